This is an optimization exercise on Yosys and OpenROAD, whose aim is small area, not a production implementation.
The RTL was checked by simulation tests, not by an equivalence proof against the original design.
The runs stand in the order in which they began. Some may have run side by side, so a run need not build on the results above it, and the first need not be the original design.
The series may have gaps, and a smaller design here may also do less where the tests do not look.
Power is estimated from default activity; no workload was simulated.

==> design.v <==
package ts_pkg;
    localparam int TS_PKT_LEN  = 188;
    localparam int PID_INDEX_W = 12;
    typedef struct packed {
        logic [3:0] except_idx;
        logic       descram;
        logic [6:0] match_idx;
    } pid_index_t;
    typedef enum logic [2:0] {
        RD_IDLE  = 3'b001,
        RD_PRIME = 3'b010,
        RD_SEND  = 3'b100
    } rd_state_e;
endpackage
module pkt_dpram #(
    parameter int DEPTH  = 188,
    parameter int DATA_W = 8
) (
    input  logic              clk,
    input  logic              shift,
    input  logic [DATA_W-1:0] din,
    output logic [DATA_W-1:0] dout
);
    logic [DEPTH*DATA_W-1:0] sr;
    always_ff @(posedge clk) begin
        if (shift) begin
            sr <= {sr[(DEPTH-1)*DATA_W-1:0], din};
        end
    end
    assign dout = sr[DEPTH*DATA_W-1 -: DATA_W];
endmodule
module filter_pkt_out #(
    parameter int PKT_LEN    = ts_pkg::TS_PKT_LEN,
    parameter int ADDR_W     = 9,
    parameter int DROP_CNT_W = 16
) (
    input  logic                   clk,
    input  logic                   rst,
    input  logic                   ts_valid,
    input  logic [7:0]             ts_data,
    input  logic                   ts_sop,
    input  logic [ADDR_W-1:0]      dram_waddr,
    input  logic                   filter_eop,
    input  logic                   pid_find,
    input  logic [ts_pkg::PID_INDEX_W-1:0] pid_index,
    input  logic                   out_ready,
    output logic                   out_valid,
    output logic [7:0]             out_data,
    output logic                   out_sop,
    output logic                   out_eop,
    output logic [ts_pkg::PID_INDEX_W-1:0] out_index,
    output logic [DROP_CNT_W-1:0]  drop_cnt
);
    localparam int               OFF_W    = ADDR_W - 1;
    localparam logic [OFF_W-1:0] LAST_OFF = OFF_W'(PKT_LEN - 1);
    ts_pkg::rd_state_e              state_q, state_d;
    logic [1:0]             bank_full_q, bank_full_d;
    logic [1:0][ts_pkg::PID_INDEX_W-1:0] idx_q;
    logic                   wr_drop_q, wr_drop_d;
    logic                   older_q;
    logic                   rd_bank_q;
    logic [OFF_W-1:0]       rd_off_q;
    logic [DROP_CNT_W-1:0]  drop_cnt_q, drop_cnt_d;
    logic                   wr_bank;
    logic                   sop_in;
    logic                   wr_en;
    logic                   rd_en;
    logic                   commit;
    logic                   last_beat;
    logic                   sending;
    logic [7:0]             head0, head1;
    assign wr_bank = dram_waddr[ADDR_W-1];
    assign sop_in  = ts_valid & ts_sop;
    assign wr_drop_d = sop_in ? bank_full_q[wr_bank] : wr_drop_q;
    assign wr_en     = ts_valid & ~wr_drop_d;
    assign sending   = (state_q == ts_pkg::RD_SEND);
    assign last_beat = (rd_off_q == LAST_OFF);
    assign rd_en     = sending & out_ready;
    assign commit    = filter_eop & pid_find & ~wr_drop_q;
    pkt_dpram #(.DEPTH(PKT_LEN), .DATA_W(8)) u_bank0 (
        .clk   (clk),
        .shift ((wr_en & ~wr_bank) | (rd_en & ~rd_bank_q)),
        .din   (ts_data),
        .dout  (head0)
    );
    pkt_dpram #(.DEPTH(PKT_LEN), .DATA_W(8)) u_bank1 (
        .clk   (clk),
        .shift ((wr_en & wr_bank) | (rd_en & rd_bank_q)),
        .din   (ts_data),
        .dout  (head1)
    );
    always_comb begin
        bank_full_d = bank_full_q;
        drop_cnt_d  = drop_cnt_q;
        if (rd_en && last_beat) begin
            bank_full_d[rd_bank_q] = 1'b0;
        end
        if (commit) begin
            bank_full_d[wr_bank] = 1'b1;
        end
        if (filter_eop && pid_find && wr_drop_q && drop_cnt_q != '1) begin
            drop_cnt_d = drop_cnt_q + DROP_CNT_W'(1);
        end
    end
    always_comb begin
        state_d = state_q;
        unique case (state_q)
            ts_pkg::RD_IDLE:  if (|bank_full_q) state_d = ts_pkg::RD_PRIME;
            ts_pkg::RD_PRIME: state_d = ts_pkg::RD_SEND;
            ts_pkg::RD_SEND:  if (out_ready && last_beat) state_d = ts_pkg::RD_IDLE;
            default:          state_d = ts_pkg::RD_IDLE;
        endcase
    end
    assign out_valid = sending;
    assign out_sop   = (rd_off_q == '0);
    assign out_eop   = last_beat;
    assign out_data  = rd_bank_q ? head1 : head0;
    assign out_index = idx_q[rd_bank_q];
    assign drop_cnt  = drop_cnt_q;
    always_ff @(posedge clk or posedge rst) begin
        if (rst) begin
            state_q     <= ts_pkg::RD_IDLE;
            bank_full_q <= '0;
            drop_cnt_q  <= '0;
        end else begin
            state_q     <= state_d;
            bank_full_q <= bank_full_d;
            drop_cnt_q  <= drop_cnt_d;
        end
    end
    always_ff @(posedge clk) begin
        wr_drop_q <= wr_drop_d;
        if (commit) begin
            idx_q[wr_bank] <= pid_index;
            if (bank_full_q[~wr_bank]) older_q <= ~wr_bank;
        end
        if (state_q == ts_pkg::RD_IDLE) begin
            rd_bank_q <= (&bank_full_q) ? older_q : bank_full_q[1];
            rd_off_q  <= '0;
        end else if (rd_en && !last_beat) begin
            rd_off_q  <= rd_off_q + OFF_W'(1);
        end
    end
endmodule
==> run.sh <==
#!/bin/bash
# synth_recipe.tcl (not shown) runs the flow's synth.tcl, then flattens the netlist and writes it again
# the make line also repeats each setting of config.mk as NAME=value (left out here)
make -C /OpenROAD-flow-scripts/flow DESIGN_CONFIG=/design/flow/config.mk WORK_HOME=/design/flow/orfs CLKGATE_MAP_FILE= SYNTH_SCRIPT=/design/flow/synth_recipe.tcl finish
==> config.mk <==
export PLATFORM = sky130hd
export DESIGN_NAME = filter_pkt_out
export DESIGN_NICKNAME = filter_pkt_out
export VERILOG_FILES = /design/flow/design.v
export SDC_FILE = /design/flow/constraint.sdc
export NUM_CORES = 4
export LEC_CHECK = 0
export CAP_MARGIN = 20
export CORE_MARGIN = 2
export CORE_UTILIZATION = 30
export SLEW_MARGIN = 20
==> constraint.sdc <==
create_clock -name core_clock -period 8.0 [get_ports {clk}]
set_input_delay 1.6000 -clock core_clock [delete_from_list [all_inputs] [get_ports {clk}]]
set_output_delay 1.6000 -clock core_clock [all_outputs]
set_load 0.01 [all_outputs]
==> impl_metrics.ini, run 1 <==
[status]
status = no timing/DRC/antenna violations

[sta]
worst_clock_skew_ns = 0.0662
finalSetupViolCount = 0
rsz0062_at_grt = no
final_max_slew_viol_count = 0
fin_tns_setup_ns = 0
timing.final.crit_period_ns = 4.38
actual_slew_at_the_worst_max_slew_pin_ns = 1.15
timing_hold_violations_final = 0
period_share_pct = 54.7
max-slew-margin-rel_pct = 23.1
maxClockFrequency_mhz = 228

[yosys]
post_synth_inst_count = 3211
adder_cell_fraction_of_synth_area_pct = 0.0404
synthesized_cell_area_um2 = 92900
post_synthesis_simple_gate_area_fraction_pct = 0.504
synth-async-reset-ratio_pct = 0.685
avgSynthCellArea_um2 = 28.9
synthesis.nets = 3250
synth.ff_latch_count = 3064
register_area_share_after_synthesis_pct = 98.8
synth_comb_area_leader = simple AND/OR/NAND/NOR gates
synth_top_cell_area_share_pct = 98.1
mux_share_of_post_synthesis_cell_area_pct = 0.303
netlist-cell-type-count = 47
number_of_synthesized_flops_with_an_enable_pin = 3034
synth_xor_area_share_pct = 0.179
complex_gate_fraction_of_the_synthesized_area_pct = 0.106
netlist.top_cell.by_area = sky130_fd_sc_hd__edfxtp_1
synth-warning-count = 2
synth.area.top_cells = sky130_fd_sc_hd__edfxtp_1 (98%), sky130_fd_sc_hd__dfrtp_1 (0.54%), sky130_fd_sc_hd__mux2_2 (0.25%)
synthFlopType = sky130_fd_sc_hd__edfxtp_1

[grt]
grt.total_usage_pct = 6.24
grt_remaining_overflow = 0
first_pass_grt_wire_length_um = 166000
grt_antenna_before_repair = 3
first_global_vias = 29981
pin_count_of_the_biggest_net_entering_global_routing = 183

[detailed_routing]
drt.antenna.violating_nets = 0
drt-total-wl_um = 103000
wl_met2_um = 40300
route.detailed.wl_per_inst_um = 13.0
detail_route.wirelength.met1_um = 54500
first_iter_violations = 3228
routed.top_layer = met4
drt_pre_antenna_iters = 5
dr_vias = 30514
detail_route.drc_violations = 0
routed_via_density = 3.85
met3RoutedLength_um = 5240

[job]
cap_viol_max_count = 0

[final_layout]
n_fill_cell = 27835
post_layout_nonfiller_instances = 7923
regArea_um2 = 91800
area_occupied_by_multi_input_gates_um2 = 1080
final_net_count = 3646
final_util_pct = 34.9
drive_gt1_share_pct = 11.6
layout-area-overhead-vs-synth_pct = 15.9

[floorplan]
initial_core_util_pct = 30.1
die_span_in_x_um = 561
row_count = 204
dieArea_um2 = 314000
count_of_pins_on_the_block_boundary = 75
floorplan.core_area_um2 = 309000
chipHeight_um = 561

[power]
switching_power_uw = 6730
seqPwrFrac_pct = 60.0
cell_internal_pwr_uw = 26900
share_clk_of_total_power_pct = 36.5
p_per_area_nw_per_um2 = 312
p_comb_share_pct = 3.4
power.ir.vdd_worst_uv = 175
static-leakage-power_uw = 0.0342
netSwitchingFraction_pct = 20.0

[setup_path]
cp-end-kind = primary output
worst_setup_path_start_kind = register
slowest_stage_delay_on_critical_path_ns = 1.05
required_time_at_the_worst_slack_endpoint_ns = 6.40
cpMaxStageDelayCell = sky130_fd_sc_hd__edfxtp_1
worst-path-max-fanout = 24
critPathKind = reg2out
critical-path-top-delay-family = flip-flops
critPathArrivalTime_ns = 2.78
critical_path.cell_chain = mux2_2, clkdlybuf4s50_1
timing.critical_path.buf_inv = 1

[placed_design]
gp_routability_congestion = 0.683
buffer_ports.inserted = 66
numPlacedInstances = 7445
dp_hpwl_um = 42800

[clock_network]
clock_latency_ns = 0.83
ctsHtreeMaxLevel = 5
worst_setup_hold_path_clk_slew_ns = 0.06
postCtsSetupBuffers = 0
cts_num_sinks = 3064
tritoncts = built
cts.path.max_buffers = 4
cts_repair_resize_count = 0
cts_made_buffers = 280
clk_root_buffer_cell = sky130_fd_sc_hd__clkbuf_16
total_of_hold_buffers_inserted_after_clock_tree_synthesis = 0

[hold_path]
worst_hold_path_type = reg2reg
[sequential cells by signal (all words and copies together), names as in the netlist, named ones only]
name / flops
older_q: 1
u_bank0.sr: 1504
drop_cnt_q: 16
rd_off_q: 8
bank_full_q: 2
u_bank1.sr: 1504
wr_drop_q: 1
state_q: 3
rd_bank_q: 1
[area by class of cell]
type / instances / area share, %
Timing Repair Buffer: 117 / 1.18
Antenna cell: 1 / 0.00232
Clock inverter: 123 / 0.841
Clock buffer: 354 / 6.90
Sequential cell: 3064 / 85.3
Multi-Input combinational cell: 135 / 1.00
Inverter: 9 / 0.0314
Tap cell: 4120 / 4.79
[cells in the mapped netlist, types with 2 or more instances]
master and number:
sky130_fd_sc_hd__xor2_1 15, sky130_fd_sc_hd__nor2_1 11, sky130_fd_sc_hd__inv_1 9, sky130_fd_sc_hd__dfxtp_1 9
sky130_fd_sc_hd__nor3_1 11, sky130_fd_sc_hd__edfxtp_1 3034, sky130_fd_sc_hd__nand2_1 12, sky130_fd_sc_hd__ha_1 3
sky130_fd_sc_hd__clkbuf_1 3, sky130_fd_sc_hd__dfrtp_1 20, sky130_fd_sc_hd__nor3b_1 3, sky130_fd_sc_hd__nor4_1 6
sky130_fd_sc_hd__nand2b_1 3, sky130_fd_sc_hd__o21ai_0 3, sky130_fd_sc_hd__nand4bb_1 2, sky130_fd_sc_hd__nand4_1 2
sky130_fd_sc_hd__xnor2_1 4, sky130_fd_sc_hd__a21oi_1 3, sky130_fd_sc_hd__mux2i_1 3, sky130_fd_sc_hd__and3_1 3
sky130_fd_sc_hd__nand3_1 6, sky130_fd_sc_hd__mux2_2 21
[per-layer routing]
metal	vias up	global-route usage, %
met5	-	0
met4	0	2.59
met3	279	1.75
met2	530	7.85
met1	15813	9.87
li1	13892	-
[worst reg2reg max path, stage by stage (launching register included)]
cell,delay (ns)
sky130_fd_sc_hd__dfrtp_1,0.42
sky130_fd_sc_hd__mux2i_1,0.14
sky130_fd_sc_hd__a31oi_1,0.12
sky130_fd_sc_hd__or2_4,0.27
sky130_fd_sc_hd__o21ai_4,0.77
sky130_fd_sc_hd__buf_4,0.44
sky130_fd_sc_hd__buf_12,0.55
[layout by cell type, fill, tap and decap left out, types with 4 or more instances in the layout]
cell type and count:
sky130_fd_sc_hd__inv_6 9, sky130_fd_sc_hd__clkbuf_1 67, sky130_fd_sc_hd__inv_1 9, sky130_fd_sc_hd__nor4_1 6, sky130_fd_sc_hd__xor2_1 15, sky130_fd_sc_hd__mux2_2 21
sky130_fd_sc_hd__clkbuf_16 287, sky130_fd_sc_hd__xnor2_1 4, sky130_fd_sc_hd__nor3_1 11, sky130_fd_sc_hd__clkinvlp_4 8, sky130_fd_sc_hd__nand3_1 6, sky130_fd_sc_hd__bufinv_16 11
sky130_fd_sc_hd__dfrtp_1 20, sky130_fd_sc_hd__edfxtp_1 3034, sky130_fd_sc_hd__dfxtp_1 9, sky130_fd_sc_hd__nor2_1 11, sky130_fd_sc_hd__buf_4 33, sky130_fd_sc_hd__buf_12 18
sky130_fd_sc_hd__nand2_1 12, sky130_fd_sc_hd__clkinv_1 55, sky130_fd_sc_hd__clkdlybuf4s50_1 66, sky130_fd_sc_hd__clkinv_2 36
[worst paths after layout]
check | from | end | slack (ns) | cells past startpoint
hold reg to reg | u_bank1.sr[1384]$_DFFE_PP_ | u_bank1.sr[1392]$_DFFE_PP_ | 0.37 | 0
min in group asynchronous | rst | bank_full_q[1]$_DFF_PP0_ | 1.31 | 2
setup / recovery | rd_bank_q$_DFFE_PN_ | out_data[7] | 3.62 | 2
hold / removal | u_bank1.sr[1384]$_DFFE_PP_ | u_bank1.sr[1392]$_DFFE_PP_ | 0.37 | 0
max in group asynchronous | rst | drop_cnt_q[14]$_DFFE_PP0P_ | 6.15 | 2
setup reg to reg | bank_full_q[1]$_DFF_PP0_ | u_bank1.sr[860]$_DFFE_PP_ | 4.77 | 6
[cell families after synthesis]
family	count (synthesis)
and+or+nand+nor	73
xor gates and xnor gates	19
buffers and inverters	12
DFF	3064
muxes	25
AOI/OAI and AO/OA	15
adders and majority gates	3
[power by group through the flow]
stage	sequential, uW	clock, uW	combinational (uW)
after floorplan	22400	0	753
after global placement	20400	0	1130
after CTS	20200	12800	1200
after detailed placement	20500	0	1210
final	20200	12300	1160
after global routing	20300	13500	1300
[stage by stage]
stage	hold slack (ns)	setup WS [ns]	cell area [um^2]	power (uW)
after floorplan	0.400	-19.37	92900	23200
after global placement	0.400	2.89	99400	21600
after detailed placement	0.405	2.83	99400	21700
after CTS	0.351	3.50	108000	34200
after global routing	0.360	3.45	108000	35100
final	0.367	3.62	108000	33600
==> inputs of run 2 (changes only) <==
--- a/config.mk
+++ b/config.mk
@@ -9,3 +9,3 @@
 export CORE_MARGIN = 2
-export CORE_UTILIZATION = 30
+export CORE_UTILIZATION = 65
 export SLEW_MARGIN = 20
==> run 2 against run 1 <==
  * Clock-buffer cell count increased by 13
  * First-iteration DRC count decreased by 14%
  * Global-route usage increased by 7.8 points
  * Total power increased by 1.5%
  * Non-clock buffer count decreased by 17
  * Clock power increased by 4%
  * Routed wire length decreased by 0.14%
  * Sequential power about the same
  * Final cell count decreased by 28%
  * Register-to-register slack got worse by 0.04 ns
  * Synthesized cell count unchanged
  * Core utilization increased by 39 points
  * Critical path type is now in2reg
  * Largest cell class unchanged
  * Largest power group unchanged
==> impl_metrics.ini, run 2 <==
[yosys]
netlist.top_cell.by_area = sky130_fd_sc_hd__edfxtp_1
synth-warning-count = 2
synth_top_cell_area_share_pct = 98.1
synthTopCellsByCount = sky130_fd_sc_hd__edfxtp_1 (3034), sky130_fd_sc_hd__mux2_2 (21), sky130_fd_sc_hd__dfrtp_1 (20)
synthesis.nets = 3250
synthFlopType = sky130_fd_sc_hd__edfxtp_1
register_area_share_after_synthesis_pct = 98.8
post_synth_inst_count = 3211
netlist-cell-type-count = 47
synth.area.top_cells = sky130_fd_sc_hd__edfxtp_1 (98%), sky130_fd_sc_hd__dfrtp_1 (0.54%), sky130_fd_sc_hd__mux2_2 (0.25%)
number_of_synthesized_flops_with_an_enable_pin = 3034
synthesized_cell_area_um2 = 92900
synth_most_common_cell = sky130_fd_sc_hd__edfxtp_1
synth.ff_latch_count = 3064
avgSynthCellArea_um2 = 28.9
synth-async-reset-ratio_pct = 0.685

[clock_network]
cts_repair_resize_count = 0
cts.path.max_buffers = 4
postCtsSetupBuffers = 0
ctsHtreeMaxLevel = 5
worst_setup_hold_path_clk_slew_ns = 0.06
clock_latency_ns = 0.88
tritoncts = built
clk_root_buffer_cell = sky130_fd_sc_hd__clkbuf_16
cts_made_buffers = 299
total_of_hold_buffers_inserted_after_clock_tree_synthesis = 0
cts_num_sinks = 3064

[detailed_routing]
detail_route.drc_violations = 0
drt-total-wl_um = 103000
drt.antenna.violating_nets = 0
dr_vias = 30343
route.detailed.wl_per_inst_um = 18.1
routed_via_density = 5.32
drt_pre_antenna_iters = 5
first_iter_violations = 2763

[sta]
rsz0062_at_grt = no
worst_clock_skew_ns = 0.0459
max-slew-margin-rel_pct = 21.5
final_max_slew_viol_count = 0
timing_hold_violations_final = 0
fin_tns_setup_ns = 0
actual_slew_at_the_worst_max_slew_pin_ns = 1.18
finalSetupViolCount = 0
final_worst_hold_slack_ns = 0.396
period_share_pct = 53.6
maxClockFrequency_mhz = 233
timing.final.crit_period_ns = 4.29
final_critical_path_setup_slack_ns = 3.71

[floorplan]
chipHeight_um = 382
die_span_in_x_um = 382
count_of_pins_on_the_block_boundary = 75
row_count = 138
floorplan.core_area_um2 = 142000
initial_core_util_pct = 65.5
dieArea_um2 = 146000

[setup_path]
cp-end-kind = register
required_time_at_the_worst_slack_endpoint_ns = 8.49
worst_setup_path_start_kind = input port
worst-path-max-fanout = 146
critPathKind = in2reg
critPathArrivalTime_ns = 4.78

[power]
netSwitchingFraction_pct = 19.5
static-leakage-power_uw = 0.0344
p_comb_share_pct = 3.3
seqPwrFrac_pct = 59.3
cell_internal_pwr_uw = 27400
fin_total_pwr_uw = 34100
switching_power_uw = 6660
p_per_area_nw_per_um2 = 324
power.ir.vdd_worst_uv = 279
share_clk_of_total_power_pct = 37.4

[placed_design]
dp_hpwl_um = 41800
dp_slack_ns = 2.85
buffer_ports.inserted = 66
gp_routability_congestion = 0.764
instance_area_at_placement_um2 = 96400

[grt]
first_global_vias = 29961
grt_antenna_before_repair = 0
grt_remaining_overflow = 0
pin_count_of_the_biggest_net_entering_global_routing = 212
first_pass_grt_wire_length_um = 163000
grt.total_usage_pct = 14.0

[final_layout]
final_net_count = 3648
insertedDiodeCount = 0
mostFrequentLayoutCell = sky130_fd_sc_hd__edfxtp_1
cell_area_after_layout_um2 = 105000
drive_gt1_share_pct = 11.4
layout-area-overhead-vs-synth_pct = 13.4
reg.largest.list = u_bank0.sr (1504), u_bank1.sr (1504), drop_cnt_q (16)
most-common-layout-cells = sky130_fd_sc_hd__edfxtp_1 (3034), sky130_fd_sc_hd__clkbuf_16 (307), sky130_fd_sc_hd__clkinv_1 (80), sky130_fd_sc_hd__clkdlybuf4s50_1 (66), sky130_fd_sc_hd__clkbuf_1 (58)

[hold_path]
worst_hold_path_type = reg2reg

[job]
cap_viol_max_count = 0

[status]
status = no timing/DRC/antenna violations
-- run 2: power by group through the flow --
stage	Combinational, uW	Clock (uW)	Sequential (uW)
after floorplan	753	0	22400
after global placement	1070	0	20500
after detailed placement	1170	0	20500
after CTS	1150	13200	20200
after global routing	1260	13800	20300
final	1120	12800	20200
-- run 2: cell type report --
type | instances | area (um^2)
flip-flops and latches | 3064 | 91800
fillers | 7494 | 36400
clock buffers | 367 | 7930
well taps | 1890 | 2360
repair buffers | 100 | 1140
multi-input cells | 135 | 1080
clock inverters | 136 | 997
inverters | 9 | 33.8
-- run 2: logic make-up (layout without fill, tap and decap cells) --
logic type                 after synthesis  count (layout)  share of synthesized area [%]
buffers and inverters                   12             612                         0.0485
and+or+nand+nor                         73              73                          0.504
adders and majority gates                3               3                         0.0404
muxes                                   25              25                          0.303
xor gates and xnor gates                19              19                          0.179
AOI/OAI and AO/OA                       15              15                          0.106
DFF                                   3064            3064                           98.8
-- run 2: metal layers --
| layer | GRT usage [%] | wire length, um |
|---|---|---|
| met5 | 0 | 0 |
| met4 | 6.20 | 3100 |
| met3 | 3.28 | 4390 |
| met2 | 18.2 | 42900 |
| met1 | 23.2 | 52800 |
-- run 2: metrics by stage --
step	utilization (%)	instances
3_3_place_gp	68.0	5197
4_1_cts	74.3	5700
6_report	74.3	5701
3_5_place_dp	68.0	5197
2_1_floorplan	-	3211
5_1_grt	74.3	5701
-- run 2: path summary, 6_finish.rpt --
path / start / endpoint / slack, ns / depth (start not counted)
worst max register to register: state_q[1]$_DFFE_PP0P_ / u_bank0.sr[50]$_DFFE_PP_ / 4.73 / 4
worst min-delay path: u_bank1.sr[510]$_DFFE_PP_ / u_bank1.sr[518]$_DFFE_PP_ / 0.40 / 0
worst min register to register: u_bank1.sr[510]$_DFFE_PP_ / u_bank1.sr[518]$_DFFE_PP_ / 0.40 / 0
min in group asynchronous: rst / state_q[1]$_DFFE_PP0P_ / 1.23 / 2
worst max-delay path: dram_waddr[8] / u_bank0.sr[50]$_DFFE_PP_ / 3.71 / 7
max in group asynchronous: rst / drop_cnt_q[0]$_DFFE_PP0P_ / 6.23 / 2
-- run 2: worst max-delay path: stages --
cell and delay (ns):
sky130_fd_sc_hd__clkdlybuf4s50_1 0.64, sky130_fd_sc_hd__mux2i_1 0.24, sky130_fd_sc_hd__a31oi_1 0.12, sky130_fd_sc_hd__or2_4 0.28, sky130_fd_sc_hd__o22ai_4 0.64, sky130_fd_sc_hd__buf_12 0.46, sky130_fd_sc_hd__buf_12 0.55
==> inputs of run 3 (changes only) <==
--- a/config.mk
+++ b/config.mk
@@ -9,3 +9,5 @@
 export CORE_MARGIN = 2
-export CORE_UTILIZATION = 65
+export CORE_UTILIZATION = 50
+export CTS_BUF_LIST = sky130_fd_sc_hd__clkbuf_8
+export CTS_CLUSTER_SIZE = 30
 export SLEW_MARGIN = 20
==> run 3 against run 2 <==
  * Sequential power about the same
  * Sequential share of layout area down 0.13 points
  * Setup slack worse by 0.13 ns
  * Maximum frequency down 3.0%
  * First-iteration DRC count up 3.2%
  * Non-clock buffer count up 8
  * Sequential cell count unchanged
  * Cell area up 0.15%
  * Largest power group unchanged
==> impl_metrics.ini, run 3 <==
[yosys]
netlist.top_cell.by_area = sky130_fd_sc_hd__edfxtp_1
netlist-cell-type-count = 47
number_of_synthesized_flops_with_an_enable_pin = 3034
synth.area.top_cells = sky130_fd_sc_hd__edfxtp_1 (98%), sky130_fd_sc_hd__dfrtp_1 (0.54%), sky130_fd_sc_hd__mux2_2 (0.25%)
synthesized_cell_area_um2 = 92900
register_area_share_after_synthesis_pct = 98.8
synthesis.nets = 3250
post_synth_inst_count = 3211
synth.ff_latch_count = 3064
synth-warning-count = 2
synthTopCellsByCount = sky130_fd_sc_hd__edfxtp_1 (3034), sky130_fd_sc_hd__mux2_2 (21), sky130_fd_sc_hd__dfrtp_1 (20)
synth-async-reset-ratio_pct = 0.685
synth_top_cell_area_share_pct = 98.1
synth_most_common_cell = sky130_fd_sc_hd__edfxtp_1
synthFlopType = sky130_fd_sc_hd__edfxtp_1
avgSynthCellArea_um2 = 28.9

[detailed_routing]
detail_route.drc_violations = 0
drt.antenna.violating_nets = 0
first_iter_violations = 2851
drt_pre_antenna_iters = 6
dr_vias = 31644
drt-total-wl_um = 110000
route.detailed.wl_per_inst_um = 16.6
routed_via_density = 4.78

[sta]
timing.final.crit_period_ns = 4.42
final_worst_hold_slack_ns = 0.355
max-slew-margin-rel_pct = 25.3
fin_tns_setup_ns = 0
period_share_pct = 55.3
worst_clock_skew_ns = 0.0689
rsz0062_at_grt = no
maxClockFrequency_mhz = 226
actual_slew_at_the_worst_max_slew_pin_ns = 1.12
timing_hold_violations_final = 0
finalSetupViolCount = 0
final_max_slew_viol_count = 0

[status]
status = no timing/DRC/antenna violations

[clock_network]
postCtsSetupBuffers = 0
cts_num_sinks = 3064
clock_latency_ns = 1.04
worst_setup_hold_path_clk_slew_ns = 0.07
ctsHtreeMaxLevel = 5
cts_repair_resize_count = 0
clk_root_buffer_cell = sky130_fd_sc_hd__clkbuf_8
total_of_hold_buffers_inserted_after_clock_tree_synthesis = 0
cts_made_buffers = 472
cts.path.max_buffers = 4
tritoncts = built

[final_layout]
most-common-layout-cells = sky130_fd_sc_hd__edfxtp_1 (3034), sky130_fd_sc_hd__clkbuf_8 (482), sky130_fd_sc_hd__inv_1 (167), sky130_fd_sc_hd__clkinv_1 (117), sky130_fd_sc_hd__clkdlybuf4s50_1 (66)
post_layout_nonfiller_instances = 6620
n_fill_cell = 13171
regArea_um2 = 91800
area_occupied_by_multi_input_gates_um2 = 1080
final_net_count = 3829
mostFrequentLayoutCell = sky130_fd_sc_hd__edfxtp_1
drive_gt1_share_pct = 15.1
layout-area-overhead-vs-synth_pct = 13.6
reg.largest.list = u_bank0.sr (1504), u_bank1.sr (1504), drop_cnt_q (16)

[setup_path]
worst_setup_path_start_kind = register
critPathKind = reg2out
critPathArrivalTime_ns = 2.82
worst-path-max-fanout = 15
critical_path.cell_chain = buf_8, mux2_2, clkdlybuf4s50_1
required_time_at_the_worst_slack_endpoint_ns = 6.40
slowest_stage_delay_on_critical_path_ns = 0.71
cp-end-kind = primary output
cpMaxStageDelayCell = sky130_fd_sc_hd__edfxtp_1

[grt]
first_pass_grt_wire_length_um = 176000
pin_count_of_the_biggest_net_entering_global_routing = 199
grt_antenna_before_repair = 1
grt.total_usage_pct = 11.4
grt_remaining_overflow = 0
first_global_vias = 32441

[placed_design]
dp_hpwl_um = 44000
gp_routability_congestion = 0.764
numPlacedInstances = 5795
buffer_ports.inserted = 66

[hold_path]
worst_hold_path_type = reg2reg

[power]
power.ir.vdd_worst_uv = 188
p_per_area_nw_per_um2 = 310
static-leakage-power_uw = 0.0349

[floorplan]
count_of_pins_on_the_block_boundary = 75
die_span_in_x_um = 435
row_count = 158
initial_core_util_pct = 50.2
chipHeight_um = 435
floorplan.core_area_um2 = 185000
dieArea_um2 = 189000

[job]
cap_viol_max_count = 0
[run 3: power by group]
part | switching, uW | internal [uW]
logic | 965 | 181
clock network | 5540 | 5830
registers | 441 | 19800
total | 6950 | 25800
[run 3: final timing paths]
| check | from | slack (ns) | endpoint | cells after the start |
|---|---|---|---|---|
| max in group asynchronous | rst | 6.47 | drop_cnt_q[1]$_DFFE_PP0P_ | 2 |
| min reg2reg | u_bank1.sr[446]$_DFFE_PP_ | 0.36 | u_bank1.sr[454]$_DFFE_PP_ | 0 |
| min | u_bank1.sr[446]$_DFFE_PP_ | 0.36 | u_bank1.sr[454]$_DFFE_PP_ | 0 |
| max | rd_bank_q$_DFFE_PN_ | 3.58 | out_data[3] | 3 |
| min in group asynchronous | rst | 1.03 | bank_full_q[0]$_DFF_PP0_ | 2 |
| max reg2reg | state_q[1]$_DFFE_PP0P_ | 4.76 | u_bank0.sr[7]$_DFFE_PP_ | 4 |
[run 3: area by class of cell]
class	count	area share [%]
Timing Repair Buffer	108	1.17
Tap cell	2480	2.94
Clock inverter	340	1.52
Sequential cell	3064	87.0
Multi-Input combinational cell	135	1.02
Inverter	9	0.0320
Clock buffer	482	6.29
Antenna cell	2	0.00474
[run 3: per-stage QoR]
stage | setup slack (ns) | util [%] | power, uW | area, um^2
global route | 3.40 | 57.0 | 34300 | 106000
CTS | 3.16 | 57.0 | 33400 | 105000
finish | 3.58 | 57.0 | 32700 | 106000
global placement | 3.04 | 52.6 | 21600 | 97200
detailed placement | 2.99 | 52.6 | 21700 | 97200
floorplan | -19.37 | - | 23200 | 92900
[run 3: per-layer routing]
| metal | track usage, % | vias up | part of all wire, % |
|---|---|---|---|
| met4 | 5.21 | 0 | 2.8 |
| met3 | 3.56 | 297 | 5.4 |
| met5 | 0 | - | 0 |
| li1 | - | 14349 | - |
| met1 | 17.6 | 16315 | 51 |
| met2 | 14.8 | 683 | 41 |
[run 3: logic make-up after synthesis]
family	after synthesis	synth area share (%)
XOR/XNOR	19	0.179
buffers and inverters	12	0.0485
AO/OA/AOI/OAI	15	0.106
multiplexers	25	0.303
flip-flops	3064	98.8
AND/OR/NAND/NOR	73	0.504
adder cells (fa/ha/maj)	3	0.0404
[run 3: critical path: cells and delay by family, from the launching register on]
family	cells	cell delay [ns]
buffers and inverters	2	0.75
flip-flops	1	0.71
multiplexers	1	0.34
==> inputs of run 4 (changes only) <==
==> flow/run.sh (new file) <==
#!/bin/bash
# Standard ORFS layout with two changes:
#  - clock tree: no dummy loads, clkbuf_8 leaf buffers driving clusters of up to 16 flip-flops
#  - port buffers: the smallest buffer (buf_1) instead of the resizer's default choice
# The full make output goes to flow_make.log; ORFS's per-step logs stay under orfs/logs.
set -euo pipefail
export CTS_ARGS="-sink_clustering_enable -repair_clock_nets -dont_use_dummy_load -buf_list sky130_fd_sc_hd__clkbuf_8 -sink_clustering_size 16 -sink_clustering_max_diameter 50"
export BUFFER_PORTS_ARGS="-buffer_cell sky130_fd_sc_hd__buf_1"
bash standard.sh > flow_make.log 2>&1
==> standard.sh (new file) <==
#!/bin/bash
# synth_recipe.tcl (not shown) runs the flow's synth.tcl, then flattens the netlist and writes it again
# the make line also repeats each setting of config.mk as NAME=value (left out here)
make -C /OpenROAD-flow-scripts/flow DESIGN_CONFIG=/design/flow/config.mk WORK_HOME=/design/flow/orfs CLKGATE_MAP_FILE= SYNTH_SCRIPT=/design/flow/synth_recipe.tcl "${@:-finish}"
--- a/config.mk
+++ b/config.mk
@@ -10,4 +10,2 @@
 export CORE_UTILIZATION = 50
-export CTS_BUF_LIST = sky130_fd_sc_hd__clkbuf_8
-export CTS_CLUSTER_SIZE = 30
 export SLEW_MARGIN = 20
removed: run.sh
==> run 4 against run 3 <==
  * Clock skew is 0.012 ns lower
  * Clock power is 41% lower
  * Critical path type unchanged
  * Global-route usage is 0.84 points lower
  * First-iteration DRC count is 0.49% higher
  * Sequential share of layout area is 4.8 points higher
  * Register-to-register slack worse by 0.10 ns
==> impl_metrics.ini, run 4 <==
[status]
status = no timing/DRC/antenna violations

[floorplan]
die_span_in_x_um = 435
initial_core_util_pct = 50.2
chipHeight_um = 435
row_count = 158
count_of_pins_on_the_block_boundary = 75
floorplan.core_area_um2 = 185000
dieArea_um2 = 189000

[power]
power.ir.vdd_worst_uv = 151
static-leakage-power_uw = 0.0315
share_clk_of_total_power_pct = 24.1
seqPwrFrac_pct = 71.9
p_per_area_nw_per_um2 = 281
netSwitchingFraction_pct = 20.2
p_comb_share_pct = 4.0
switching_power_uw = 5670
cell_internal_pwr_uw = 22400

[detailed_routing]
dr_vias = 29652
drt_pre_antenna_iters = 5
first_iter_violations = 2865
drt.antenna.violating_nets = 0
routed_via_density = 4.92
detail_route.drc_violations = 0
route.detailed.wl_per_inst_um = 17.0
drt-total-wl_um = 103000

[yosys]
number_of_synthesized_flops_with_an_enable_pin = 3034
synth_most_common_cell = sky130_fd_sc_hd__edfxtp_1
complex_gate_fraction_of_the_synthesized_area_pct = 0.106
synthTopCellsByCount = sky130_fd_sc_hd__edfxtp_1 (3034), sky130_fd_sc_hd__mux2_2 (21), sky130_fd_sc_hd__dfrtp_1 (20)
synth-async-reset-ratio_pct = 0.685
post_synthesis_simple_gate_area_fraction_pct = 0.504
synthFlopType = sky130_fd_sc_hd__edfxtp_1
synth_xor_area_share_pct = 0.179
post_synth_inst_count = 3211
synth-warning-count = 2
synth.area.top_cells = sky130_fd_sc_hd__edfxtp_1 (98%), sky130_fd_sc_hd__dfrtp_1 (0.54%), sky130_fd_sc_hd__mux2_2 (0.25%)
adder_cell_fraction_of_synth_area_pct = 0.0404
synthesis.nets = 3250
synth_comb_area_leader = simple AND/OR/NAND/NOR gates
synthesized_cell_area_um2 = 92900
avgSynthCellArea_um2 = 28.9
netlist.top_cell.by_area = sky130_fd_sc_hd__edfxtp_1
register_area_share_after_synthesis_pct = 98.8
mux_share_of_post_synthesis_cell_area_pct = 0.303
synth.ff_latch_count = 3064
synth_top_cell_area_share_pct = 98.1
netlist-cell-type-count = 47

[setup_path]
critical_path.cell_chain = buf_8, mux2_2, buf_1
critical_path_cell_count = 3
cpMaxStageDelayCell = sky130_fd_sc_hd__edfxtp_1
worst-path-max-fanout = 13
worst_setup_path_start_kind = register
cp-end-kind = primary output
slowest_stage_delay_on_critical_path_ns = 0.77
regToRegSetupSlack_ns = 4.66
critPathKind = reg2out
critPathArrivalTime_ns = 2.40
critical-path-top-delay-family = flip-flops
required_time_at_the_worst_slack_endpoint_ns = 6.40
r2r.worst_path.cells = 4
timing.critical_path.buf_inv = 2

[job]
cap_viol_max_count = 0

[grt]
grt_remaining_overflow = 0
first_pass_grt_wire_length_um = 163000
grt_antenna_before_repair = 1
grt.total_usage_pct = 10.5
first_global_vias = 29444
pin_count_of_the_biggest_net_entering_global_routing = 210

[clock_network]
worst_setup_hold_path_clk_slew_ns = 0.09
clk_root_buffer_cell = sky130_fd_sc_hd__clkbuf_8
cts.path.max_buffers = 3
total_of_hold_buffers_inserted_after_clock_tree_synthesis = 0
cts_num_sinks = 3064
tritoncts = built
cts_repair_resize_count = 0
cts_made_buffers = 224
postCtsSetupBuffers = 0
clock_latency_ns = 0.93
ctsHtreeMaxLevel = 4

[final_layout]
final_util_pct = 54.0
final_net_count = 3587
cell_area_after_layout_um2 = 100000
layout-area-overhead-vs-synth_pct = 7.60
reg.largest.list = u_bank0.sr (1504), u_bank1.sr (1504), drop_cnt_q (16)
mostFrequentLayoutCell = sky130_fd_sc_hd__edfxtp_1
most-common-layout-cells = sky130_fd_sc_hd__edfxtp_1 (3034), sky130_fd_sc_hd__clkbuf_8 (224), sky130_fd_sc_hd__buf_1 (66), sky130_fd_sc_hd__buf_4 (29), sky130_fd_sc_hd__mux2_2 (21)
drive_gt1_share_pct = 8.63

[placed_design]
dp_hpwl_um = 43400
buffer_ports.inserted = 66
instance_area_at_placement_um2 = 96800
gp_routability_congestion = 0.772
dp_slack_ns = 2.99

[sta]
actual_slew_at_the_worst_max_slew_pin_ns = 1.09
final_max_slew_viol_count = 0
timing.final.crit_period_ns = 4.00
max-slew-margin-rel_pct = 27.1
maxClockFrequency_mhz = 250
period_share_pct = 50.0
final_critical_path_setup_slack_ns = 4.00
worst_clock_skew_ns = 0.0569
timing_hold_violations_final = 0
fin_tns_setup_ns = 0
finalSetupViolCount = 0
rsz0062_at_grt = no

[hold_path]
hold-path-cell-count = 0
worst_hold_path_type = reg2reg
-- run 4: cell counts after synthesis --
Identical to the previous run, type by type.
-- run 4: cells by family after synthesis --
group	Yosys count
AOI/OAI and AO/OA	15
xor gates and xnor gates	19
adders and majority gates	3
buffers and inverters	12
DFF	3064
muxes	25
and+or+nand+nor	73
-- run 4: worst paths after layout --
kind / from / to
worst max-delay path: rd_bank_q$_DFFE_PN_ / out_index[7]
worst min-delay path: u_bank0.sr[1450]$_DFFE_PP_ / u_bank0.sr[1458]$_DFFE_PP_
worst max register to register: state_q[1]$_DFFE_PP0P_ / u_bank0.sr[1034]$_DFFE_PP_
worst min register to register: u_bank0.sr[1450]$_DFFE_PP_ / u_bank0.sr[1458]$_DFFE_PP_
max in group asynchronous: rst / drop_cnt_q[4]$_DFFE_PP0P_
min in group asynchronous: rst / drop_cnt_q[9]$_DFFE_PP0P_
-- run 4: through the flow --
step                      instances  power, uW  hold slack [ns]
after floorplan                3211      23200            0.400
after global placement         5799      21500            0.401
after detailed placement       5800      21700            0.405
after CTS                      6024      28600            0.375
after global routing           6027      29300            0.374
final                          6027      28100            0.373
-- run 4: per-layer routing --
metal  track usage, %  vias up  share of wire (%)  wire length (um)
li1                 -    13475                  -                 -
met1             16.8    15544                 52             53200
met2             14.1      408                 42             42600
met3             2.65      225                4.3              4390
met4             3.80        0                2.4              2440
met5                0        -                  0                 0
-- run 4: final cells by class --
class / count / area [um^2]
inverters: 9 / 33.8
well taps: 2480 / 3100
diodes: 1 / 2.50
repair buffers: 114 / 856
clock buffers: 224 / 3080
flip-flops and latches: 3064 / 91800
fillers: 13549 / 85100
multi-input cells: 135 / 1080
-- run 4: power by group through the flow --
stage	clock network [uW]	logic, uW	registers [uW]
final	6770	1120	20200
after floorplan	0	753	22400
after detailed placement	0	1160	20500
after CTS	7220	1150	20200
after global routing	7750	1260	20300
after global placement	0	1060	20500
==> inputs of run 5 (changes only) <==
--- a/design.v
+++ b/design.v
@@ -20,2 +20,3 @@
     input  logic              shift,
+    input  logic              shift_n,
     input  logic [DATA_W-1:0] din,
@@ -24,6 +25,6 @@
     logic [DEPTH*DATA_W-1:0] sr;
+    logic [DEPTH*DATA_W-1:0] sr_in;
+    assign sr_in = {sr[(DEPTH-1)*DATA_W-1:0], din};
     always_ff @(posedge clk) begin
-        if (shift) begin
-            sr <= {sr[(DEPTH-1)*DATA_W-1:0], din};
-        end
+        sr <= ~((sr_in | {(DEPTH*DATA_W){shift_n}}) & (sr | {(DEPTH*DATA_W){shift}}));
     end
@@ -71,2 +72,5 @@
     logic [7:0]             head0, head1;
+    logic                   phase_q;
+    logic                   shift0, shift1;
+    logic [7:0]             din_enc;
     assign wr_bank = dram_waddr[ADDR_W-1];
@@ -79,13 +83,18 @@
     assign commit    = filter_eop & pid_find & ~wr_drop_q;
+    assign shift0  = (wr_en & ~wr_bank) | (rd_en & ~rd_bank_q);
+    assign shift1  = (wr_en & wr_bank) | (rd_en & rd_bank_q);
+    assign din_enc = ts_data ^ {8{phase_q}};
     pkt_dpram #(.DEPTH(PKT_LEN), .DATA_W(8)) u_bank0 (
-        .clk   (clk),
-        .shift ((wr_en & ~wr_bank) | (rd_en & ~rd_bank_q)),
-        .din   (ts_data),
-        .dout  (head0)
+        .clk     (clk),
+        .shift   (shift0),
+        .shift_n (~shift0),
+        .din     (din_enc),
+        .dout    (head0)
     );
     pkt_dpram #(.DEPTH(PKT_LEN), .DATA_W(8)) u_bank1 (
-        .clk   (clk),
-        .shift ((wr_en & wr_bank) | (rd_en & rd_bank_q)),
-        .din   (ts_data),
-        .dout  (head1)
+        .clk     (clk),
+        .shift   (shift1),
+        .shift_n (~shift1),
+        .din     (din_enc),
+        .dout    (head1)
     );
@@ -116,3 +125,3 @@
     assign out_eop   = last_beat;
-    assign out_data  = rd_bank_q ? head1 : head0;
+    assign out_data  = (rd_bank_q ? head1 : head0) ^ {8{phase_q}};
     assign out_index = idx_q[rd_bank_q];
@@ -122,2 +131,3 @@
             state_q     <= ts_pkg::RD_IDLE;
+            phase_q     <= 1'b0;
             bank_full_q <= '0;
@@ -126,2 +136,3 @@
             state_q     <= state_d;
+            phase_q     <= ~phase_q;
             bank_full_q <= bank_full_d;
--- a/config.mk
+++ b/config.mk
@@ -11 +11,2 @@
 export SLEW_MARGIN = 20
+export SYNTH_HIERARCHICAL = 1
==> run 5 against run 4 <==
  * Maximum frequency down 8.3%
  * Sequential power up 16%
  * Synthesized cell count up 120%
  * Clock power about the same
  * Critical endpoint is now out_eop
==> impl_metrics.ini, run 5 <==
[status]
status = no timing/DRC/antenna violations

[grt]
globalRouteMet1Util_pct = 18.8
grt.met2_usage_pct = 22.7
globalRouteMet3Util_pct = 2.73
first_global_vias = 47154
global_route.peak_usage_layer = met2
grt_antenna_before_repair = 3
pin_count_of_the_biggest_net_entering_global_routing = 247
grt.total_usage_pct = 14.0
first_pass_grt_wire_length_um = 217000
grt_remaining_overflow = 0

[yosys]
register_area_share_after_synthesis_pct = 71.7
synth_most_common_cell = sky130_fd_sc_hd__dfxtp_1
synthesized_cell_area_um2 = 86100
netlist.top_cell.by_area = sky130_fd_sc_hd__dfxtp_1
synthesis.nets = 6959
netlist-cell-type-count = 49
number_of_synthesized_flops_with_an_enable_pin = 26
synthTopCellsByCount = sky130_fd_sc_hd__dfxtp_1 (3017), sky130_fd_sc_hd__o22ai_1 (3009), sky130_fd_sc_hd__buf_2 (514)
post_synth_inst_count = 6920
synth_top_cell_area_share_pct = 70.2
synth-warning-count = 8
synth-async-reset-ratio_pct = 0.718
synth.ff_latch_count = 3065
synth.area.top_cells = sky130_fd_sc_hd__dfxtp_1 (70%), sky130_fd_sc_hd__o22ai_1 (22%), sky130_fd_sc_hd__buf_2 (3.0%)
avgSynthCellArea_um2 = 12.4
synthFlopType = sky130_fd_sc_hd__dfxtp_1

[setup_path]
worst_r2r_startpoint = state_q[1]$_DFFE_PP0P_
regToRegSetupSlack_ns = 4.71
critPathArrivalTime_ns = 2.76
worst-path-max-fanout = 6
worstReg2RegEnd = u_bank0.sr[893]$_DFF_P_
r2r.worst_path.cells = 5
required_time_at_the_worst_slack_endpoint_ns = 6.40
worst_setup_path_start_kind = register
critPathKind = reg2out
cp-end-kind = primary output

[final_layout]
drive_gt1_share_pct = 4.67
most-common-layout-cells = sky130_fd_sc_hd__dfxtp_1 (3017), sky130_fd_sc_hd__o22ai_1 (3008), sky130_fd_sc_hd__clkbuf_8 (222), sky130_fd_sc_hd__buf_1 (66), sky130_fd_sc_hd__buf_12 (32)
cell_area_after_layout_um2 = 88800
layout-area-overhead-vs-synth_pct = 3.17
reg.largest.list = u_bank0.sr (1504), u_bank1.sr (1504), drop_cnt_q (16)
final_net_count = 6613
mostFrequentLayoutCell = sky130_fd_sc_hd__dfxtp_1

[floorplan]
row_count = 152
die_span_in_x_um = 419
dieArea_um2 = 175000
floorplan.core_area_um2 = 171000
initial_core_util_pct = 50.2
chipHeight_um = 419
count_of_pins_on_the_block_boundary = 75

[hold_path]
worst_hold_startpoint = u_bank0.sr[659]$_DFF_P_
worst_hold_path_type = reg2reg
hold-path-cell-count = 1
min_to = u_bank0.sr[667]$_DFF_P_

[detailed_routing]
dr_vias = 50095
drt-total-wl_um = 125000
route.detailed.wl_per_inst_um = 14.1
detail_route.drc_violations = 0
routed_via_density = 5.64
first_iter_violations = 2684
drt.antenna.violating_nets = 0
drt_pre_antenna_iters = 5

[placed_design]
instance_area_at_placement_um2 = 85700
dp_slack_ns = 3.17
dp_hpwl_um = 65600
buffer_ports.inserted = 66
gp_routability_congestion = 0.723

[sta]
rsz0062_at_grt = no
timing_hold_violations_final = 0
worst_clock_skew_ns = 0.0558
timing.final.crit_period_ns = 4.36
final_critical_path_setup_slack_ns = 3.64
actual_slew_at_the_worst_max_slew_pin_ns = 1.08
period_share_pct = 54.5
maxClockFrequency_mhz = 229
fin_tns_setup_ns = 0
final_worst_hold_slack_ns = 0.391
finalSetupViolCount = 0
final_max_slew_viol_count = 0
max-slew-margin-rel_pct = 27.9

[job]
cap_viol_max_count = 0

[clock_network]
cts_repair_resize_count = 0
cts.path.max_buffers = 3
total_of_hold_buffers_inserted_after_clock_tree_synthesis = 0
cts_made_buffers = 222
clk_root_buffer_cell = sky130_fd_sc_hd__clkbuf_8
tritoncts = built
clock_latency_ns = 0.93
postCtsSetupBuffers = 0
cts_num_sinks = 3065
ctsHtreeMaxLevel = 4
worst_setup_hold_path_clk_slew_ns = 0.08

[power]
seqPwrFrac_pct = 67.7
share_clk_of_total_power_pct = 19.5
p_per_area_nw_per_um2 = 390
power.ir.vdd_worst_uv = 175
cell_internal_pwr_uw = 25700
switching_power_uw = 8900
netSwitchingFraction_pct = 25.7
p_comb_share_pct = 12.8
static-leakage-power_uw = 0.0321
==> run 5: changes by cell type in the layout (fill, tap and decap cells not counted), sizes merged, moves of 8 or more <==
cell | before | now
dfxtp | 9 | 3017
edfxtp | 3034 | 26
mux2 | 22 | 13
mux2i | 3 | 11
o22ai | 1 | 3009
xnor2 | 4 | 25
==> run 5: cell families (layout without fill, tap and decap cells) <==
| family | count (synthesis) | count (layout) | synth area share (%) |
|---|---|---|---|
| DFF | 3065 | 3065 | 71.7 |
| AOI/OAI and AO/OA | 3027 | 3027 | 22.1 |
| buffers and inverters | 702 | 354 | 5.08 |
| and+or+nand+nor | 63 | 63 | 0.432 |
| xor gates and xnor gates | 36 | 36 | 0.366 |
| muxes | 24 | 24 | 0.298 |
| adders and majority gates | 3 | 3 | 0.0436 |
| other | 0 | 1 | 0 |
==> run 5: power by group through the flow <==
stage	clock network, uW	logic [uW]	registers, uW
after CTS	7160	4500	23500
after global routing	7700	5040	24100
after global placement	0	4240	23600
after detailed placement	0	4490	23800
after floorplan	0	4090	23100
final	6760	4440	23400
==> run 5: worst max path at each step <==
stage | start | to | slack, ns | cells after the start
3_3_place_gp | dram_waddr[8] | u_bank1.sr[606]$_DFF_P_ | 3.20 | 7
6_report | rd_off_q[1]$_SDFFE_PN0P_ | out_eop | 3.64 | 4
5_1_grt | rd_off_q[1]$_SDFFE_PN0P_ | out_eop | 3.40 | 4
2_1_floorplan | dram_waddr[8] | older_q$_DFFE_PP_ | 4.80 | 3
4_1_cts | rd_off_q[1]$_SDFFE_PN0P_ | out_eop | 3.36 | 4
3_5_place_dp | dram_waddr[8] | u_bank1.sr[710]$_DFF_P_ | 3.17 | 7
==> run 5: area by class of cell <==
cell class | instances | area [um^2]
fillers | 14869 | 82600
flip-flops and latches | 3065 | 61700
multi-input cells | 3153 | 20000
clock buffers | 222 | 3060
well taps | 2310 | 2890
repair buffers | 121 | 1060
inverters | 11 | 41.3
diodes | 1 | 2.50
==> run 5: worst max-delay path, cell delays in order (launching register included) <==
cell                      delay, ns
sky130_fd_sc_hd__dfxtp_1       0.38
sky130_fd_sc_hd__ha_1          0.21
sky130_fd_sc_hd__nand4_1       0.30
sky130_fd_sc_hd__nor2_1        0.72
sky130_fd_sc_hd__buf_1         0.22
==> run 5: layer usage <==
metal,share of wire (%),vias up,routed length (um)
met5,0,-,0
met4,2.4,0,3020
met3,2.9,220,3680
met2,44,349,54800
met1,51,23389,63900
li1,-,26137,-
==> run 5: per-stage QoR <==
step           total power [uW]  std cells  utilization [%]
4_1_cts                   35100       8882             51.8
6_report                  34600       8883             51.8
3_5_place_dp              28300       8660             50.0
5_1_grt                   36900       8883             51.8
2_1_floorplan             27200       6920                -
3_3_place_gp              27900       8660             50.0
==> inputs of run 6 (changes only) <==
==> run.sh (new file) <==
#!/bin/bash
# synth_recipe.tcl (not shown) runs the flow's synth.tcl, then flattens the netlist and writes it again
# the make line also repeats each setting of config.mk as NAME=value (left out here)
make -C /OpenROAD-flow-scripts/flow DESIGN_CONFIG=/design/flow/config.mk WORK_HOME=/design/flow/orfs CLKGATE_MAP_FILE= SYNTH_SCRIPT=/design/flow/synth_recipe.tcl finish
removed: flow/run.sh
removed: standard.sh
==> run 6 against run 5 <==
  * First-iteration DRC count fell by 2.4%
  * Synthesized cell count did not move
  * Sequential cell count did not move
  * Setup slack got worse by 0.47 ns
  * Synthesized area did not move
  * Sequential share of layout area fell by 5.2 points
  * Routed wire length rose by 2.3%
  * Sequential power barely moved
  * Largest cell class unchanged
==> impl_metrics.ini, run 6 <==
[yosys]
post_synth_inst_count = 6920
synth.ff_latch_count = 3065
synthFlopType = sky130_fd_sc_hd__dfxtp_1
synthTopCellsByCount = sky130_fd_sc_hd__dfxtp_1 (3017), sky130_fd_sc_hd__o22ai_1 (3009), sky130_fd_sc_hd__buf_2 (514)
register_area_share_after_synthesis_pct = 71.7
netlist.top_cell.by_area = sky130_fd_sc_hd__dfxtp_1
number_of_synthesized_flops_with_an_enable_pin = 26
synth_most_common_cell = sky130_fd_sc_hd__dfxtp_1
synth.area.top_cells = sky130_fd_sc_hd__dfxtp_1 (70%), sky130_fd_sc_hd__o22ai_1 (22%), sky130_fd_sc_hd__buf_2 (3.0%)
synthesis.nets = 6959
synth-async-reset-ratio_pct = 0.718
netlist-cell-type-count = 49
synth-warning-count = 8
synthesized_cell_area_um2 = 86100
synth_top_cell_area_share_pct = 70.2
avgSynthCellArea_um2 = 12.4

[power]
netSwitchingFraction_pct = 24.1
switching_power_uw = 10100
p_comb_share_pct = 10.8
power.ir.vdd_worst_uv = 193
share_clk_of_total_power_pct = 32.8
cell_internal_pwr_uw = 31600
seqPwrFrac_pct = 56.4
static-leakage-power_uw = 0.0356
p_per_area_nw_per_um2 = 434

[sta]
maxClockFrequency_mhz = 207
final_critical_path_setup_slack_ns = 3.17
period_share_pct = 60.3
final_max_slew_viol_count = 0
final_worst_hold_slack_ns = 0.409
max-slew-margin-rel_pct = 25.7
actual_slew_at_the_worst_max_slew_pin_ns = 1.11
timing.final.crit_period_ns = 4.83
finalSetupViolCount = 0
timing_hold_violations_final = 0
worst_clock_skew_ns = 0.0449
rsz0062_at_grt = no
fin_tns_setup_ns = 0

[final_layout]
layout-area-overhead-vs-synth_pct = 11.5
drive_gt1_share_pct = 7.77
mostFrequentLayoutCell = sky130_fd_sc_hd__dfxtp_1
cell_area_after_layout_um2 = 96000
reg.largest.list = u_bank0.sr (1504), u_bank1.sr (1504), drop_cnt_q (16)
area_occupied_by_multi_input_gates_um2 = 20000
final_net_count = 6706
n_fill_cell = 14114
most-common-layout-cells = sky130_fd_sc_hd__dfxtp_1 (3017), sky130_fd_sc_hd__o22ai_1 (3008), sky130_fd_sc_hd__clkbuf_16 (322), sky130_fd_sc_hd__clkbuf_1 (74)
regArea_um2 = 61700

[grt]
grt_remaining_overflow = 0
first_pass_grt_wire_length_um = 223000
grt_antenna_before_repair = 2
pin_count_of_the_biggest_net_entering_global_routing = 246
grt.total_usage_pct = 14.5
first_global_vias = 48600

[placed_design]
instance_area_at_placement_um2 = 86200
dp_slack_ns = 2.92
gp_routability_congestion = 0.716
buffer_ports.inserted = 66
dp_hpwl_um = 66000

[setup_path]
worstReg2RegEnd = u_bank0.sr[1097]$_DFF_P_
regToRegSetupSlack_ns = 4.79
worst-path-max-fanout = 18
critPathKind = reg2out
cp-end-kind = primary output
worst_setup_path_start_kind = register
required_time_at_the_worst_slack_endpoint_ns = 6.40
critPathArrivalTime_ns = 3.23
r2r.worst_path.cells = 4
crit_start = rd_bank_q$_DFFE_PN_
worst_r2r_startpoint = state_q[1]$_DFFE_PP0P_

[floorplan]
die_span_in_x_um = 419
chipHeight_um = 419
floorplan.core_area_um2 = 171000
dieArea_um2 = 175000
count_of_pins_on_the_block_boundary = 75
initial_core_util_pct = 50.2
row_count = 152

[detailed_routing]
first_iter_violations = 2619
dr_vias = 50957
routed_via_density = 5.55
drt_pre_antenna_iters = 5
route.detailed.wl_per_inst_um = 14.0
drt.antenna.violating_nets = 0
detail_route.drc_violations = 0
drt-total-wl_um = 128000

[clock_network]
worst_setup_hold_path_clk_slew_ns = 0.06
clock_latency_ns = 0.90
total_of_hold_buffers_inserted_after_clock_tree_synthesis = 0
ctsHtreeMaxLevel = 5
cts_num_sinks = 3065
clk_root_buffer_cell = sky130_fd_sc_hd__clkbuf_16
tritoncts = built
cts_made_buffers = 308
cts_repair_resize_count = 0
cts.path.max_buffers = 4
postCtsSetupBuffers = 0

[hold_path]
worst_hold_startpoint = u_bank0.sr[1252]$_DFF_P_
hold-path-cell-count = 1
worst_hold_path_type = reg2reg
min_to = u_bank0.sr[1260]$_DFF_P_

[status]
status = no timing/DRC/antenna violations

[job]
cap_viol_max_count = 0
-- run 6: cell types whose count changed in the layout (fill, tap and decap cells not counted) --
cell | before | now
sky130_fd_sc_hd__buf_1 | 66 | 0
sky130_fd_sc_hd__buf_12 | 32 | 27
sky130_fd_sc_hd__buf_16 | 0 | 1
sky130_fd_sc_hd__buf_4 | 22 | 33
sky130_fd_sc_hd__bufinv_16 | 0 | 10
sky130_fd_sc_hd__clkbuf_1 | 0 | 74
sky130_fd_sc_hd__clkbuf_16 | 0 | 322
sky130_fd_sc_hd__clkbuf_8 | 222 | 66
sky130_fd_sc_hd__clkdlybuf4s50_1 | 0 | 66
sky130_fd_sc_hd__clkinv_2 | 0 | 36
sky130_fd_sc_hd__clkinv_8 | 0 | 2
sky130_fd_sc_hd__clkinvlp_4 | 0 | 4
sky130_fd_sc_hd__inv_4 | 0 | 1
sky130_fd_sc_hd__inv_6 | 0 | 1
-- run 6: routing by layer --
metal / vias up / GRT usage (%) / routed length [um] / part of all wire, %
li1: 26619 / - / - / -
met1: 23649 / 18.9 / 64600 / 50
met2: 431 / 23.5 / 56500 / 44
met3: 258 / 3.26 / 4290 / 3.3
met4: 0 / 5.07 / 3040 / 2.4
met5: - / 0 / 0 / 0
-- run 6: critical path, stage by stage (launching register included) --
cell and delay, ns:
sky130_fd_sc_hd__edfxtp_1 0.64, sky130_fd_sc_hd__buf_4 0.47, sky130_fd_sc_hd__mux2i_1 0.45, sky130_fd_sc_hd__xnor2_1 0.16, sky130_fd_sc_hd__clkdlybuf4s50_1 0.56
-- run 6: cell families (layout without fill, tap and decap cells) --
family,after synthesis,in the layout,synth area share [%]
other cells,0,1,0
xor+xnor,36,36,0.366
compound gates,3027,3027,22.1
flops,3065,3065,71.7
mux,24,24,0.298
simple gates,63,63,0.432
fa+ha+maj,3,3,0.0436
buf+inv,702,655,5.08
-- run 6: power groups by stage --
stage / sequential [uW] / combinational, uW / clock [uW]
after floorplan: 23100 / 4090 / 0
after global placement: 23600 / 4280 / 0
after detailed placement: 23800 / 4540 / 0
after CTS: 23500 / 4550 / 14100
after global routing: 24200 / 5100 / 14800
final: 23500 / 4490 / 13700
-- run 6: stage by stage --
stage                     power [uW]  utilization, %  instances
after global routing           44000            56.0       9183
after CTS                      42200            56.0       9183
after global placement         27900            50.3       8666
final                          41700            56.0       9184
after detailed placement       28300            50.3       8667
after floorplan                27200               -       6920
-- run 6: worst max path at each step --
| stage | to | slack, ns | cells past startpoint |
|---|---|---|---|
| finish | out_data[5] | 3.17 | 4 |
| global placement | u_bank1.sr[970]$_DFF_P_ | 2.80 | 7 |
| CTS | out_data[5] | 2.96 | 4 |
| floorplan | older_q$_DFFE_PP_ | 4.80 | 3 |
| detailed placement | u_bank0.sr[849]$_DFF_P_ | 2.92 | 7 |
| global route | out_data[5] | 2.96 | 4 |
-- run 6: area by class of cell --
type,instances,share of cell area (%)
inverter,11,0.0430
clock inverter,54,0.581
multi-input combinational,3153,20.9
timing repair buffer,128,1.55
sequential,3065,64.3
clock buffer,462,9.63
antenna,1,0.00261
tap,2310,3.01
==> inputs of run 7 (changes only) <==
==> flow/run.sh (new file) <==
#!/bin/bash
# Standard ORFS layout with two changes:
#  - clock tree: no dummy loads, clkbuf_8 leaf buffers driving clusters of up to 20 flip-flops
#  - port buffers: the smallest buffer (buf_1) instead of the resizer's default choice
# The full make output goes to flow_make.log; ORFS's per-step logs stay under orfs/logs.
set -euo pipefail
export CTS_ARGS="-sink_clustering_enable -repair_clock_nets -dont_use_dummy_load -buf_list sky130_fd_sc_hd__clkbuf_8 -sink_clustering_size 20 -sink_clustering_max_diameter 50"
export BUFFER_PORTS_ARGS="-buffer_cell sky130_fd_sc_hd__buf_1"
bash standard.sh > flow_make.log 2>&1
==> standard.sh (new file) <==
#!/bin/bash
# synth_recipe.tcl (not shown) runs the flow's synth.tcl, then flattens the netlist and writes it again
# the make line also repeats each setting of config.mk as NAME=value (left out here)
make -C /OpenROAD-flow-scripts/flow DESIGN_CONFIG=/design/flow/config.mk WORK_HOME=/design/flow/orfs CLKGATE_MAP_FILE= SYNTH_SCRIPT=/design/flow/synth_recipe.tcl "${@:-finish}"
--- a/config.mk
+++ b/config.mk
@@ -9,3 +9,3 @@
 export CORE_MARGIN = 2
-export CORE_UTILIZATION = 50
+export CORE_UTILIZATION = 70
 export SLEW_MARGIN = 20
removed: run.sh
==> run 7 against run 6 <==
  * Critical path depth down 1
  * Sequential share of layout area is 6.3 points higher
  * Routed wire length shrank 2.0%
  * Non-clock buffer count down 12
==> impl_metrics.ini, run 7 <==
[status]
status = no timing/DRC/antenna violations

[clock_network]
cts_made_buffers = 187
clock_latency_ns = 0.92
clk_root_buffer_cell = sky130_fd_sc_hd__clkbuf_8
worst_setup_hold_path_clk_slew_ns = 0.11
postCtsSetupBuffers = 0
cts_repair_resize_count = 0
ctsHtreeMaxLevel = 4
tritoncts = built
total_of_hold_buffers_inserted_after_clock_tree_synthesis = 0
cts.path.max_buffers = 3
cts_num_sinks = 3065

[setup_path]
cpMaxStageDelayCell = sky130_fd_sc_hd__edfxtp_1
crit_start = rd_bank_q$_DFFE_PN_
timing.critical_path.buf_inv = 2
critPathArrivalTime_ns = 2.64
slowest_stage_delay_on_critical_path_ns = 0.86
critical_path.cell_chain = buf_4, mux2_2, buf_1
worst_setup_path_start_kind = register
critPathKind = reg2out
cp-end-kind = primary output
worst_r2r_startpoint = rd_bank_q$_DFFE_PN_
required_time_at_the_worst_slack_endpoint_ns = 6.40
worst-path-max-fanout = 17
critical-path-top-delay-family = flip-flops

[detailed_routing]
dr_vias = 50032
drt.antenna.violating_nets = 0
drt-total-wl_um = 126000
route.detailed.wl_per_inst_um = 15.4
routed_via_density = 6.13
detail_route.drc_violations = 0
drt_pre_antenna_iters = 5
first_iter_violations = 2752

[sta]
rsz0062_at_grt = no
fin_tns_setup_ns = 0
timing.final.crit_period_ns = 4.24
period_share_pct = 53.0
worst_clock_skew_ns = 0.0663
actual_slew_at_the_worst_max_slew_pin_ns = 1.30
max-slew-margin-rel_pct = 13.6
maxClockFrequency_mhz = 236
timing_hold_violations_final = 0
final_max_slew_viol_count = 0
finalSetupViolCount = 0

[yosys]
synth.ff_latch_count = 3065
synthesized_cell_area_um2 = 86100
synthFlopType = sky130_fd_sc_hd__dfxtp_1
synth-warning-count = 8
synth_most_common_cell = sky130_fd_sc_hd__dfxtp_1
netlist.top_cell.by_area = sky130_fd_sc_hd__dfxtp_1
number_of_synthesized_flops_with_an_enable_pin = 26
post_synth_inst_count = 6920
netlist-cell-type-count = 49
avgSynthCellArea_um2 = 12.4
register_area_share_after_synthesis_pct = 71.7
synth.area.top_cells = sky130_fd_sc_hd__dfxtp_1 (70%), sky130_fd_sc_hd__o22ai_1 (22%), sky130_fd_sc_hd__buf_2 (3.0%)
synth_top_cell_area_share_pct = 70.2
synth-async-reset-ratio_pct = 0.718
synthTopCellsByCount = sky130_fd_sc_hd__dfxtp_1 (3017), sky130_fd_sc_hd__o22ai_1 (3009), sky130_fd_sc_hd__buf_2 (514)
synthesis.nets = 6959

[placed_design]
gp_routability_congestion = 0.711
dp_hpwl_um = 67900
buffer_ports.inserted = 66

[floorplan]
dieArea_um2 = 126000
floorplan.core_area_um2 = 122000
chipHeight_um = 355
initial_core_util_pct = 70.6
count_of_pins_on_the_block_boundary = 75
die_span_in_x_um = 355
row_count = 128

[job]
cap_viol_max_count = 0

[final_layout]
n_fill_cell = 8749
final_util_pct = 71.7
layout-area-overhead-vs-synth_pct = 1.53
most-common-layout-cells = sky130_fd_sc_hd__dfxtp_1 (3017), sky130_fd_sc_hd__o22ai_1 (3008), sky130_fd_sc_hd__clkbuf_8 (187), sky130_fd_sc_hd__buf_1 (66), sky130_fd_sc_hd__buf_12 (28)
drive_gt1_share_pct = 4.09
final_net_count = 6573
reg.largest.list = u_bank0.sr (1504), u_bank1.sr (1504), drop_cnt_q (16)
mostFrequentLayoutCell = sky130_fd_sc_hd__dfxtp_1

[grt]
pin_count_of_the_biggest_net_entering_global_routing = 267
grt_remaining_overflow = 0
first_global_vias = 46891
grt_antenna_before_repair = 3
first_pass_grt_wire_length_um = 218000
grt.total_usage_pct = 19.6

[power]
p_per_area_nw_per_um2 = 392
static-leakage-power_uw = 0.0318
power.ir.vdd_worst_uv = 281

[hold_path]
worst_hold_path_type = reg2reg
worst_hold_startpoint = u_bank0.sr[1481]$_DFF_P_
-- run 7: cell types whose count changed in the layout (fill, tap and decap cells not counted), sizes merged --
| cell | change |
|---|---|
| buf | +54 |
| clkbuf | -275 |
| clkinvlp | -4 |
| clkdlybuf4s50 | -66 |
| inv | -2 |
| clkinv | -38 |
| bufinv | -10 |
-- run 7: path summary, 6_finish.rpt --
kind                                              to  slack, ns  depth (start not counted)
max reg2reg                  u_bank0.sr[533]$_DFF_P_       4.51                          4
max                                     out_index[5]       3.76                          3
min                         u_bank0.sr[1489]$_DFF_P_       0.39                          1
min reg2reg                 u_bank0.sr[1489]$_DFF_P_       0.39                          1
max in group asynchronous  drop_cnt_q[3]$_DFFE_PP0P_       6.87                          3
min in group asynchronous          phase_q$_DFF_PP0_       0.78                          3
-- run 7: power by group --
group | internal, uW | total, uW | switching (uW) | leakage, uW
sequential | 20700 | 23600 | 2850 | 0.0260
clock | 2100 | 6240 | 4130 | 0.00134
combinational | 2550 | 4460 | 1910 | 0.00453
total | 25400 | 34300 | 8890 | 0.0318
-- run 7: logic make-up (layout without fill, tap and decap cells) --
group,Yosys count,after routing,synth area share [%]
buffers and inverters,702,314,5.08
flip-flops,3065,3065,71.7
multiplexers,24,24,0.298
other,0,1,0
adder cells (fa/ha/maj),3,3,0.0436
AO/OA/AOI/OAI,3027,3027,22.1
XOR/XNOR,36,36,0.366
AND/OR/NAND/NOR,63,63,0.432
-- run 7: worst register-to-register path, delay by kind of cell, from the launching register on --
family | cells | cell delay, ns
buf+inv | 2 | 1.09
compound gates | 2 | 1.40
flops | 1 | 0.86
-- run 7: per-layer routing --
metal	share of wire, %	global-route usage, %	wire length [um]	up-vias
li1	-	-	-	25956
met1	52	28.1	65300	23533
met2	43	30.9	54200	362
met3	2.7	3.14	3460	179
met4	2.2	6.08	2830	2
met5	0.0056	0	7	-
-- run 7: cell type report --
| class | instances | area (um^2) | share of cell area, % |
|---|---|---|---|
| multi-input cells | 3153 | 20000 | 22.9 |
| well taps | 1625 | 2030 | 2.33 |
| clock buffers | 187 | 2570 | 2.95 |
| repair buffers | 116 | 973 | 1.11 |
| flip-flops and latches | 3065 | 61700 | 70.6 |
| diodes | 1 | 2.50 | 0.00286 |
| inverters | 11 | 41.3 | 0.0473 |
-- run 7: through the flow --
step | cell area, um^2 | setup slack (ns) | total power, uW | hold WS [ns] | cells
2_1_floorplan | 86100 | 4.80 | 27200 | 0.422 | 6920
3_3_place_gp | 84800 | 3.32 | 27900 | 0.428 | 7970
3_5_place_dp | 84800 | 3.26 | 28300 | 0.433 | 7970
4_1_cts | 87400 | 3.61 | 34600 | 0.391 | 8157
5_1_grt | 87400 | 3.59 | 36300 | 0.403 | 8158
6_report | 87400 | 3.76 | 34300 | 0.393 | 8158
==> inputs of run 8 (changes only) <==
--- a/design.v
+++ b/design.v
@@ -56,3 +56,3 @@
     localparam logic [OFF_W-1:0] LAST_OFF = OFF_W'(PKT_LEN - 1);
-    ts_pkg::rd_state_e              state_q, state_d;
+    logic                   prime_q, send_q;
     logic [1:0]             bank_full_q, bank_full_d;
@@ -79,3 +79,3 @@
     assign wr_en     = ts_valid & ~wr_drop_d;
-    assign sending   = (state_q == ts_pkg::RD_SEND);
+    assign sending   = send_q;
     assign last_beat = (rd_off_q == LAST_OFF);
@@ -113,11 +113,2 @@
     end
-    always_comb begin
-        state_d = state_q;
-        unique case (state_q)
-            ts_pkg::RD_IDLE:  if (|bank_full_q) state_d = ts_pkg::RD_PRIME;
-            ts_pkg::RD_PRIME: state_d = ts_pkg::RD_SEND;
-            ts_pkg::RD_SEND:  if (out_ready && last_beat) state_d = ts_pkg::RD_IDLE;
-            default:          state_d = ts_pkg::RD_IDLE;
-        endcase
-    end
     assign out_valid = sending;
@@ -130,3 +121,4 @@
         if (rst) begin
-            state_q     <= ts_pkg::RD_IDLE;
+            prime_q     <= 1'b0;
+            send_q      <= 1'b0;
             phase_q     <= 1'b0;
@@ -135,3 +127,4 @@
         end else begin
-            state_q     <= state_d;
+            prime_q     <= ~prime_q & ~send_q & (|bank_full_q);
+            send_q      <= prime_q | (send_q & ~(out_ready & last_beat));
             phase_q     <= ~phase_q;
@@ -147,3 +140,3 @@
         end
-        if (state_q == ts_pkg::RD_IDLE) begin
+        if (~prime_q & ~send_q) begin
             rd_bank_q <= (&bank_full_q) ? older_q : bank_full_q[1];
==> run 8 against run 7 <==
  * Sequential power increased by 18%
  * Critical path depth is 1 higher
  * Total power grew 22%
  * Register-to-register slack better by 0.20 ns
  * Sequential cell count shrank 1
  * Sequential share of layout area barely moved
  * Final cell count increased by 0.11%
  * Synthesized cell count barely moved
  * Clock skew grew 0.019 ns
  * Via count shrank 0.10%
  * Critical path type unchanged
  * Critical endpoint is now out_data[3]
==> impl_metrics.ini, run 8 <==
[sta]
final_worst_hold_slack_ns = 0.395
period_share_pct = 52.6
final_max_slew_viol_count = 0
worst_clock_skew_ns = 0.0853
maxClockFrequency_mhz = 238
timing_hold_violations_final = 0
timing.final.crit_period_ns = 4.21
rsz0062_at_grt = no
finalSetupViolCount = 0
actual_slew_at_the_worst_max_slew_pin_ns = 1.19
max-slew-margin-rel_pct = 20.9
fin_tns_setup_ns = 0

[grt]
grt.met2_usage_pct = 30.3
first_pass_grt_wire_length_um = 215000
globalRouteMet1Util_pct = 28.0
pin_count_of_the_biggest_net_entering_global_routing = 270
global_route.peak_usage_layer = met2
globalRouteMet3Util_pct = 3.16
grt_remaining_overflow = 0
first_global_vias = 46798
grt.total_usage_pct = 19.4
grt_antenna_before_repair = 3

[power]
seqPwrFrac_pct = 66.6
power.ir.vdd_worst_uv = 287
p_per_area_nw_per_um2 = 478
switching_power_uw = 11900
static-leakage-power_uw = 0.0319
cell_internal_pwr_uw = 29900
netSwitchingFraction_pct = 28.4
p_comb_share_pct = 18.5
share_clk_of_total_power_pct = 14.9

[detailed_routing]
route.detailed.wl_per_inst_um = 15.2
drt.antenna.violating_nets = 0
detail_route.drc_violations = 0
routed_via_density = 6.12
dr_vias = 49980
first_iter_violations = 3023
drt_pre_antenna_iters = 5
drt-total-wl_um = 124000

[clock_network]
cts_made_buffers = 186
cts_num_sinks = 3064
cts.path.max_buffers = 3
worst_setup_hold_path_clk_slew_ns = 0.11
tritoncts = built
postCtsSetupBuffers = 0
cts_repair_resize_count = 0
clock_latency_ns = 0.92
clk_root_buffer_cell = sky130_fd_sc_hd__clkbuf_8
ctsHtreeMaxLevel = 4
total_of_hold_buffers_inserted_after_clock_tree_synthesis = 0

[floorplan]
initial_core_util_pct = 70.6
floorplan.core_area_um2 = 122000
die_span_in_x_um = 355
row_count = 128
chipHeight_um = 355
dieArea_um2 = 126000
count_of_pins_on_the_block_boundary = 75

[yosys]
avgSynthCellArea_um2 = 12.4
netlist-cell-type-count = 45
synth-async-reset-ratio_pct = 0.685
synthesized_cell_area_um2 = 86000
synthesis.nets = 6960
register_area_share_after_synthesis_pct = 71.7
post_synth_inst_count = 6921
synth.area.top_cells = sky130_fd_sc_hd__dfxtp_1 (70%), sky130_fd_sc_hd__o22ai_1 (22%), sky130_fd_sc_hd__buf_2 (3.0%)
netlist.top_cell.by_area = sky130_fd_sc_hd__dfxtp_1
synth.ff_latch_count = 3064
synth_top_cell_area_share_pct = 70.2
synthTopCellsByCount = sky130_fd_sc_hd__dfxtp_1 (3017), sky130_fd_sc_hd__o22ai_1 (3009), sky130_fd_sc_hd__buf_2 (510)
synth-warning-count = 8
number_of_synthesized_flops_with_an_enable_pin = 26
synthFlopType = sky130_fd_sc_hd__dfxtp_1
synth_most_common_cell = sky130_fd_sc_hd__dfxtp_1

[hold_path]
worst_hold_path_type = reg2reg

[setup_path]
cpMaxStageDelayCell = sky130_fd_sc_hd__edfxtp_1
required_time_at_the_worst_slack_endpoint_ns = 6.40
critPathArrivalTime_ns = 2.61
critPathKind = reg2out
timing.critical_path.buf_inv = 2
critical-path-top-delay-family = flip-flops
worst_setup_path_start_kind = register
slowest_stage_delay_on_critical_path_ns = 0.68
regToRegSetupSlack_ns = 4.71
critical_path.cell_chain = buf_4, mux2i_1, xnor2_1, buf_1
cp-end-kind = primary output
worst-path-max-fanout = 15

[final_layout]
drive_gt1_share_pct = 4.13
most-common-layout-cells = sky130_fd_sc_hd__dfxtp_1 (3017), sky130_fd_sc_hd__o22ai_1 (3008), sky130_fd_sc_hd__clkbuf_8 (186), sky130_fd_sc_hd__buf_1 (66), sky130_fd_sc_hd__buf_4 (30)
layout-area-overhead-vs-synth_pct = 1.57
cell_area_after_layout_um2 = 87400
mostFrequentLayoutCell = sky130_fd_sc_hd__dfxtp_1
final_net_count = 6581
n_fill_cell = 8861
reg.largest.list = u_bank0.sr (1504), u_bank1.sr (1504), drop_cnt_q (16)

[job]
cap_viol_max_count = 0

[placed_design]
buffer_ports.inserted = 66
gp_routability_congestion = 0.738
dp_hpwl_um = 67800
instance_area_at_placement_um2 = 84800

[status]
status = no timing/DRC/antenna violations
## run 8: power by group through the flow
stage	Combinational, uW	Sequential, uW	Clock [uW]
2_1_floorplan	7130	27000	0
3_3_place_gp	7290	27800	0
3_5_place_dp	7770	28100	0
4_1_cts	7780	27800	6490
5_1_grt	8740	28800	7000
6_report	7720	27800	6220
## run 8: final cells by class
cell class / count / area [um^2] / share of cell area [%]
Clock buffer: 186 / 2560 / 2.93
Multi-Input combinational cell: 3158 / 20000 / 22.9
Antenna cell: 2 / 5.00 / 0.00573
Inverter: 9 / 33.8 / 0.0387
Sequential cell: 3064 / 61700 / 70.6
Tap cell: 1625 / 2030 / 2.33
Timing Repair Buffer: 123 / 1020 / 1.17
## run 8: worst register-to-register path, stage by stage (launching register included)
cell	delay, ns
sky130_fd_sc_hd__edfxtp_1	0.62
sky130_fd_sc_hd__buf_4	0.35
sky130_fd_sc_hd__o22ai_4	0.66
sky130_fd_sc_hd__buf_4	0.35
sky130_fd_sc_hd__buf_12	0.63
sky130_fd_sc_hd__o22ai_1	0.56
## run 8: layer usage
layer	part of all wire (%)	up-vias
met5	0	-
met4	2.2	0
met3	2.8	187
met2	42	376
met1	53	23428
li1	-	25989
## run 8: logic make-up after synthesis
kind of cell	Yosys count	share of synthesized area (%)
xor+xnor	36	0.367
flops	3064	71.7
compound gates	3029	22.1
mux	22	0.279
simple gates	68	0.447
buf+inv	699	5.06
fa+ha+maj	3	0.0436
## run 8: final timing paths
path	cells past startpoint	startpoint	end
setup / recovery	4	rd_bank_q$_DFFE_PP_	out_data[3]
setup reg to reg	5	rd_bank_q$_DFFE_PP_	u_bank0.sr[1392]$_DFF_P_
max in group asynchronous	2	rst	drop_cnt_q[9]$_DFFE_PP0P_
min in group asynchronous	2	rst	drop_cnt_q[4]$_DFFE_PP0P_
hold / removal	1	u_bank0.sr[1392]$_DFF_P_	u_bank0.sr[1400]$_DFF_P_
hold reg to reg	1	u_bank0.sr[1392]$_DFF_P_	u_bank0.sr[1400]$_DFF_P_
## run 8: stage by stage
stage | total power, uW | utilization, % | cells | setup WS [ns]
6_report | 41800 | 71.7 | 8167 | 3.79
5_1_grt | 44500 | 71.7 | 8167 | 3.58
4_1_cts | 42100 | 71.7 | 8164 | 3.62
3_5_place_dp | 35900 | 69.6 | 7978 | 3.23
3_3_place_gp | 35100 | 69.6 | 7978 | 3.29
2_1_floorplan | 34100 | - | 6921 | 4.79
==> inputs of run 9 (changes only) <==
--- a/config.mk
+++ b/config.mk
@@ -7,6 +7,6 @@
 export LEC_CHECK = 0
-export CAP_MARGIN = 20
+export CAP_MARGIN = 5
 export CORE_MARGIN = 2
 export CORE_UTILIZATION = 70
-export SLEW_MARGIN = 20
+export SLEW_MARGIN = 5
 export SYNTH_HIERARCHICAL = 1
==> run 9 against run 8 <==
  * Global-route usage did not move
  * First-iteration DRC count rose by 0.89%
  * Setup slack improved by 0.011 ns
  * Die area did not move
  * Clock-buffer cell count did not move
  * Synthesized cell count did not move
  * Final cell count barely moved
  * Hold slack got worse by 0.00069 ns
  * Register-to-register slack improved by 0.02 ns
==> impl_metrics.ini, run 9 <==
[yosys]
synth_most_common_cell = sky130_fd_sc_hd__dfxtp_1
synth_comb_area_leader = compound AO/OA/AOI/OAI gates
synthesis.nets = 6960
synthTopCellsByCount = sky130_fd_sc_hd__dfxtp_1 (3017), sky130_fd_sc_hd__o22ai_1 (3009), sky130_fd_sc_hd__buf_2 (510)
netlist-cell-type-count = 45
synth.area.top_cells = sky130_fd_sc_hd__dfxtp_1 (70%), sky130_fd_sc_hd__o22ai_1 (22%), sky130_fd_sc_hd__buf_2 (3.0%)
adder_cell_fraction_of_synth_area_pct = 0.0436
post_synth_inst_count = 6921
synth-warning-count = 8
number_of_synthesized_flops_with_an_enable_pin = 26
netlist.top_cell.by_area = sky130_fd_sc_hd__dfxtp_1
avgSynthCellArea_um2 = 12.4
complex_gate_fraction_of_the_synthesized_area_pct = 22.1
synthFlopType = sky130_fd_sc_hd__dfxtp_1
register_area_share_after_synthesis_pct = 71.7
synthesized_cell_area_um2 = 86000
synth_top_cell_area_share_pct = 70.2
synth-async-reset-ratio_pct = 0.685
post_synthesis_simple_gate_area_fraction_pct = 0.447
mux_share_of_post_synthesis_cell_area_pct = 0.279
synth_xor_area_share_pct = 0.367
synth.ff_latch_count = 3064

[grt]
grt.total_usage_pct = 19.4
pin_count_of_the_biggest_net_entering_global_routing = 270
grt_antenna_before_repair = 3
grt_remaining_overflow = 0
first_pass_grt_wire_length_um = 215000
first_global_vias = 46798

[sta]
timing.final.crit_period_ns = 4.20
fin_tns_setup_ns = 0
timing_hold_violations_final = 0
final_max_slew_viol_count = 0
period_share_pct = 52.5
finalSetupViolCount = 0
rsz0062_at_grt = no
max-slew-margin-rel_pct = 23.3
actual_slew_at_the_worst_max_slew_pin_ns = 1.15
maxClockFrequency_mhz = 238
final_worst_hold_slack_ns = 0.394
worst_clock_skew_ns = 0.0870

[clock_network]
total_of_hold_buffers_inserted_after_clock_tree_synthesis = 0
worst_setup_hold_path_clk_slew_ns = 0.11
cts_repair_resize_count = 0
cts_num_sinks = 3064
postCtsSetupBuffers = 0
ctsHtreeMaxLevel = 4
clk_root_buffer_cell = sky130_fd_sc_hd__clkbuf_8
cts_made_buffers = 186
tritoncts = built
cts.path.max_buffers = 3
clock_latency_ns = 0.92

[floorplan]
chipHeight_um = 355
die_span_in_x_um = 355
count_of_pins_on_the_block_boundary = 75
dieArea_um2 = 126000
row_count = 128
floorplan.core_area_um2 = 122000
initial_core_util_pct = 70.6

[detailed_routing]
route.detailed.wl_per_inst_um = 15.2
drt-total-wl_um = 124000
dr_vias = 49928
first_iter_violations = 3050
drt.antenna.violating_nets = 0
drt_pre_antenna_iters = 5
routed_via_density = 6.11
detail_route.drc_violations = 0

[power]
static-leakage-power_uw = 0.0319
power.ir.vdd_worst_uv = 287
p_per_area_nw_per_um2 = 478

[status]
status = no timing/DRC/antenna violations

[setup_path]
required_time_at_the_worst_slack_endpoint_ns = 6.40
worst-path-max-fanout = 15
cp-end-kind = primary output
critPathArrivalTime_ns = 2.60
critPathKind = reg2out
worst_setup_path_start_kind = register

[final_layout]
reg.largest.list = u_bank0.sr (1504), u_bank1.sr (1504), drop_cnt_q (16)
most-common-layout-cells = sky130_fd_sc_hd__dfxtp_1 (3017), sky130_fd_sc_hd__o22ai_1 (3008), sky130_fd_sc_hd__clkbuf_8 (186), sky130_fd_sc_hd__buf_1 (66), sky130_fd_sc_hd__buf_4 (30)
layout-area-overhead-vs-synth_pct = 1.54
drive_gt1_share_pct = 4.11
mostFrequentLayoutCell = sky130_fd_sc_hd__dfxtp_1
final_net_count = 6580

[placed_design]
gp_routability_congestion = 0.738
buffer_ports.inserted = 66
dp_hpwl_um = 67800

[hold_path]
worst_hold_path_type = reg2reg

[job]
cap_viol_max_count = 0
[run 9: cell counts after synthesis]
No cell type changed its count.
[run 9: final cells by class]
| cell class | instances | area [um^2] |
|---|---|---|
| sequential | 3064 | 61700 |
| fill | 8864 | 34500 |
| multi-input combinational | 3158 | 20000 |
| clock buffer | 186 | 2560 |
| tap | 1625 | 2030 |
| timing repair buffer | 122 | 993 |
| inverter | 9 | 33.8 |
| antenna | 2 | 5.00 |
[run 9: metrics by stage]
step / power (uW) / instances / area [um^2] / utilization (%) / setup slack, ns
after floorplan: 34100 / 6921 / 86000 / - / 4.79
final: 41800 / 8166 / 87300 / 71.7 / 3.80
after global placement: 35100 / 7978 / 84800 / 69.6 / 3.29
after detailed placement: 35900 / 7978 / 84800 / 69.6 / 3.23
after global routing: 44500 / 8166 / 87300 / 71.7 / 3.57
after CTS: 42100 / 8164 / 87300 / 71.7 / 3.62
[run 9: worst paths after layout]
kind                                          start                         to  slack (ns)  cells after the start
max in group asynchronous                       rst  drop_cnt_q[9]$_DFFE_PP0P_        6.61                      2
hold / removal             u_bank0.sr[1392]$_DFF_P_   u_bank0.sr[1400]$_DFF_P_        0.39                      1
hold reg to reg            u_bank0.sr[1392]$_DFF_P_   u_bank0.sr[1400]$_DFF_P_        0.39                      1
min in group asynchronous                       rst  drop_cnt_q[4]$_DFFE_PP0P_        0.83                      2
setup / recovery                rd_bank_q$_DFFE_PP_                out_data[3]        3.80                      4
setup reg to reg                rd_bank_q$_DFFE_PP_   u_bank0.sr[1392]$_DFF_P_        4.73                      5
[run 9: critical path: stages (launching register included)]
cell and delay (ns):
sky130_fd_sc_hd__edfxtp_1 0.67, sky130_fd_sc_hd__buf_4 0.42, sky130_fd_sc_hd__mux2i_1 0.30, sky130_fd_sc_hd__xnor2_1 0.14
sky130_fd_sc_hd__buf_1 0.22
[run 9: metal layers]
metal	GRT usage [%]	wire (um)
met4	5.73	2680
met5	0	0
met1	28.0	65700
met2	30.3	52500
met3	3.16	3290
[run 9: kinds of logic after synthesis]
family	Yosys count
fa+ha+maj	3
mux	22
buf+inv	699
flops	3064
simple gates	68
compound gates	3029
xor+xnor	36
[run 9: power by group]
group	total, uW	switching, uW	internal, uW
Combinational	7720	3490	4230
Sequential	27800	4250	23600
Clock	6220	4130	2090
==> inputs of run 10 (changes only) <==
--- a/config.mk
+++ b/config.mk
@@ -9,3 +9,3 @@
 export CORE_MARGIN = 2
-export CORE_UTILIZATION = 70
+export CORE_UTILIZATION = 85
 export SLEW_MARGIN = 5
==> run 10 against run 9 <==
  * Final cell count shrank 4.3%
  * Sequential share of layout area grew 0.53 points
  * Die area shrank 17%
  * Synthesized cell count is the same
  * Critical path depth shrank 1
  * Total power grew 0.76%
  * Routed wire length grew 6.3%
  * Largest cell class unchanged
==> impl_metrics.ini, run 10 <==
[placed_design]
gp_routability_congestion = 0.729
numPlacedInstances = 7640
instance_area_at_placement_um2 = 84300
buffer_ports.inserted = 66
dp_hpwl_um = 72800

[final_layout]
final_net_count = 6560
n_fill_cell = 5070
reg.largest.list = u_bank0.sr (1504), u_bank1.sr (1504), drop_cnt_q (16)
cell_area_after_layout_um2 = 86700
most-common-layout-cells = sky130_fd_sc_hd__dfxtp_1 (3017), sky130_fd_sc_hd__o22ai_1 (3008), sky130_fd_sc_hd__clkbuf_8 (177), sky130_fd_sc_hd__buf_1 (66), sky130_fd_sc_hd__edfxtp_1 (26)
layout-area-overhead-vs-synth_pct = 0.783
mostFrequentLayoutCell = sky130_fd_sc_hd__dfxtp_1
drive_gt1_share_pct = 3.79
post_layout_nonfiller_instances = 7818

[yosys]
synthesis.nets = 6960
netlist-cell-type-count = 45
number_of_synthesized_flops_with_an_enable_pin = 26
synth.area.top_cells = sky130_fd_sc_hd__dfxtp_1 (70%), sky130_fd_sc_hd__o22ai_1 (22%), sky130_fd_sc_hd__buf_2 (3.0%)
synth-warning-count = 8
synth_most_common_cell = sky130_fd_sc_hd__dfxtp_1
avgSynthCellArea_um2 = 12.4
synth_comb_area_leader = compound AO/OA/AOI/OAI gates
synthesized_cell_area_um2 = 86000
synthFlopType = sky130_fd_sc_hd__dfxtp_1
synth-async-reset-ratio_pct = 0.685
mux_share_of_post_synthesis_cell_area_pct = 0.279
synth_top_cell_area_share_pct = 70.2
adder_cell_fraction_of_synth_area_pct = 0.0436
synth.ff_latch_count = 3064
post_synthesis_simple_gate_area_fraction_pct = 0.447
complex_gate_fraction_of_the_synthesized_area_pct = 22.1
netlist.top_cell.by_area = sky130_fd_sc_hd__dfxtp_1
register_area_share_after_synthesis_pct = 71.7
synth_xor_area_share_pct = 0.367
post_synth_inst_count = 6921
synthTopCellsByCount = sky130_fd_sc_hd__dfxtp_1 (3017), sky130_fd_sc_hd__o22ai_1 (3009), sky130_fd_sc_hd__buf_2 (510)

[clock_network]
ctsHtreeMaxLevel = 4
clk_root_buffer_cell = sky130_fd_sc_hd__clkbuf_8
postCtsSetupBuffers = 0
cts_repair_resize_count = 0
clock_latency_ns = 0.89
tritoncts = built
cts_made_buffers = 177
cts_num_sinks = 3064
total_of_hold_buffers_inserted_after_clock_tree_synthesis = 0
worst_setup_hold_path_clk_slew_ns = 0.11
cts.path.max_buffers = 3

[setup_path]
critPathKind = reg2out
cp-end-kind = primary output
worst-path-max-fanout = 24
worst_setup_path_start_kind = register
required_time_at_the_worst_slack_endpoint_ns = 6.40
critPathArrivalTime_ns = 2.80

[sta]
finalSetupViolCount = 0
rsz0062_at_grt = no
actual_slew_at_the_worst_max_slew_pin_ns = 1.36
timing_hold_violations_final = 0
final_max_slew_viol_count = 0
fin_tns_setup_ns = 0
period_share_pct = 55.0
maxClockFrequency_mhz = 227
max-slew-margin-rel_pct = 9.14
worst_clock_skew_ns = 0.0711
timing.final.crit_period_ns = 4.40

[detailed_routing]
first_iter_violations = 3225
routed_via_density = 6.53
drt.antenna.violating_nets = 0
drt-total-wl_um = 132000
route.detailed.wl_per_inst_um = 16.9
dr_vias = 51028
detail_route.drc_violations = 0
drt_pre_antenna_iters = 5

[hold_path]
worst_hold_path_type = reg2reg

[power]
netSwitchingFraction_pct = 29.2
p_comb_share_pct = 18.7
switching_power_uw = 12300
cell_internal_pwr_uw = 29800
share_clk_of_total_power_pct = 14.5
power.ir.vdd_worst_uv = 322
seqPwrFrac_pct = 66.8
p_per_area_nw_per_um2 = 485
static-leakage-power_uw = 0.0318

[floorplan]
count_of_pins_on_the_block_boundary = 75
chipHeight_um = 322
dieArea_um2 = 104000
floorplan.core_area_um2 = 100000
die_span_in_x_um = 322
initial_core_util_pct = 85.9
row_count = 116

[grt]
first_pass_grt_wire_length_um = 224000
pin_count_of_the_biggest_net_entering_global_routing = 280
grt_antenna_before_repair = 1
grt_remaining_overflow = 0
first_global_vias = 47905
grt.total_usage_pct = 24.8

[job]
cap_viol_max_count = 0

[status]
status = no timing/DRC/antenna violations
==> run 10: cell counts after synthesis <==
No cell type changed its count.
==> run 10: metal layers <==
| layer | vias to the layer above | wire [um] | track usage (%) | share of wire [%] |
|---|---|---|---|---|
| met5 | - | 0 | 0 | 0 |
| met1 | 24354 | 64400 | 36.3 | 49 |
| met4 | 0 | 2080 | 6.32 | 1.6 |
| li1 | 25917 | - | - | - |
| met3 | 184 | 3690 | 3.60 | 2.8 |
| met2 | 573 | 61800 | 39.4 | 47 |
==> run 10: final cells by class <==
type                       instances  area [um^2]  share of cell area, %
multi-input combinational       3158        20000                   23.1
inverter                           9         33.8                 0.0390
timing repair buffer             111          886                   1.02
clock buffer                     177         2440                   2.81
sequential                      3064        61700                   71.2
tap                             1298         1620                   1.87
antenna                            1         2.50                0.00289
==> run 10: power groups by stage <==
stage	Sequential [uW]	Clock, uW	Combinational (uW)
2_1_floorplan	27000	0	7130
3_3_place_gp	27800	0	7210
3_5_place_dp	28300	0	7860
4_1_cts	28000	6220	7900
5_1_grt	29000	6770	8810
6_report	28100	6100	7870
==> run 10: path summary, 6_finish.rpt <==
check,from,to,slack [ns],cells after the start
max in group asynchronous,rst,drop_cnt_q[9]$_DFFE_PP0P_,6.61,2
worst min register to register,u_bank1.sr[274]$_DFF_P_,u_bank1.sr[282]$_DFF_P_,0.40,1
worst max register to register,rd_bank_q$_DFFE_PP_,u_bank1.sr[730]$_DFF_P_,4.47,5
worst max-delay path,rd_bank_q$_DFFE_PP_,out_data[6],3.60,3
min in group asynchronous,rst,drop_cnt_q[3]$_DFFE_PP0P_,0.83,2
worst min-delay path,u_bank1.sr[274]$_DFF_P_,u_bank1.sr[282]$_DFF_P_,0.40,1
==> run 10: critical path: stages, from the launching register on <==
cell                       delay [ns]
sky130_fd_sc_hd__edfxtp_1        1.16
sky130_fd_sc_hd__mux2i_1         0.45
sky130_fd_sc_hd__xnor2_1         0.17
sky130_fd_sc_hd__buf_1           0.18
==> run 10: kinds of logic after synthesis <==
family                     after synthesis
DFF                                   3064
and+or+nand+nor                         68
muxes                                   22
xor gates and xnor gates                36
buffers and inverters                  699
adders and majority gates                3
AOI/OAI and AO/OA                     3029
==> run 10: per-stage QoR <==
stage / power [uW] / hold WS, ns / util, % / setup slack, ns
after global routing: 44600 / 0.423 / 86.6 / 3.47
final: 42100 / 0.395 / 86.6 / 3.60
after detailed placement: 36100 / 0.433 / 84.1 / 3.19
after global placement: 35000 / 0.429 / 84.1 / 3.29
after floorplan: 34100 / 0.422 / - / 4.79
after CTS: 42200 / 0.401 / 86.6 / 3.48

-- re-timing with driven ports --
In the flow no input, the clock included, has a driving cell. The finished layouts below were timed again as built, in two steps. Step 1 assumes that a clkbuf_16 drives the clock port and a buf_2 every other input. Step 2 adds t to the input delays and takes it off the output delays; t is the mean of the earliest and latest rising clock arrival at the registers after step 1. Input paths then give back, and output paths get back, about the clock's delay inside the block. a / b / c = no drivers / after step 1 / after step 2; a / b = the first two.
| run | t, ns | setup WS [ns] | latest minus earliest clock arrival (ns) | worst data-port slew with drivers (ns) |
|---|---|---|---|---|
| run 1 | 0.876 | 3.622 / 3.540 / 2.828 | 0.070 / 0.070 | 0.06 |
| run 2 | 0.935 | 3.709 / 3.676 / 2.819 | 0.047 / 0.047 | 0.06 |
| run 3 | 1.081 | 3.577 / 3.505 / 2.921 | 0.074 / 0.074 | 0.07 |
| run 4 | 0.968 | 4.003 / 3.928 / 3.125 | 0.081 / 0.081 | 0.06 |
| run 5 | 0.988 | 3.641 / 3.570 / 2.989 | 0.095 / 0.096 | 0.21 |
| run 6 | 0.954 | 3.172 / 3.095 / 2.753 | 0.054 / 0.054 | 0.23 |
| run 7 | 0.951 | 3.758 / 3.692 / 3.146 | 0.072 / 0.071 | 0.17 |
| run 8 | 0.950 | 3.790 / 3.720 / 3.097 | 0.086 / 0.085 | 0.10 |
| run 9 | 0.950 | 3.801 / 3.730 / 3.103 | 0.087 / 0.087 | 0.11 |
| run 10 | 0.918 | 3.604 / 3.537 / 3.050 | 0.072 / 0.072 | 0.11 |
After both steps every run listed still meets setup and hold. The setup slack of run 2, which loses most, moves by -0.033 ns with the drivers and by -0.890 ns with both steps.
